This is an optimization exercise on Yosys and OpenROAD, whose aim is small area, not a production implementation. Only simulation tests tie the RTL to the original design; equivalence was not proved. The runs stand in the order in which they began. Some may have run side by side, so a run need not build on the results above it, and the first need not be the original design. Some runs may be left out. An edit can pass the tests and still lose a function that they never use. Power figures rest on the tool's default switching activity, not on a simulated workload.

<file path="flow/design.v">
package overlay_pkg;
    localparam int COORD_W = 16;
    typedef logic [COORD_W-1:0] coord_t;     
    typedef struct packed {
        coord_t x0;                          
        coord_t y0;                          
        coord_t x1;                          
        coord_t y1;                          
    } box_t;
    typedef logic [15:0] rgb565_t;           
    localparam int BYTES_PER_BOX = 8;        
    localparam int BORDER_MARGIN = 2;        
    localparam logic [7:0] MARK_R = 8'd255;
    localparam logic [7:0] MARK_G = 8'd0;
    localparam logic [7:0] MARK_B = 8'd0;
endpackage
`timescale 1ns/1ps
module video_timing (
    input  logic        pix_clk,
    input  logic        rst_n_i,
    output logic [11:0] k_o,
    output logic        kwrap_o,     
    output logic [9:0]  u_o,
    output logic        de_o,
    output logic        hs_o,
    output logic        vs_o
);
    logic signed [11:0] k;
    logic [9:0]         u;
    logic               kwrap;
    logic               late;        
    assign kwrap = (k == 12'sd1301);
    assign late  = (k <= 12'sd1);
    always_ff @(posedge pix_clk or negedge rst_n_i)
    begin
        if (!rst_n_i)
        begin
            k <= 12'sd1;
            u <= 10'd0;
        end
        else
        begin
            k <= kwrap ? -12'sd348 : k + 12'sd1;
            if (kwrap)
                u <= (u == 10'd749) ? 10'd0 : u + 10'd1;
        end
    end
    assign k_o     = k;
    assign kwrap_o = kwrap;
    assign u_o     = u;
    assign de_o    = (k >= 12'sd2) && (k <= 12'sd1281) && (u < 10'd720);
    assign hs_o    = (k >= -12'sd258) && (k < -12'sd218);
    assign vs_o    = late ? ((u >= 10'd726) && (u <= 10'd730))
                          : ((u >= 10'd725) && (u <= 10'd729));
endmodule
`timescale 1ns/1ps
module box_loader #(
    parameter int NUM_BOXES = 24
) (
    input  logic        pix_clk,
    input  logic        rst_n_i,
    input  logic        rx_valid_i,
    input  logic [7:0]  rx_byte_i,
    output logic        pend_o,      
    output logic [4:0]  spos_o,      
    output logic        land_o,      
    output logic [41:0] st_o         
);
    localparam logic [4:0] LAST = 5'(NUM_BOXES - 1);
    logic [2:0]  byte_cnt;
    logic [3:0]  hi_q;           
    logic [10:0] x0_q;
    logic [9:0]  y0_q;
    logic [10:0] x1_q;
    logic [10:0] raw;
    logic [10:0] xc;
    logic [9:0]  yc;
    logic        rec_done;
    logic [41:0] st_q;
    logic [4:0]  opos;
    logic [4:0]  spos;
    logic        pend;
    logic        land;
    function automatic logic [4:0] inc1(input logic [4:0] p);
        inc1 = (p == LAST) ? 5'd0 : p + 5'd1;
    endfunction
    assign raw = {hi_q[2:0], rx_byte_i};
    assign xc  = (hi_q[3] || raw >= 11'd1281) ? 11'd1282 : raw + 11'd1;
    assign yc  = (hi_q[3] || hi_q[2] || raw[9:0] >= 10'd721) ? 10'd722 : raw[9:0] + 10'd1;
    assign rec_done = rx_valid_i && (byte_cnt == 3'd7);
    assign land     = pend && (spos == 5'd7 || spos == 5'd15 || spos == 5'd23);
    always_ff @(posedge pix_clk)
    begin
        if (rx_valid_i)
        begin
            if (!byte_cnt[0])
                hi_q <= {|rx_byte_i[7:3], rx_byte_i[2:0]};
            if (byte_cnt == 3'd1)
                x0_q <= xc;
            if (byte_cnt == 3'd3)
                y0_q <= yc;
            if (byte_cnt == 3'd5)
                x1_q <= xc;
        end
        if (rec_done)
            st_q <= {x0_q, y0_q, x1_q, yc};
    end
    always_ff @(posedge pix_clk or negedge rst_n_i)
    begin
        if (!rst_n_i)
        begin
            byte_cnt <= '0;
            opos     <= '0;
            spos     <= '0;
            pend     <= 1'b0;
        end
        else
        begin
            if (rx_valid_i)
                byte_cnt <= byte_cnt + 3'd1;
            if (rec_done)
            begin
                opos <= inc1(inc1(opos));
                spos <= inc1(opos);
                pend <= 1'b1;
            end
            else
            begin
                opos <= inc1(opos);
                spos <= inc1(spos);
                if (land)
                    pend <= 1'b0;
            end
        end
    end
    assign pend_o = pend;
    assign spos_o = spos;
    assign land_o = land;
    assign st_o   = st_q;
endmodule
`timescale 1ns/1ps
module border_hit #(
    parameter int NUM_BOXES = 24
) (
    input  logic        pix_clk,
    input  logic        rst_n_i,
    input  logic [11:0] k_i,
    input  logic        kwrap_i,
    input  logic [9:0]  u_i,
    input  logic        pend_i,
    input  logic [4:0]  spos_i,
    input  logic        land_i,
    input  logic [41:0] st_i,
    output logic        hit_o
);
    localparam int L    = 8;
    localparam int NSEG = NUM_BOXES / L;
    localparam int EW   = 46;            
    function automatic logic le10(input logic [9:0] a, input logic [9:0] b);
        logic r;
        r = 1'b1;
        for (int i = 0; i < 10; i++)
            r = (~a[i] & b[i]) | ((~a[i] | b[i]) & r);
        le10 = r;
    endfunction
    function automatic logic [1:0] vflags(input logic [9:0] y0, input logic [9:0] y1,
                                          input logic [9:0] u, input logic [9:0] u2);
        logic a0, c0, b1, a1;
        a0 = le10(y0, u2);       
        c0 = le10(u, y0);        
        b1 = le10(u, y1);        
        a1 = le10(y1, u2);       
        vflags = {(a0 && c0) || (a1 && b1), a0 && b1};
    endfunction
    function automatic logic ent_hit(input logic [11:0] z, input logic [11:0] w,
                                     input logic p, input logic q,
                                     input logic [15:0] m_le, input logic [15:0] m_ge,
                                     input logic [15:0] m_win);
        logic a, bw, hx0, hx1;
        a   = z[11] || (~|z[10:4] && m_le[z[3:0]]);      
        bw  = !w[11] && (|w[10:4] || m_ge[w[3:0]]);      
        hx0 = ~|z[11:4] && m_win[z[3:0]];                
        hx1 = ~|w[11:4] && m_win[w[3:0]];                
        ent_hit = (p && a && bw) || (q && (hx0 || hx1));
    endfunction
    function automatic logic [15:0] mask_le(input int c);
        for (int i = 0; i < 16; i++)
            mask_le[i] = (i <= c);
    endfunction
    function automatic logic [15:0] mask_ge(input int c);
        for (int i = 0; i < 16; i++)
            mask_ge[i] = (i >= c);
    endfunction
    logic signed [11:0] k;
    logic [9:0]  u2;
    logic [10:0] st_x0, st_x1;
    logic [9:0]  st_y0, st_y1;
    logic [11:0] dz, dw;
    logic [1:0]  st_pq;
    logic        win;
    logic        st_hit;
    logic [NUM_BOXES-1:0][EW-1:0] e, e_d;
    logic [NUM_BOXES-1:0]         val, val_d;
    logic [NUM_BOXES-1:0]         ent_hits;
    assign k  = k_i;
    assign u2 = u_i + 10'd2;
    assign {st_x0, st_y0, st_x1, st_y1} = st_i;
    assign dz    = {1'b0, st_x0} - k_i + 12'd9;
    assign dw    = {1'b0, st_x1} - k_i + 12'd9;
    assign st_pq = vflags(st_y0, st_y1, u_i, u2);
    assign win = kwrap_i || ((k >= -12'sd348) && (k <= -12'sd342));
    for (genvar s = 0; s < NSEG; s++)
    begin : g_link
        localparam int Q  = s * L;
        localparam int PR = (Q + NUM_BOXES - 1) % NUM_BOXES;
        logic        land_s;
        logic        cf;
        logic [11:0] zin, win_w, zn, wn;
        logic [9:0]  y0in, y1in;
        logic [1:0]  pq;
        assign land_s = land_i && (spos_i == 5'(PR));
        assign zin    = land_s ? dz : e[PR][45:34];
        assign win_w  = land_s ? dw : e[PR][33:22];
        assign y0in   = land_s ? st_y0 : e[PR][21:12];
        assign y1in   = land_s ? st_y1 : e[PR][11:2];
        assign cf     = land_s ? kwrap_i : win;
        assign zn     = zin   + (cf ? 12'd1642 : 12'hff8);
        assign wn     = win_w + (cf ? 12'd1642 : 12'hff8);
        if (s == 0)
        begin : g_v
            assign pq = vflags(y0in, y1in, u_i, u2);
        end
        else
        begin : g_nv
            assign pq = land_s ? st_pq : e[PR][1:0];
        end
        assign e_d[Q]   = {zn, wn, y0in, y1in, pq};
        assign val_d[Q] = val[PR] || land_s;
        for (genvar j = 1; j < L; j++)
        begin : g_mv
            assign e_d[Q+j]   = e[Q+j-1];
            assign val_d[Q+j] = val[Q+j-1];
        end
    end
    always_ff @(posedge pix_clk)
        e <= e_d;
    always_ff @(posedge pix_clk or negedge rst_n_i)
    begin
        if (!rst_n_i)
            val <= '0;
        else
            val <= val_d;
    end
    for (genvar p = 0; p < NUM_BOXES; p++)
    begin : g_hit
        localparam int J = p % L;
        localparam logic [15:0] M_LE  = mask_le(J + 2);
        localparam logic [15:0] M_GE  = mask_ge(J);
        localparam logic [15:0] M_WIN = M_LE & M_GE;
        assign ent_hits[p] = val[p] && !(pend_i && spos_i == 5'(p))
                          && ent_hit(e[p][45:34], e[p][33:22], e[p][1], e[p][0],
                                     M_LE, M_GE, M_WIN);
    end
    assign st_hit = pend_i && ent_hit(dz, dw, st_pq[1], st_pq[0],
                                      mask_le(9), mask_ge(7), mask_le(9) & mask_ge(7));
    assign hit_o = st_hit || (|ent_hits);
endmodule
`timescale 1ns/1ps
module pixel_mixer (
    input  logic                 pix_clk,
    input  logic                 rst_n_i,
    input  logic                 mark_hit_i,
    input  logic                 mark_de_i,
    input  logic                 mark_hs_i,
    input  logic                 mark_vs_i,
    input  overlay_pkg::rgb565_t pix_rgb565_i,
    output logic                 vs_o,
    output logic                 hs_o,
    output logic                 de_o,
    output logic [7:0]           r_o,
    output logic [7:0]           g_o,
    output logic [7:0]           b_o
);
    logic red;
    assign red = mark_hit_i && mark_de_i;
    always_ff @(posedge pix_clk or negedge rst_n_i)
    begin
        if (!rst_n_i)
        begin
            vs_o <= 1'b0;
            hs_o <= 1'b0;
            de_o <= 1'b0;
            r_o  <= '0;
            g_o  <= '0;
            b_o  <= '0;
        end
        else
        begin
            vs_o <= mark_vs_i;
            hs_o <= mark_hs_i;
            de_o <= mark_de_i;
            r_o  <= red ? 8'hff : {pix_rgb565_i[15:11], 3'b000};
            g_o  <= red ? 8'h00 : {pix_rgb565_i[10:5],  2'b00};
            b_o  <= red ? 8'h00 : {pix_rgb565_i[4:0],   3'b000};
        end
    end
endmodule
`timescale 1ns/1ps
module box_overlay_top #(
    parameter int H_ACTIVE  = 1280,
    parameter int H_FRONT   = 110,
    parameter int H_SYNC    = 40,
    parameter int H_BACK    = 220,
    parameter int V_ACTIVE  = 720,
    parameter int V_FRONT   = 5,
    parameter int V_SYNC    = 5,
    parameter int V_BACK    = 20,
    parameter int NUM_BOXES = 24
) (
    input  logic                 pix_clk,
    input  logic                 rst_n_i,
    input  logic                 rx_valid_i,    
    input  logic [7:0]           rx_byte_i,
    input  overlay_pkg::rgb565_t pix_rgb565_i,  
    output logic                 pix_req_o,
    output logic                 vs_o,
    output logic                 hs_o,
    output logic                 de_o,
    output logic [7:0]           r_o,
    output logic [7:0]           g_o,
    output logic [7:0]           b_o
);
    logic [11:0] k;
    logic        kwrap;
    logic [9:0]  u;
    logic        raster_de, raster_hs, raster_vs;
    logic        pend, land;
    logic [4:0]  spos;
    logic [41:0] st;
    logic        hit;
    logic        mark_hit, mark_de, mark_hs, mark_vs;
    video_timing i_video_timing (
        .pix_clk (pix_clk),
        .rst_n_i (rst_n_i),
        .k_o     (k),
        .kwrap_o (kwrap),
        .u_o     (u),
        .de_o    (raster_de),
        .hs_o    (raster_hs),
        .vs_o    (raster_vs)
    );
    assign pix_req_o = raster_de;
    box_loader #(.NUM_BOXES(NUM_BOXES)) i_box_loader (
        .pix_clk    (pix_clk),
        .rst_n_i    (rst_n_i),
        .rx_valid_i (rx_valid_i),
        .rx_byte_i  (rx_byte_i),
        .pend_o     (pend),
        .spos_o     (spos),
        .land_o     (land),
        .st_o       (st)
    );
    border_hit #(.NUM_BOXES(NUM_BOXES)) i_border_hit (
        .pix_clk  (pix_clk),
        .rst_n_i  (rst_n_i),
        .k_i      (k),
        .kwrap_i  (kwrap),
        .u_i      (u),
        .pend_i   (pend),
        .spos_i   (spos),
        .land_i   (land),
        .st_i     (st),
        .hit_o    (hit)
    );
    always_ff @(posedge pix_clk or negedge rst_n_i)
    begin
        if (!rst_n_i)
        begin
            mark_hit <= 1'b0;
            mark_de  <= 1'b0;
            mark_hs  <= 1'b0;
            mark_vs  <= 1'b0;
        end
        else
        begin
            mark_hit <= hit;
            mark_de  <= raster_de;
            mark_hs  <= raster_hs;
            mark_vs  <= raster_vs;
        end
    end
    pixel_mixer i_pixel_mixer (
        .pix_clk      (pix_clk),
        .rst_n_i      (rst_n_i),
        .mark_hit_i   (mark_hit),
        .mark_de_i    (mark_de),
        .mark_hs_i    (mark_hs),
        .mark_vs_i    (mark_vs),
        .pix_rgb565_i (pix_rgb565_i),
        .vs_o         (vs_o),
        .hs_o         (hs_o),
        .de_o         (de_o),
        .r_o          (r_o),
        .g_o          (g_o),
        .b_o          (b_o)
    );
endmodule
</file>
<file path="flow/run.sh">
#!/bin/bash
# synth_recipe.tcl (not shown) runs the flow's synth.tcl, then flattens the netlist and writes it again
# the make line also repeats each setting of config.mk as NAME=value (left out here)
make -C /OpenROAD-flow-scripts/flow DESIGN_CONFIG=/design/flow/config.mk WORK_HOME=/design/flow/orfs CLKGATE_MAP_FILE= SYNTH_SCRIPT=/design/flow/synth_recipe.tcl finish
</file>
<file path="flow/config.mk">
export PLATFORM = sky130hd
export DESIGN_NAME = box_overlay_top
export DESIGN_NICKNAME = box_overlay_top
export VERILOG_FILES = /design/flow/design.v
export SDC_FILE = /design/flow/constraint.sdc
export NUM_CORES = 4
export LEC_CHECK = 0
export CAP_MARGIN = 20
export CORE_MARGIN = 2
export CORE_UTILIZATION = 40
export SLEW_MARGIN = 20
</file>
<file path="flow/constraint.sdc">
create_clock -name core_clock -period 6.0 [get_ports {pix_clk}]
set_input_delay 1.2000 -clock core_clock [delete_from_list [all_inputs] [get_ports {pix_clk}]]
set_output_delay 1.2000 -clock core_clock [all_outputs]
set_load 0.01 [all_outputs]
</file>
==> impl_metrics.ini, run 1 <==
[sta]
slew_violations = 0
timing.max_slew.rel_slack_pct = 27.4
setup_violations = 0
fin_crit_sh_pct = 75.1
rsz0062_at_grt = false
finalHoldViolCount = 0
skew_ns = 0.0425
post-route-min-period_ns = 4.51
worstMarginPinSlew_ns = 1.08
max_freq_mhz = 222
tns_ns = 0
holdWs_ns = 0.296

[critical_path]
arrival_ns = 5.10
cp_max_fo = 6
reg2regPathDepth = 13
reg2reg_to = mark_hit
path_class = register to register
crit_path_start_kind = register
rrSetupSlack_ns = 1.49
endpoint_kind = register
cp.required_ns = 6.60
timing.rr.start = i_video_timing.k[0]

[die]
core_um2 = 91700
dieArea_um2 = 95100
io_pins = 55
start_util_pct = 40.4
die_h_um = 308
row_count = 111
dieWidth_um = 308

[detailed_routing]
remaining_drc_errors = 0
wl_per_cell_um = 18.8
via_count = 21500
avgViaCountPerCell = 4.96
first_pass_iters = 5
antenna_left = 0
drt_iter0_markers = 1747
wl_mm = 81.2

[grt]
grt_pass1_wl_mm = 124
grt_max_degree = 68
gr-total-overflow = 0
grt_usage_pct = 17.1
grt_pass1_vias = 21300
grt_antenna_before_repair = 2

[power_and_ir_drop]
power_density_nw_per_um2 = 540
max-vdd-ir-drop_mv = 0.277
power_mw = 23.1
netSwitchingFraction_pct = 27.2
clkPwrFrac_pct = 32.0
power.switching_mw = 6.30
p_leak_nw = 17.0
internal_power_mw = 16.8
comb_power_share_pct = 12.4
seqPwrFrac_pct = 55.6

[synth]
seq_area_frac_synth_pct = 71.7
yosysWarnings = 5
synth-edff-count = 78
syn_inst = 2936
synth_async_sr_flop_share_pct = 6.64
ys_seq_elements = 1266
syn-cell-area_um2 = 37000
yosysUniqueCellTypes = 95
syn_area_per_cell_um2 = 12.6
ys.flop_type = dfxtp_1

[worst_hold_path]
hold_depth = 0
hold_class = register to register
min_from = i_border_hit.e[831]
hold_end = i_border_hit.e[877]

[clock_tree]
cts_resized = 0
cts_tree = done
cts_buffers = 114
clockBufferDepth = 3
clk_latency_ns = 0.69
cts_setup_buffers = 0
htree_levels = 3
cts_sinks = 1266
cts_hold_buf = 0
root_buffer = clkbuf_16
cts.clk_slew.worst_paths_ns = 0.07

[place]
placed_cells = 4118
port_buffers = 49
place_congestion = 0.935
dp.final_hpwl_mm = 57.6

[finish]
layout-drive-gt1-share_pct = 8.46
area_growth_pct = 15.5
instances_no_fill = 4331
finish.utilization_pct = 46.7
layout.nets = 3171

[run_status]
outcome = complete, no violations

[run]
cap_violations = 0
==> metrics by stage <==
stage                     setup WS (ns)  instance area [µm²]
final                              1.49                42800
after global routing               1.33                42800
after CTS                          1.61                42800
after detailed placement           1.60                38800
after global placement             1.64                38800
after floorplan                    1.85                37100
==> cells in the final DEF, fill, tap and decap left out, types with 21 or more instances in the layout <==
cell type	Yosys	final
a211oi_1	21	21
a21oi_1	87	87
a31oi_1	27	27
and2_1	25	25
clkbuf_1	42	23
clkbuf_16	0	121
clkbuf_8	0	24
clkdlybuf4s50_1	0	48
dfrtp_1	83	83
dfxtp_1	1104	1104
edfxtp_1	78	78
ha_1	94	94
inv_1	96	95
mux2_2	31	31
mux2i_1	34	34
nand2_1	252	250
nand2b_1	44	44
nand3_1	64	64
nor2_1	107	107
nor3_1	73	73
nor4_1	90	90
o21ai_0	142	142
xnor2_1	66	64
xor2_1	38	38
==> worst max path at each step <==
| stage | from | end | slack [ns] | cells past startpoint |
|---|---|---|---|---|
| 2_1_floorplan | i_box_loader.spos[0] | i_border_hit.e[781] | 1.85 | 17 |
| 3_3_place_gp | i_video_timing.k[0] | mark_hit | 1.64 | 13 |
| 3_5_place_dp | i_video_timing.k[0] | mark_hit | 1.60 | 13 |
| 4_1_cts | i_video_timing.k[0] | mark_hit | 1.61 | 13 |
| 5_1_grt | i_video_timing.k[10] | i_border_hit.e[781] | 1.33 | 12 |
| 6_report | i_video_timing.k[0] | mark_hit | 1.49 | 13 |
==> power groups by stage <==
stage | clock, mW | combinational (mW) | sequential, mW
floorplan | 0 | 1.97 | 12.3
global placement | 0 | 2.81 | 13.0
detailed placement | 0 | 2.81 | 13.0
CTS | 7.56 | 2.84 | 12.9
global route | 7.92 | 3.15 | 13.1
finish | 7.40 | 2.86 | 12.9
==> layout make-up <==
cell class | count | area [µm²]
Antenna cell | 2 | 5.00
Clock buffer | 168 | 3440
Tap cell | 1186 | 1480
Timing Repair Buffer | 58 | 556
Multi-Input combinational cell | 1509 | 9860
Clock inverter | 43 | 532
Fill cell | 8203 | 48900
Sequential cell | 1266 | 26500
Inverter | 99 | 372
==> logic make-up after synthesis <==
kind of cell	synth area share, %
compound gates	7.95
buf+inv	1.81
simple gates	10.6
flops	71.7
other cells	0.0101
mux	1.86
fa+ha+maj	3.62
xor+xnor	2.50
==> worst max-delay path: stages (launching register included) <==
cell,delay (ns)
dfstp_2,0.58
inv_1,0.09
ha_1,0.21
ha_1,0.22
fa_1,0.48
a211oi_1,0.32
o21ai_0,0.17
a211oi_1,0.30
nor2_1,0.09
xnor2_1,0.51
nand3_1,0.23
o41ai_1,0.81
nand4b_1,0.29
o211ai_1,0.15
==> layer usage <==
layer | GRT usage, % | part of all wire [%] | up-vias | wire length, µm
li1 | - | - | 10500 | -
met1 | 23.2 | 47 | 10300 | 37800
met2 | 27.2 | 45 | 572 | 36300
met3 | 3.01 | 5.1 | 170 | 4130
met4 | 6.98 | 3.7 | 0 | 3040
met5 | 0 | 0 | - | 0
==> synthesized netlist by cell type, types with 6 or more instances <==
master        n  area share [%]
mux2i_1      34            0.92
and3_1       17            0.29
xnor2_1      66             1.6
o22ai_1      12            0.20
nand2_1     252             2.6
nor3b_1      12            0.24
buf_2         8            0.11
ha_1         94             3.2
dfxtp_1    1104              60
nor2b_1      18            0.30
maj3_1        9            0.24
mux2_2       31            0.94
a21o_1       19            0.39
o41ai_1      10            0.24
dfrtp_1      83             5.6
or4_1         7            0.14
and2_1       25            0.42
nor4b_1      12            0.28
o32ai_1       6            0.14
nand2b_1     44            0.74
o2111ai_1    11            0.26
nand4b_1     11            0.26
a2111oi_0     9            0.21
a21oi_1      87             1.2
nor3_1       73            0.99
nand3_1      64            0.86
o211ai_1      6            0.12
a211oi_1     21            0.43
o21ai_0     142             1.9
nand4_1      15            0.25
buf_4        11            0.22
inv_1        96            0.97
nor4_1       90             1.5
edfxtp_1     78             6.3
o21ai_1       6           0.081
o21a_1        8            0.16
o31ai_1      18            0.36
xor2_1       38            0.90
clkbuf_1     42            0.43
nor2_1      107             1.1
nand3b_1      6            0.12
a31oi_1      27            0.46
==> sequential cells by signal, indices dropped and copies added (netlist names), 5 cells and up <==
name and count:
i_border_hit.e 1104, i_box_loader.st_q 42, i_border_hit.val 24, i_video_timing.k 12, i_box_loader.x0_q 11, i_box_loader.x1_q 11, i_box_loader.y0_q 10, i_video_timing.u 10
i_pixel_mixer.g_o 6, i_pixel_mixer.r_o 6, i_box_loader.opos 5, i_box_loader.spos 5, i_pixel_mixer.b_o 5
==> run 2, diff against run 1 <==
--- a/flow/design.v
+++ b/flow/design.v
@@ -14,4 +14,14 @@
     localparam logic [7:0] MARK_G = 8'd0;
     localparam logic [7:0] MARK_B = 8'd0;
+    function automatic logic le_u(input logic [11:0] a, input logic [11:0] b);
+        logic r;
+        r = 1'b1;
+        for (int i = 0; i < 12; i++)
+            r = (~a[i] & b[i]) | ((~a[i] | b[i]) & r);
+        le_u = r;
+    endfunction
+    function automatic logic le_s(input logic [11:0] a, input logic [11:0] b);
+        le_s = le_u({~a[11], a[10:0]}, {~b[11], b[10:0]});
+    endfunction
 endpackage
 `timescale 1ns/1ps
@@ -26,20 +36,20 @@
     output logic        vs_o
 );
-    logic signed [11:0] k;
-    logic [9:0]         u;
-    logic               kwrap;
-    logic               late;        
-    assign kwrap = (k == 12'sd1301);
-    assign late  = (k <= 12'sd1);
+    logic [11:0] k;
+    logic [9:0]  u;
+    logic        kwrap;
+    logic        late;               
+    assign kwrap = (k == 12'd1279);
+    assign late  = k[11];
     always_ff @(posedge pix_clk or negedge rst_n_i)
     begin
         if (!rst_n_i)
         begin
-            k <= 12'sd1;
+            k <= 12'hfff;
             u <= 10'd0;
         end
         else
         begin
-            k <= kwrap ? -12'sd348 : k + 12'sd1;
+            k <= kwrap ? 12'(-370) : k + 12'd1;
             if (kwrap)
                 u <= (u == 10'd749) ? 10'd0 : u + 10'd1;
@@ -49,8 +59,8 @@
     assign kwrap_o = kwrap;
     assign u_o     = u;
-    assign de_o    = (k >= 12'sd2) && (k <= 12'sd1281) && (u < 10'd720);
-    assign hs_o    = (k >= -12'sd258) && (k < -12'sd218);
-    assign vs_o    = late ? ((u >= 10'd726) && (u <= 10'd730))
-                          : ((u >= 10'd725) && (u <= 10'd729));
+    assign de_o    = !late && !overlay_pkg::le_u(12'd720, {2'b00, u});
+    assign hs_o    = overlay_pkg::le_s(12'(-260), k) && overlay_pkg::le_s(k, 12'(-221));
+    assign vs_o    = late ? (overlay_pkg::le_u(12'd726, {2'b00, u}) && overlay_pkg::le_u({2'b00, u}, 12'd730))
+                          : (overlay_pkg::le_u(12'd725, {2'b00, u}) && overlay_pkg::le_u({2'b00, u}, 12'd729));
 endmodule
 `timescale 1ns/1ps
@@ -86,6 +96,7 @@
     endfunction
     assign raw = {hi_q[2:0], rx_byte_i};
-    assign xc  = (hi_q[3] || raw >= 11'd1281) ? 11'd1282 : raw + 11'd1;
-    assign yc  = (hi_q[3] || hi_q[2] || raw[9:0] >= 10'd721) ? 10'd722 : raw[9:0] + 10'd1;
+    assign xc  = (hi_q[3] || overlay_pkg::le_u(12'd1281, {1'b0, raw})) ? 11'd1281 : raw;
+    assign yc  = (hi_q[3] || hi_q[2] || overlay_pkg::le_u(12'd721, {2'b00, raw[9:0]}))
+               ? 10'd722 : raw[9:0] + 10'd1;
     assign rec_done = rx_valid_i && (byte_cnt == 3'd7);
     assign land     = pend && (spos == 5'd7 || spos == 5'd15 || spos == 5'd23);
@@ -206,8 +217,8 @@
     assign u2 = u_i + 10'd2;
     assign {st_x0, st_y0, st_x1, st_y1} = st_i;
-    assign dz    = {1'b0, st_x0} - k_i + 12'd9;
-    assign dw    = {1'b0, st_x1} - k_i + 12'd9;
+    assign dz    = {1'b0, st_x0} - k_i + 12'd8;
+    assign dw    = {1'b0, st_x1} - k_i + 12'd8;
     assign st_pq = vflags(st_y0, st_y1, u_i, u2);
-    assign win = kwrap_i || ((k >= -12'sd348) && (k <= -12'sd342));
+    assign win = kwrap_i || (overlay_pkg::le_s(12'(-370), k) && overlay_pkg::le_s(k, 12'(-364)));
     for (genvar s = 0; s < NSEG; s++)
     begin : g_link
--- a/flow/config.mk
+++ b/flow/config.mk
@@ -8,4 +8,7 @@
 export CAP_MARGIN = 20
 export CORE_MARGIN = 2
-export CORE_UTILIZATION = 40
+export CORE_UTILIZATION = 55
+export CTS_BUF_LIST = sky130_fd_sc_hd__clkbuf_16
+export CTS_CLUSTER_DIAMETER = 60
+export CTS_CLUSTER_SIZE = 24
 export SLEW_MARGIN = 20
==> impl_metrics.ini, run 2 <==
[grt]
gr-total-overflow = 0
grt_pass1_wl_mm = 125
grt_usage_pct = 23.8
grt_pass1_vias = 20700
grt_max_degree = 64
grt_antenna_before_repair = 5

[die]
io_pins = 55
die_h_um = 262
start_util_pct = 55.6
row_count = 94
dieWidth_um = 262
core_um2 = 66000
dieArea_um2 = 68800

[sta]
max_freq_mhz = 218
slew_violations = 0
rsz0062_at_grt = false
skew_ns = 0.0216
setup_violations = 0
post-route-min-period_ns = 4.59
fin_crit_sh_pct = 76.4
finalHoldViolCount = 0
worstMarginPinSlew_ns = 1.04
timing.max_slew.rel_slack_pct = 30.2
tns_ns = 0

[clock_tree]
cts.clk_slew.worst_paths_ns = 0.09
cts_sinks = 1266
clockBufferDepth = 3
cts_hold_buf = 0
htree_levels = 3
cts_tree = done
cts_setup_buffers = 0
clk_latency_ns = 0.64
cts_buffers = 70
root_buffer = clkbuf_16
cts_resized = 0

[finish]
instances_no_fill = 3880
layout_commonest_cell = dfxtp_1
area_growth_pct = 9.70
fill_cells = 5267
final_cell_mix = 1104 x dfxtp_1, 233 x nand2_1, 161 x o21ai_0
layout-drive-gt1-share_pct = 5.60
largest_reg_flops = 1104
finish.utilization_pct = 61.0
regMostFlops = i_border_hit.e
antennaDiodeCount = 0
reg_top3 = i_border_hit.e x1104, i_box_loader.st_q x42, i_border_hit.val x24
layout.nets = 3100

[critical_path]
cp.required_ns = 6.47
reg2regPathDepth = 12
rrSetupSlack_ns = 1.41
path_class = register to register
timing.rr.start = i_box_loader.spos[0]
crit_path_start_kind = register
cp_max_fo = 26
reg2reg_to = i_border_hit.e[1]
arrival_ns = 5.06
endpoint_kind = register

[worst_hold_path]
min_from = i_border_hit.e[787]
hold_end = i_border_hit.e[833]
hold_depth = 0
hold_class = register to register

[synth]
syn_inst = 2902
yosysTopAreaCell = dfxtp_1
synthTopCellsByArea = dfxtp_1 60%, edfxtp_1 6.4%, dfrtp_1 4.9%
syn-cell-area_um2 = 36700
syn_area_per_cell_um2 = 12.7
synth_async_sr_flop_share_pct = 6.64
synth_most_common_cell = dfxtp_1
seq_area_frac_synth_pct = 72.3
ys_seq_elements = 1266
synth-edff-count = 78
ys.flop_type = dfxtp_1
synth_common_cells = 1104 x dfxtp_1, 236 x nand2_1, 161 x o21ai_0
yosysUniqueCellTypes = 89
synth_top_area_share_pct = 60.2
yosysWarnings = 5

[detailed_routing]
wl_met1_mm = 41.0
remaining_drc_errors = 0
wl_per_cell_um = 21.1
drt_iter0_markers = 1510
routed-wl-met2_mm = 33.3
first_pass_iters = 7
avgViaCountPerCell = 5.43
antenna_left = 0
top_layer = met5
wl_mm = 81.9
via_count = 21100
wl_met3_mm = 5.80

[place]
placed_cells = 3768
port_buffers = 49
dp.final_hpwl_mm = 61.6
place_congestion = 0.936

[power_and_ir_drop]
clkPwrFrac_pct = 23.9
power_density_nw_per_um2 = 518
comb_power_share_pct = 13.6
internal_power_mw = 14.8
power.switching_mw = 6.10
seqPwrFrac_pct = 62.6
max-vdd-ir-drop_mv = 0.348
netSwitchingFraction_pct = 29.2
p_leak_nw = 16.1

[run_status]
outcome = complete, no violations

[run]
cap_violations = 0
-- run 2: worst max-delay path, cell delays in order (launching register included) --
cell,delay (ns)
dfrtp_1,0.43
ha_1,0.36
nor2b_1,0.69
nand2_2,0.43
buf_4,0.40
mux2i_1,0.54
o21ai_0,0.24
a221oi_2,0.43
o31ai_1,0.12
a31oi_1,0.28
o221ai_1,0.17
o211ai_1,0.14
o311ai_1,0.16
-- run 2: cell families (layout without fill, tap and decap cells) --
kind of cell | count (synthesis) | after routing | synth area share (%)
muxes | 46 | 46 | 1.32
other | 1 | 5 | 0.0102
AOI/OAI and AO/OA | 463 | 463 | 8.03
xor gates and xnor gates | 103 | 103 | 2.50
and+or+nand+nor | 738 | 738 | 10.1
adders and majority gates | 110 | 110 | 3.72
DFF | 1266 | 1266 | 72.3
buffers and inverters | 175 | 285 | 1.94
-- run 2: how the worst max path moves through the flow --
| stage | startpoint | endpoint | slack (ns) |
|---|---|---|---|
| 2_1_floorplan | i_box_loader.spos[0] | i_border_hit.e[33] | 1.87 |
| 3_3_place_gp | i_box_loader.spos[0] | i_border_hit.e[1] | 1.39 |
| 3_5_place_dp | i_box_loader.spos[0] | i_border_hit.e[1] | 1.37 |
| 4_1_cts | i_box_loader.spos[0] | i_border_hit.e[1] | 1.34 |
| 5_1_grt | i_box_loader.spos[0] | i_border_hit.e[1] | 0.99 |
| 6_report | i_box_loader.spos[0] | i_border_hit.e[1] | 1.41 |
-- run 2: metal layers --
layer | vias up | track usage (%)
met2 | 594 | 34.1
met3 | 116 | 5.52
met5 | - | 0
met4 | 2 | 6.01
li1 | 10200 | -
met1 | 10200 | 36.4
-- run 2: layout make-up --
cell class | instances | area, µm² | area share (%)
Tap cell | 864 | 1080 | 2.68
Sequential cell | 1266 | 26600 | 65.9
Clock inverter | 40 | 362 | 0.898
Clock buffer | 72 | 1800 | 4.47
Multi-Input combinational cell | 1465 | 9480 | 23.5
Inverter | 113 | 424 | 1.05
Timing Repair Buffer | 60 | 571 | 1.42
-- run 2: metrics by stage --
step	hold slack (ns)	setup slack [ns]	total power, mW	instance area (µm²)
floorplan	0.310	1.87	14.3	36700
global placement	0.310	1.39	15.9	38100
detailed placement	0.312	1.37	16.0	38100
CTS	0.322	1.34	21.0	40300
global route	0.326	0.994	21.9	40300
finish	0.320	1.41	20.9	40300
-- run 2: power groups by stage --
stage | registers [mW] | logic (mW) | clock network (mW)
6_report | 13.1 | 2.84 | 4.98
5_1_grt | 13.4 | 3.11 | 5.40
4_1_cts | 13.1 | 2.81 | 5.10
3_5_place_dp | 13.2 | 2.78 | 0
3_3_place_gp | 13.1 | 2.75 | 0
2_1_floorplan | 12.4 | 1.93 | 0
==> run 3, diff against run 2 <==
--- a/flow/config.mk
+++ b/flow/config.mk
@@ -9,6 +9,6 @@
 export CORE_MARGIN = 2
 export CORE_UTILIZATION = 55
-export CTS_BUF_LIST = sky130_fd_sc_hd__clkbuf_16
-export CTS_CLUSTER_DIAMETER = 60
-export CTS_CLUSTER_SIZE = 24
+export CTS_BUF_LIST = sky130_fd_sc_hd__clkbuf_8
+export CTS_CLUSTER_DIAMETER = 50
+export CTS_CLUSTER_SIZE = 16
 export SLEW_MARGIN = 20
==> impl_metrics.ini, run 3 <==
[run_status]
outcome = complete, no violations

[place]
pre_cts_ws_ns = 1.37
port_buffers = 49
placed_cells = 3768
dp.final_hpwl_mm = 61.6
placed_cell_area_um2 = 38100
place_congestion = 0.936

[detailed_routing]
avgViaCountPerCell = 5.42
drt_iter0_markers = 1530
remaining_drc_errors = 0
antenna_left = 0
wl_mm = 82.1
first_pass_iters = 5
wl_per_cell_um = 20.9
via_count = 21300

[critical_path]
arrival_ns = 5.19
endpoint_kind = register
crit_path_start_kind = register
cp_max_fo = 26
cp.required_ns = 6.55
path_class = register to register

[grt]
grt_pass1_vias = 21000
gr-total-overflow = 0
grt_usage_pct = 23.9
grt_antenna_before_repair = 5
grt_pass1_wl_mm = 126
grt_max_degree = 64

[finish]
final_cell_mix = 1104 x dfxtp_1, 233 x nand2_1, 161 x o21ai_0
layout_commonest_cell = dfxtp_1
area_growth_pct = 9.10
regMostFlops = i_border_hit.e
postLayoutCellArea_um2 = 40100
instances_no_fill = 3936
layout.nets = 3132
largest_reg_flops = 1104
reg_top3 = i_border_hit.e x1104, i_box_loader.st_q x42, i_border_hit.val x24
layout-drive-gt1-share_pct = 7.10
finish.utilization_pct = 60.7

[sta]
timing.max_slew.rel_slack_pct = 30.8
slew_violations = 0
fin_ws_ns = 1.36
max_freq_mhz = 216
finalHoldViolCount = 0
rsz0062_at_grt = false
fin_crit_sh_pct = 77.3
holdWs_ns = 0.314
setup_violations = 0
skew_ns = 0.0377
worstMarginPinSlew_ns = 1.03
post-route-min-period_ns = 4.64
tns_ns = 0

[synth]
synth_async_sr_flop_share_pct = 6.64
synth-edff-count = 78
synth_most_common_cell = dfxtp_1
synthTopCellsByArea = dfxtp_1 60%, edfxtp_1 6.4%, dfrtp_1 4.9%
syn_inst = 2902
syn_area_per_cell_um2 = 12.7
yosysTopAreaCell = dfxtp_1
synth_top_area_share_pct = 60.2
yosysUniqueCellTypes = 89
yosysWarnings = 5
ys_seq_elements = 1266
seq_area_frac_synth_pct = 72.3
syn-cell-area_um2 = 36700
synth_common_cells = 1104 x dfxtp_1, 236 x nand2_1, 161 x o21ai_0
ys.flop_type = dfxtp_1

[clock_tree]
htree_levels = 3
cts_tree = done
cts_sinks = 1266
cts_setup_buffers = 0
cts_hold_buf = 0
clk_latency_ns = 0.73
cts_resized = 0
cts.clk_slew.worst_paths_ns = 0.10
root_buffer = clkbuf_8
cts_buffers = 102
clockBufferDepth = 3

[power_and_ir_drop]
max-vdd-ir-drop_mv = 0.356
power_density_nw_per_um2 = 509
p_leak_nw = 16.1
power_mw = 20.4

[die]
start_util_pct = 55.6
io_pins = 55
dieArea_um2 = 68800
die_h_um = 262
row_count = 94
dieWidth_um = 262
core_um2 = 66000

[run]
cap_violations = 0

[worst_hold_path]
hold_class = register to register
run 3: cell counts after synthesis:
No cell type changed its count.
run 3: logic make-up (layout without fill, tap and decap cells):
kind of cell / count (synthesis) / in the layout / synth area share [%]
mux: 46 / 46 / 1.32
other cells: 1 / 7 / 0.0102
fa+ha+maj: 110 / 110 / 3.72
simple gates: 738 / 738 / 10.1
compound gates: 463 / 463 / 8.03
flops: 1266 / 1266 / 72.3
xor+xnor: 103 / 103 / 2.50
buf+inv: 175 / 339 / 1.94
run 3: final cells by class:
class                   instances  area, µm²
inverters                     113        424
clock buffers                 107       1470
diodes                          2       5.00
well taps                     864       1080
flip-flops and latches       1266      26600
repair buffers                 60        571
fillers                      5319      25900
multi-input cells            1465       9480
clock inverters                59        464
run 3: path summary, 6_finish.rpt:
kind                                      startpoint                   end  slack [ns]  cells past startpoint
worst max-delay path            i_box_loader.spos[0]     i_border_hit.e[1]        1.36                     12
worst min-delay path             i_border_hit.e[109]   i_border_hit.e[155]        0.31                      0
worst max register to register  i_box_loader.spos[0]     i_border_hit.e[1]        1.36                     12
worst min register to register   i_border_hit.e[109]   i_border_hit.e[155]        0.31                      0
max in group asynchronous                    rst_n_i   i_video_timing.u[3]        4.46                      2
min in group asynchronous                    rst_n_i  i_pixel_mixer.b_o[7]        0.39                      1
run 3: report_power, final:
| part | switching (mW) | internal [mW] | leakage (nW) | total, mW |
|---|---|---|---|---|
| Combinational | 1.74 | 1.10 | 4.15 | 2.85 |
| Clock | 2.69 | 1.81 | 1.09 | 4.50 |
| Sequential | 1.66 | 11.4 | 10.8 | 13.1 |
| Total | 6.09 | 14.3 | 16.1 | 20.4 |
run 3: per-layer routing:
metal  vias up  GRT usage [%]  share of wire, %
met1     10300           37.0                50
met2       654           33.8                41
met4         0           6.88               2.4
li1      10300              -                 -
met5         -              0                 0
met3       117           4.62               6.9
run 3: worst max-delay path, stage by stage, from the launching register on:
cell and delay, ns:
dfrtp_1 0.44, ha_1 0.35, nor2b_1 0.72, nand2_2 0.44, buf_4 0.40, mux2i_1 0.53
o21ai_0 0.24, a221oi_2 0.45, o21ai_0 0.16, a31oi_1 0.25, o221ai_1 0.17, o211ai_1 0.15
o311ai_1 0.15
==> run 4, diff against run 3 <==
--- a/flow/config.mk
+++ b/flow/config.mk
@@ -10,5 +10,5 @@
 export CORE_UTILIZATION = 55
 export CTS_BUF_LIST = sky130_fd_sc_hd__clkbuf_8
-export CTS_CLUSTER_DIAMETER = 50
-export CTS_CLUSTER_SIZE = 16
+export CTS_CLUSTER_DIAMETER = 60
+export CTS_CLUSTER_SIZE = 20
 export SLEW_MARGIN = 20
==> impl_metrics.ini, run 4 <==
[clock_tree]
cts_buffers = 78
clk_latency_ns = 0.72
htree_levels = 3
cts_tree = done
cts.clk_slew.worst_paths_ns = 0.12
cts_sinks = 1266
clockBufferDepth = 3
cts_resized = 0
root_buffer = clkbuf_8
cts_setup_buffers = 0
cts_hold_buf = 0

[sta]
post-route-min-period_ns = 4.61
fin_ws_ns = 1.39
skew_ns = 0.0452
max_freq_mhz = 217
tns_ns = 0
finalHoldViolCount = 0
rsz0062_at_grt = false
fin_crit_sh_pct = 76.9
slew_violations = 0
timing.max_slew.rel_slack_pct = 26.7
worstMarginPinSlew_ns = 1.09
holdWs_ns = 0.321
setup_violations = 0

[synth]
synth-edff-count = 78
seq_area_frac_synth_pct = 72.3
synth_async_sr_flop_share_pct = 6.64
ys.flop_type = dfxtp_1
yosysTopAreaCell = dfxtp_1
synthTopCellsByArea = dfxtp_1 60%, edfxtp_1 6.4%, dfrtp_1 4.9%
syn-cell-area_um2 = 36700
yosysWarnings = 5
synth_common_cells = 1104 x dfxtp_1, 236 x nand2_1, 161 x o21ai_0
yosysUniqueCellTypes = 89
synth_most_common_cell = dfxtp_1
ys_seq_elements = 1266
syn_inst = 2902
synth_top_area_share_pct = 60.2
syn_area_per_cell_um2 = 12.7

[finish]
ff_latch_area_um2 = 26600
final_cell_mix = 1104 x dfxtp_1, 233 x nand2_1, 161 x o21ai_0
largest_reg_flops = 1104
postLayoutCellArea_um2 = 39500
reg_top3 = i_border_hit.e x1104, i_box_loader.st_q x42, i_border_hit.val x24
layout-drive-gt1-share_pct = 5.67
area_growth_pct = 7.60
instances_no_fill = 3882
regMostFlops = i_border_hit.e
fill_cells = 5351
multiInputGateArea_um2 = 9480
layout_commonest_cell = dfxtp_1
layout.nets = 3108

[critical_path]
timing.critical_path.max_delay_family = compound AO/OA/AOI/OAI gates
crit_chain = inv_1 > ha_1 > ha_1 > inv_1 > fa_1 > nor2b_1 > o21ai_0 > a21boi_0 > o21a_1 > nor3_1 > or2_2 > o21ai_0 > ha_1 > a21o_1 > a21o_1 > nor3b_1 > xnor2_1
cp_slowest_cell = a21boi_0
endpoint_kind = register
cp.required_ns = 6.61
path_class = register to register
arrival_ns = 5.23
path_common_cell = ha_1
max_stage_delay_ns = 0.64
crit_path_start_kind = register
worstPathBufferInverterCount = 2
cp_max_fo = 5

[grt]
gr-total-overflow = 0
grt_max_degree = 64
grt_pass1_wl_mm = 125
grt_pass1_vias = 20700
grt_usage_pct = 23.7
grt_antenna_before_repair = 5

[power_and_ir_drop]
netSwitchingFraction_pct = 29.7
max-vdd-ir-drop_mv = 0.357
power.switching_mw = 5.85
clkPwrFrac_pct = 19.4
comb_power_share_pct = 14.4
internal_power_mw = 13.9
power_density_nw_per_um2 = 499
seqPwrFrac_pct = 66.2
p_leak_nw = 15.8

[detailed_routing]
wl_per_cell_um = 21.0
remaining_drc_errors = 0
drt_iter0_markers = 1550
first_pass_iters = 5
antenna_left = 0
wl_mm = 81.5
avgViaCountPerCell = 5.44
via_count = 21100

[place]
placed_cells = 3768
port_buffers = 49
dp.final_hpwl_mm = 61.6
placed_cell_area_um2 = 38100
place_congestion = 0.936
pre_cts_ws_ns = 1.37

[worst_hold_path]
hold_class = register to register

[die]
die_h_um = 262
row_count = 94
dieArea_um2 = 68800
io_pins = 55
dieWidth_um = 262
core_um2 = 66000
start_util_pct = 55.6

[run]
cap_violations = 0

[run_status]
outcome = complete, no violations
-- run 4: changes by cell type in the layout (fill, tap and decap cells not counted) --
cell / previous run / this run
inv_1: 130 / 123
clkinv_8: 4 / 3
clkinv_2: 13 / 1
clkinv_4: 4 / 2
inv_4: 0 / 2
inv_16: 0 / 2
clkbuf_8: 107 / 80
inv_8: 4 / 0
inv_6: 4 / 2
inv_12: 4 / 1
-- run 4: cell families (layout without fill, tap and decap cells) --
| group | Yosys count | in the layout | synth area share, % |
|---|---|---|---|
| AO/OA/AOI/OAI | 463 | 463 | 8.03 |
| XOR/XNOR | 103 | 103 | 2.50 |
| adder cells (fa/ha/maj) | 110 | 110 | 3.72 |
| buffers and inverters | 175 | 285 | 1.94 |
| flip-flops | 1266 | 1266 | 72.3 |
| multiplexers | 46 | 46 | 1.32 |
| other | 1 | 7 | 0.0102 |
| AND/OR/NAND/NOR | 738 | 738 | 10.1 |
-- run 4: power groups by stage --
stage / logic, mW / registers [mW] / clock network [mW]
global placement: 2.75 / 13.1 / 0
detailed placement: 2.78 / 13.2 / 0
global route: 3.10 / 13.3 / 4.26
floorplan: 1.93 / 12.4 / 0
CTS: 2.81 / 13.0 / 3.94
finish: 2.84 / 13.0 / 3.83
-- run 4: area by class of cell --
cell class / instances / area share, %
Antenna cell: 2 / 0.0127
Clock buffer: 80 / 2.79
Clock inverter: 32 / 0.722
Inverter: 113 / 1.07
Multi-Input combinational cell: 1465 / 24.0
Sequential cell: 1266 / 67.2
Tap cell: 864 / 2.74
Timing Repair Buffer: 60 / 1.44
-- run 4: metrics by stage --
step	total power, mW	util [%]
after floorplan	14.3	-
after global placement	15.9	57.8
after detailed placement	16.0	57.8
after CTS	19.8	59.9
after global routing	20.7	59.9
final	19.7	59.9
-- run 4: routing by layer --
layer / share of wire (%) / GRT usage [%]
met1: 50 / 36.3
met2: 40 / 33.7
met3: 6.9 / 5.41
met4: 2.4 / 5.95
met5: 0 / 0
-- run 4: final timing paths --
| check | from | endpoint | slack [ns] | cells past startpoint |
|---|---|---|---|---|
| worst min-delay path | i_border_hit.e[648] | i_border_hit.e[694] | 0.32 | 0 |
| min in group asynchronous | rst_n_i | i_pixel_mixer.b_o[7] | 0.40 | 1 |
| worst min register to register | i_border_hit.e[648] | i_border_hit.e[694] | 0.32 | 0 |
| worst max register to register | i_video_timing.k[1] | i_border_hit.e[401] | 1.39 | 17 |
| worst max-delay path | i_video_timing.k[1] | i_border_hit.e[401] | 1.39 | 17 |
| max in group asynchronous | rst_n_i | i_video_timing.u[3] | 4.46 | 2 |
==> run 5, diff against run 4 <==
==> flow/flow/run.sh (new file) <==
#!/bin/bash
# The standard layout (bash standard.sh, unchanged synthesis), with the clock
# tree built without dummy loads. The make output goes to flow.log here; the
# tools' own logs stay under orfs/logs.
set -euo pipefail
export CTS_ARGS="-sink_clustering_enable -repair_clock_nets -dont_use_dummy_load -buf_list sky130_fd_sc_hd__clkbuf_8 -sink_clustering_size 20 -sink_clustering_max_diameter 60"
bash standard.sh > flow.log 2>&1
==> flow/standard.sh (new file) <==
#!/bin/bash
# synth_recipe.tcl (not shown) runs the flow's synth.tcl, then flattens the netlist and writes it again
# the make line also repeats each setting of config.mk as NAME=value (left out here)
make -C /OpenROAD-flow-scripts/flow DESIGN_CONFIG=/design/flow/config.mk WORK_HOME=/design/flow/orfs CLKGATE_MAP_FILE= SYNTH_SCRIPT=/design/flow/synth_recipe.tcl "${@:-finish}"
--- a/flow/config.mk
+++ b/flow/config.mk
@@ -10,5 +10,5 @@
 export CORE_UTILIZATION = 55
 export CTS_BUF_LIST = sky130_fd_sc_hd__clkbuf_8
-export CTS_CLUSTER_DIAMETER = 60
-export CTS_CLUSTER_SIZE = 20
+export CTS_CLUSTER_DIAMETER = 50
+export CTS_CLUSTER_SIZE = 16
 export SLEW_MARGIN = 20
removed: flow/run.sh
==> impl_metrics.ini, run 5 <==
[detailed_routing]
drt_iter0_markers = 1417
wl_per_cell_um = 21.2
antenna_left = 0
via_count = 21100
wl_mm = 81.5
first_pass_iters = 5
remaining_drc_errors = 0
avgViaCountPerCell = 5.47

[critical_path]
crit_path_start_kind = register
cp_slowest_cell = nor2b_1
worstPathBufferInverterCount = 1
timing.critical_path.max_delay_family = compound AO/OA/AOI/OAI gates
cp_max_fo = 26
crit_chain = ha_1 > nor2b_1 > nand2_2 > buf_4 > mux2i_1 > o21ai_0 > a221oi_2 > o31ai_1 > a31oi_1 > o221ai_1 > o211ai_1 > o311ai_1
rrSetupSlack_ns = 1.36
endpoint_kind = register
arrival_ns = 5.17
max_stage_delay_ns = 0.72
path_class = register to register
cp.required_ns = 6.52

[sta]
setup_violations = 0
finalHoldViolCount = 0
slew_violations = 0
tns_ns = 0
timing.max_slew.rel_slack_pct = 27.7
fin_crit_sh_pct = 77.4
max_freq_mhz = 215
skew_ns = 0.0980
worstMarginPinSlew_ns = 1.08
rsz0062_at_grt = false
post-route-min-period_ns = 4.64

[synth]
ys_seq_elements = 1266
synthTopCellsByArea = dfxtp_1 60%, edfxtp_1 6.4%, dfrtp_1 4.9%
synth_async_sr_flop_share_pct = 6.64
seq_area_frac_synth_pct = 72.3
synth_common_cells = 1104 x dfxtp_1, 236 x nand2_1, 161 x o21ai_0
syn_area_per_cell_um2 = 12.7
synth_most_common_cell = dfxtp_1
yosysUniqueCellTypes = 89
yosysTopAreaCell = dfxtp_1
synth_top_area_share_pct = 60.2
syn_inst = 2902
ys.flop_type = dfxtp_1
syn-cell-area_um2 = 36700
yosysWarnings = 5
synth-edff-count = 78

[clock_tree]
clockBufferDepth = 3
cts.clk_slew.worst_paths_ns = 0.11
cts_hold_buf = 0
cts_sinks = 1266
htree_levels = 3
cts_setup_buffers = 0
root_buffer = clkbuf_8
clk_latency_ns = 0.72
cts_buffers = 78
cts_tree = done
cts_resized = 0

[finish]
layout.nets = 3108
fill_cells = 5371
instances_no_fill = 3849
layout-drive-gt1-share_pct = 5.13
regMostFlops = i_border_hit.e
largest_reg_flops = 1104
reg_top3 = i_border_hit.e x1104, i_box_loader.st_q x42, i_border_hit.val x24
layout_commonest_cell = dfxtp_1
area_growth_pct = 6.75
final_cell_mix = 1104 x dfxtp_1, 233 x nand2_1, 161 x o21ai_0

[place]
placed_cells = 3768
place_congestion = 0.936
port_buffers = 49
dp.final_hpwl_mm = 61.6

[die]
die_h_um = 262
row_count = 94
core_um2 = 66000
start_util_pct = 55.6
dieArea_um2 = 68800
dieWidth_um = 262
io_pins = 55

[grt]
grt_max_degree = 64
grt_antenna_before_repair = 5
grt_pass1_vias = 20600
gr-total-overflow = 0
grt_usage_pct = 23.7
grt_pass1_wl_mm = 124

[power_and_ir_drop]
power_density_nw_per_um2 = 494
max-vdd-ir-drop_mv = 0.353
p_leak_nw = 15.5

[worst_hold_path]
hold_class = register to register

[run]
cap_violations = 0

[run_status]
outcome = complete, no violations
-- run 5: cell count changes in the layout (fill, tap and decap cells not counted), sizes merged --
cell and delta:
bufinv -2, diode +1, clkinvlp -1, inv -23, clkinv -6, clkbuf -2
-- run 5: cells by family (layout without fill, tap and decap cells) --
family / after synthesis / after routing / share of synthesized area [%]
mux: 46 / 46 / 1.32
fa+ha+maj: 110 / 110 / 3.72
other cells: 1 / 8 / 0.0102
xor+xnor: 103 / 103 / 2.50
flops: 1266 / 1266 / 72.3
compound gates: 463 / 463 / 8.03
simple gates: 738 / 738 / 10.1
buf+inv: 175 / 251 / 1.94
-- run 5: worst paths after layout --
kind / start / to / cells after the start
worst max-delay path: i_box_loader.spos[0] / i_border_hit.e[1] / 12
worst min-delay path: i_border_hit.e[773] / i_border_hit.e[819] / 0
worst max register to register: i_box_loader.spos[0] / i_border_hit.e[1] / 12
worst min register to register: i_border_hit.e[773] / i_border_hit.e[819] / 0
max in group asynchronous: rst_n_i / i_video_timing.u[3] / 2
min in group asynchronous: rst_n_i / i_pixel_mixer.b_o[7] / 1
-- run 5: layout make-up --
cell class | count | area, µm² | area share, %
Sequential cell | 1266 | 26600 | 67.8
Clock buffer | 78 | 1070 | 2.74
Inverter | 113 | 424 | 1.08
Tap cell | 864 | 1080 | 2.76
Timing Repair Buffer | 60 | 571 | 1.46
Antenna cell | 3 | 7.51 | 0.0192
Multi-Input combinational cell | 1465 | 9480 | 24.2
-- run 5: power by group --
group | switching (mW) | internal, mW
Clock | 2.29 | 1.18
Sequential | 1.65 | 11.4
Combinational | 1.74 | 1.10
Total | 5.69 | 13.7
-- run 5: layer usage --
metal	up-vias	GRT usage, %	part of all wire [%]
met4	0	6.06	2.4
met5	-	0	0
li1	10200	-	-
met1	10200	36.3	50
met2	595	33.7	40
met3	116	5.43	7.1
-- run 5: per-stage QoR --
step	util (%)	power, mW	setup slack, ns	area, µm²	hold WS (ns)
3_3_place_gp	57.8	15.9	1.39	38100	0.310
2_1_floorplan	-	14.3	1.87	36700	0.310
3_5_place_dp	57.8	16.0	1.37	38100	0.312
4_1_cts	59.4	19.4	1.35	39200	0.287
5_1_grt	59.4	20.3	0.998	39200	0.291
6_report	59.4	19.4	1.36	39200	0.283
==> run 6, diff against run 5 <==
--- a/flow/design.v
+++ b/flow/design.v
@@ -75,5 +75,6 @@
     output logic [4:0]  spos_o,      
     output logic        land_o,      
-    output logic [41:0] st_o         
+    output logic [41:0] st_o,        
+    output logic        vx_o         
 );
     localparam logic [4:0] LAST = 5'(NUM_BOXES - 1);
@@ -88,6 +89,7 @@
     logic        rec_done;
     logic [41:0] st_q;
-    logic [4:0]  opos;
     logic [4:0]  spos;
+    logic [4:0]  nwr;
+    logic [4:0]  dd;
     logic        pend;
     logic        land;
@@ -122,6 +124,6 @@
         begin
             byte_cnt <= '0;
-            opos     <= '0;
             spos     <= '0;
+            nwr      <= '0;
             pend     <= 1'b0;
         end
@@ -132,11 +134,11 @@
             if (rec_done)
             begin
-                opos <= inc1(inc1(opos));
-                spos <= inc1(opos);
+                spos <= inc1(inc1(spos));
                 pend <= 1'b1;
+                if (nwr != 5'(NUM_BOXES))
+                    nwr <= nwr + 5'd1;
             end
             else
             begin
-                opos <= inc1(opos);
                 spos <= inc1(spos);
                 if (land)
@@ -149,4 +151,6 @@
     assign land_o = land;
     assign st_o   = st_q;
+    assign dd   = inc1(inc1(spos));
+    assign vx_o = (nwr == 5'(NUM_BOXES)) || ((dd != 5'd0) && (dd <= nwr));
 endmodule
 `timescale 1ns/1ps
@@ -163,9 +167,10 @@
     input  logic        land_i,
     input  logic [41:0] st_i,
+    input  logic        vx_i,
     output logic        hit_o
 );
     localparam int L    = 8;
     localparam int NSEG = NUM_BOXES / L;
-    localparam int EW   = 46;            
+    localparam int EW   = 44;            
     function automatic logic le10(input logic [9:0] a, input logic [9:0] b);
         logic r;
@@ -212,5 +217,5 @@
     logic        st_hit;
     logic [NUM_BOXES-1:0][EW-1:0] e, e_d;
-    logic [NUM_BOXES-1:0]         val, val_d;
+    logic [NUM_BOXES-1:0][1:0]    pq, pq_d;         
     logic [NUM_BOXES-1:0]         ent_hits;
     assign k  = k_i;
@@ -229,10 +234,10 @@
         logic [11:0] zin, win_w, zn, wn;
         logic [9:0]  y0in, y1in;
-        logic [1:0]  pq;
+        logic [1:0]  lpq;
         assign land_s = land_i && (spos_i == 5'(PR));
-        assign zin    = land_s ? dz : e[PR][45:34];
-        assign win_w  = land_s ? dw : e[PR][33:22];
-        assign y0in   = land_s ? st_y0 : e[PR][21:12];
-        assign y1in   = land_s ? st_y1 : e[PR][11:2];
+        assign zin    = land_s ? dz : e[PR][43:32];
+        assign win_w  = land_s ? dw : e[PR][31:20];
+        assign y0in   = land_s ? st_y0 : e[PR][19:10];
+        assign y1in   = land_s ? st_y1 : e[PR][9:0];
         assign cf     = land_s ? kwrap_i : win;
         assign zn     = zin   + (cf ? 12'd1642 : 12'hff8);
@@ -240,16 +245,16 @@
         if (s == 0)
         begin : g_v
-            assign pq = vflags(y0in, y1in, u_i, u2);
+            assign lpq = vflags(y0in, y1in, u_i, u2) & {2{land_s || vx_i}};
         end
         else
         begin : g_nv
-            assign pq = land_s ? st_pq : e[PR][1:0];
+            assign lpq = land_s ? st_pq : pq[PR];
         end
-        assign e_d[Q]   = {zn, wn, y0in, y1in, pq};
-        assign val_d[Q] = val[PR] || land_s;
+        assign e_d[Q]  = {zn, wn, y0in, y1in};
+        assign pq_d[Q] = lpq;
         for (genvar j = 1; j < L; j++)
         begin : g_mv
-            assign e_d[Q+j]   = e[Q+j-1];
-            assign val_d[Q+j] = val[Q+j-1];
+            assign e_d[Q+j]  = e[Q+j-1];
+            assign pq_d[Q+j] = pq[Q+j-1];
         end
     end
@@ -259,7 +264,7 @@
     begin
         if (!rst_n_i)
-            val <= '0;
+            pq <= '0;
         else
-            val <= val_d;
+            pq <= pq_d;
     end
     for (genvar p = 0; p < NUM_BOXES; p++)
@@ -269,6 +274,6 @@
         localparam logic [15:0] M_GE  = mask_ge(J);
         localparam logic [15:0] M_WIN = M_LE & M_GE;
-        assign ent_hits[p] = val[p] && !(pend_i && spos_i == 5'(p))
-                          && ent_hit(e[p][45:34], e[p][33:22], e[p][1], e[p][0],
+        assign ent_hits[p] = !(pend_i && spos_i == 5'(p))
+                          && ent_hit(e[p][43:32], e[p][31:20], pq[p][1], pq[p][0],
                                      M_LE, M_GE, M_WIN);
     end
@@ -349,4 +354,5 @@
     logic [4:0]  spos;
     logic [41:0] st;
+    logic        vx;
     logic        hit;
     logic        mark_hit, mark_de, mark_hs, mark_vs;
@@ -370,5 +376,6 @@
         .spos_o     (spos),
         .land_o     (land),
-        .st_o       (st)
+        .st_o       (st),
+        .vx_o       (vx)
     );
     border_hit #(.NUM_BOXES(NUM_BOXES)) i_border_hit (
@@ -382,4 +389,5 @@
         .land_i   (land),
         .st_i     (st),
+        .vx_i     (vx),
         .hit_o    (hit)
     );
==> impl_metrics.ini, run 6 <==
[synth]
syn_area_per_cell_um2 = 12.4
synthTopCellsByArea = dfxtp_1 57%, dfrtp_1 6.5%, edfxtp_1 6.3%
syn_inst = 2980
synth_async_sr_flop_share_pct = 8.70
yosysWarnings = 5
yosysTopAreaCell = dfxtp_1
syn-cell-area_um2 = 37000
ys.flop_type = dfxtp_1
synth-edff-count = 78
synth_common_cells = 1056 x dfxtp_1, 312 x nand2_1, 113 x nor2_1
synth_top_area_share_pct = 57.1
ys_seq_elements = 1242
yosysUniqueCellTypes = 101
seq_area_frac_synth_pct = 70.8
synth_most_common_cell = dfxtp_1

[die]
die_h_um = 263
row_count = 95
dieWidth_um = 263
core_um2 = 66900
start_util_pct = 55.3
dieArea_um2 = 69400
io_pins = 55

[detailed_routing]
via_count = 21400
first_pass_iters = 5
drt_iter0_markers = 1750
avgViaCountPerCell = 5.45
remaining_drc_errors = 0
wl_per_cell_um = 21.1
antenna_left = 0
wl_mm = 83.1

[critical_path]
path_class = register to register
cp.required_ns = 6.57
endpoint_kind = register
crit_chain = and3_1 > and3_1 > nand3_1 > nor2_1 > nand3_1 > o21ai_1 > inv_1 > ha_1 > a21boi_0 > a2111oi_0 > nand2_1 > a21o_1 > a21oi_1 > nand2_1 > xor2_1
crit_path_start_kind = register
worstPathBufferInverterCount = 1
cp_slowest_cell = dfstp_2
critical_path_depth = 15
timing.critical_path.max_delay_family = compound AO/OA/AOI/OAI gates
reg2regPathDepth = 15
max_stage_delay_ns = 0.64
cp_max_fo = 9
arrival_ns = 4.84

[clock_tree]
cts_setup_buffers = 0
cts_sinks = 1242
cts_buffers = 79
htree_levels = 3
cts_tree = done
cts.clk_slew.worst_paths_ns = 0.11
cts_resized = 0
root_buffer = clkbuf_8
clk_latency_ns = 0.72
cts_hold_buf = 0
clockBufferDepth = 3

[grt]
grt_max_degree = 66
met2_usage_pct = 34.0
met1_usage_pct = 37.0
grt_usage_pct = 23.9
grt_antenna_before_repair = 9
grt_pass1_wl_mm = 126
met3_usage_pct = 4.83
gr-total-overflow = 0
grt_busiest_layer = met1
grt_pass1_vias = 21200

[run_status]
outcome = complete, no violations

[finish]
area_growth_pct = 6.77
reg_top3 = i_border_hit.e x1056, i_border_hit.pq x48, i_box_loader.st_q x42
largest_reg_flops = 1056
final_cell_mix = 1056 x dfxtp_1, 310 x nand2_1, 112 x inv_1, 112 x nor2_1, 109 x o21ai_0
layout_commonest_cell = dfxtp_1
layout.nets = 3190
postLayoutCellArea_um2 = 39500
layout-drive-gt1-share_pct = 5.10
regMostFlops = i_border_hit.e

[sta]
timing.max_slew.rel_slack_pct = 22.9
worstMarginPinSlew_ns = 1.14
rsz0062_at_grt = false
setup_violations = 0
skew_ns = 0.0994
finalHoldViolCount = 0
fin_crit_sh_pct = 71.1
post-route-min-period_ns = 4.27
slew_violations = 0
max_freq_mhz = 234
tns_ns = 0

[power_and_ir_drop]
p_leak_nw = 15.8
max-vdd-ir-drop_mv = 0.302
power_density_nw_per_um2 = 498

[place]
dp.final_hpwl_mm = 62.1
port_buffers = 49
place_congestion = 0.943
placed_cell_area_um2 = 38400

[worst_hold_path]
hold_class = register to register
hold_depth = 0

[run]
cap_violations = 0
run 6: cell families after synthesis:
logic type	count (synthesis)	synth area share, %
mux	45	1.30
xor+xnor	108	2.63
buf+inv	186	2.11
compound gates	446	8.06
simple gates	832	11.1
other cells	1	0.0101
fa+ha+maj	120	3.99
flops	1242	70.8
run 6: worst reg2reg max path, delay by kind of cell (launching register included):
kind            cells  cell delay (ns)
buf+inv             1             0.32
compound gates      5             1.56
simple gates        7             1.07
fa+ha+maj           1             0.41
flops               1             0.64
xor+xnor            1             0.15
run 6: power breakdown:
part	internal [mW]	switching (mW)	total, mW
registers	11.3	1.65	13.0
clock network	1.19	2.30	3.49
logic	1.28	1.95	3.23
run 6: path summary, 6_finish.rpt:
path	startpoint	slack [ns]	end
min in group asynchronous	rst_n_i	0.47	i_border_hit.pq[29]
min reg2reg	i_border_hit.e[53]	0.29	i_border_hit.e[97]
max reg2reg	i_video_timing.k[3]	1.73	i_border_hit.e[734]
min	i_border_hit.e[53]	0.29	i_border_hit.e[97]
max	i_video_timing.k[3]	1.73	i_border_hit.e[734]
max in group asynchronous	rst_n_i	4.35	i_video_timing.k[1]
run 6: area by class of cell:
type,instances,area (µm²)
diodes,5,12.5
clock buffers,79,1090
fillers,5450,27400
inverters,115,432
multi-input cells,1556,10100
flip-flops and latches,1242,26200
well taps,873,1090
repair buffers,66,628
run 6: per-layer routing:
| layer | up-vias | part of all wire, % |
|---|---|---|
| met5 | - | 0.061 |
| met4 | 6 | 2.8 |
| met3 | 148 | 6.2 |
| met2 | 590 | 40 |
| met1 | 10300 | 51 |
| li1 | 10400 | - |
run 6: through the flow:
stage          setup slack [ns]  instances  utilization, %  power, mW  hold slack (ns)
2_1_floorplan              2.09       2984               -       14.5            0.310
3_5_place_dp               1.79       3851            57.4       16.3            0.312
6_report                   1.73       3936            59.0       19.7            0.293
5_1_grt                    1.41       3932            59.0       20.7            0.284
3_3_place_gp               1.85       3851            57.4       16.1            0.310
4_1_cts                    1.76       3930            59.0       19.7            0.298
==> run 7, diff against run 6 <==
==> flow/design.v: back to that of run 2 <==
==> flow/flow/run.sh (replaced) <==
#!/bin/bash
# The standard layout (bash standard.sh, unchanged synthesis), with the clock
# tree built without dummy loads. The make output goes to flow.log here; the
# tools' own logs stay under orfs/logs.
set -euo pipefail
export CTS_ARGS="-sink_clustering_enable -repair_clock_nets -dont_use_dummy_load -buf_list sky130_fd_sc_hd__clkbuf_8 -sink_clustering_size 16 -sink_clustering_max_diameter 50"
bash standard.sh > flow.log 2>&1
==> impl_metrics.ini, run 7 <==
[finish]
layout-drive-gt1-share_pct = 5.89
ff_latch_area_um2 = 26600
layout_commonest_cell = dfxtp_1
area_growth_pct = 7.65
final_cell_mix = 1104 x dfxtp_1, 233 x nand2_1, 161 x o21ai_0
layout.nets = 3132
postLayoutCellArea_um2 = 39500
largest_reg_flops = 1104
fill_cells = 5357
reg_top3 = i_border_hit.e x1104, i_box_loader.st_q x42, i_border_hit.val x24
finish.utilization_pct = 59.9
multiInputGateArea_um2 = 9480
instances_no_fill = 3873
regMostFlops = i_border_hit.e

[synth]
synth_most_common_cell = dfxtp_1
yosysTopAreaCell = dfxtp_1
synth_async_sr_flop_share_pct = 6.64
syn_area_per_cell_um2 = 12.7
synth_common_cells = 1104 x dfxtp_1, 236 x nand2_1, 161 x o21ai_0
yosysUniqueCellTypes = 89
syn_inst = 2902
synthTopCellsByArea = dfxtp_1 60%, edfxtp_1 6.4%, dfrtp_1 4.9%
yosysWarnings = 5
ys_seq_elements = 1266
ys.flop_type = dfxtp_1
synth-edff-count = 78
seq_area_frac_synth_pct = 72.3
synth_top_area_share_pct = 60.2
syn-cell-area_um2 = 36700

[power_and_ir_drop]
netSwitchingFraction_pct = 29.2
clkPwrFrac_pct = 19.6
seqPwrFrac_pct = 66.0
power_density_nw_per_um2 = 501
internal_power_mw = 14.0
max-vdd-ir-drop_mv = 0.319
power_mw = 19.8
p_leak_nw = 15.7
power.switching_mw = 5.78
comb_power_share_pct = 14.4

[place]
place_congestion = 0.936
placed_cells = 3768
port_buffers = 49
dp.final_hpwl_mm = 61.6
placed_cell_area_um2 = 38100

[critical_path]
endpoint_kind = register
cp.required_ns = 6.56
rrSetupSlack_ns = 1.34
reg2reg_to = i_border_hit.e[1]
path_class = register to register
timing.rr.start = i_box_loader.spos[0]
arrival_ns = 5.22
crit_start = i_box_loader.spos[0]
crit_path_start_kind = register
cp_max_fo = 26
reg2regPathDepth = 12

[sta]
setup_violations = 0
fin_crit_sh_pct = 77.7
post-route-min-period_ns = 4.66
slew_violations = 0
max_freq_mhz = 215
rsz0062_at_grt = false
tns_ns = 0
worstMarginPinSlew_ns = 1.08
timing.max_slew.rel_slack_pct = 27.5
skew_ns = 0.0943
finalHoldViolCount = 0

[detailed_routing]
first_pass_iters = 6
antenna_left = 0
via_count = 21200
wl_per_cell_um = 21.1
remaining_drc_errors = 0
wl_mm = 81.9
avgViaCountPerCell = 5.48
drt_iter0_markers = 1456

[clock_tree]
cts_buffers = 102
cts_tree = done
root_buffer = clkbuf_8
htree_levels = 3
cts_hold_buf = 0
cts.clk_slew.worst_paths_ns = 0.09
clk_latency_ns = 0.73
cts_sinks = 1266
cts_setup_buffers = 0
cts_resized = 0
clockBufferDepth = 3

[die]
die_h_um = 262
core_um2 = 66000
io_pins = 55
dieWidth_um = 262
dieArea_um2 = 68800
row_count = 94
start_util_pct = 55.6

[run_status]
outcome = complete, no violations

[grt]
grt_pass1_wl_mm = 125
gr-total-overflow = 0
grt_max_degree = 64
grt_usage_pct = 23.8
grt_pass1_vias = 20900
grt_antenna_before_repair = 6

[run]
cap_violations = 0

[worst_hold_path]
hold_depth = 0
hold_class = register to register
min_from = i_border_hit.e[18]
hold_end = i_border_hit.e[64]
[run 7: critical path, stage by stage (launching register included)]
cell,delay [ns]
dfrtp_1,0.43
ha_1,0.36
nor2b_1,0.74
nand2_2,0.44
buf_4,0.40
mux2i_1,0.53
and2_1,0.24
o41ai_1,0.13
a221oi_1,0.33
nor3_1,0.10
a221oi_1,0.51
o211ai_1,0.18
o311ai_1,0.13
[run 7: layout make-up]
| type | instances | share of cell area [%] |
|---|---|---|
| Tap cell | 864 | 2.74 |
| Inverter | 113 | 1.07 |
| Multi-Input combinational cell | 1465 | 24.0 |
| Sequential cell | 1266 | 67.2 |
| Clock buffer | 102 | 3.55 |
| Timing Repair Buffer | 60 | 1.44 |
| Antenna cell | 3 | 0.0190 |
[run 7: per-layer routing]
| metal | GRT usage [%] | vias up | part of all wire (%) |
|---|---|---|---|
| li1 | - | 10200 | - |
| met1 | 36.6 | 10300 | 50 |
| met2 | 33.8 | 622 | 40 |
| met3 | 4.90 | 138 | 6.9 |
| met4 | 6.91 | 2 | 2.5 |
| met5 | 0 | - | 0.016 |
[run 7: per-stage QoR]
stage,setup slack [ns],hold WS (ns)
after global routing,0.989,0.271
after global placement,1.39,0.310
after detailed placement,1.37,0.312
after CTS,1.34,0.261
final,1.34,0.264
after floorplan,1.87,0.310
[run 7: worst max path at each step]
stage                    endpoint  slack (ns)  depth (start not counted)
2_1_floorplan  i_border_hit.e[33]        1.87                         19
3_3_place_gp    i_border_hit.e[1]        1.39                         12
3_5_place_dp    i_border_hit.e[1]        1.37                         12
4_1_cts         i_border_hit.e[1]        1.34                         12
5_1_grt         i_border_hit.e[1]        0.99                         12
6_report        i_border_hit.e[1]        1.34                         12
[run 7: cell families (layout without fill, tap and decap cells)]
logic type	Yosys count	count (layout)	synth area share, %
fa+ha+maj	110	110	3.72
compound gates	463	463	8.03
xor+xnor	103	103	2.50
buf+inv	175	275	1.94
mux	46	46	1.32
other cells	1	8	0.0102
simple gates	738	738	10.1
flops	1266	1266	72.3
[run 7: power groups by stage]
| stage | logic (mW) | registers [mW] | clock network, mW |
|---|---|---|---|
| floorplan | 1.93 | 12.4 | 0 |
| global placement | 2.75 | 13.1 | 0 |
| detailed placement | 2.78 | 13.2 | 0 |
| CTS | 2.81 | 13.0 | 4.02 |
| global route | 3.10 | 13.3 | 4.33 |
| finish | 2.85 | 13.1 | 3.89 |
==> run 8, diff against run 7 <==
==> flow/design.v: back to that of run 6 <==
==> flow/flow/run.sh (replaced) <==
#!/bin/bash
# The standard layout (standard.sh, with the standard flow's synthesis script), with
# three changes to how the layout is made:
#  - ABC maps the logic with the area script in flow/abc_area.script (more
#    optimisation rounds than ORFS's; ABC_AREA=1 is set in config.mk); it
#    runs on the combinational logic only, so the registers are the same;
#  - the clock tree is built without dummy loads;
#  - the port buffers are sky130_fd_sc_hd__buf_1.
# The make output goes to flow.log here; each tool's log stays in orfs/logs.
set -euo pipefail
here=$(pwd)
rm -rf "$here/scripts"
cp -r "$FLOW_HOME/scripts" "$here/scripts"
cp "$here/flow/abc_area.script" "$here/scripts/abc_area.script"
export SCRIPTS_DIR="$here/scripts"
export CTS_ARGS="-sink_clustering_enable -repair_clock_nets -dont_use_dummy_load -buf_list sky130_fd_sc_hd__clkbuf_8 -sink_clustering_size 18 -sink_clustering_max_diameter 55"
export BUFFER_PORTS_ARGS="-buffer_cell sky130_fd_sc_hd__buf_1"
bash standard.sh > flow.log 2>&1
==> flow/flow/abc_area.script (new file) <==
strash
dc2
&get -n
&st
&dch -f
&nf -R 1000
&put
mfs3 -ae
topo
stime -c
buffer -c
upsize -c
dnsize -c
--- a/flow/config.mk
+++ b/flow/config.mk
@@ -6,9 +6,10 @@
 export NUM_CORES = 4
 export LEC_CHECK = 0
+export ABC_AREA = 1
 export CAP_MARGIN = 20
 export CORE_MARGIN = 2
 export CORE_UTILIZATION = 55
 export CTS_BUF_LIST = sky130_fd_sc_hd__clkbuf_8
-export CTS_CLUSTER_DIAMETER = 50
-export CTS_CLUSTER_SIZE = 16
+export CTS_CLUSTER_DIAMETER = 55
+export CTS_CLUSTER_SIZE = 18
 export SLEW_MARGIN = 20
==> impl_metrics.ini, run 8 <==
[place]
dp.final_hpwl_mm = 55.2
port_buffers = 49
place_congestion = 0.939
placed_cell_area_um2 = 36500

[power_and_ir_drop]
max-vdd-ir-drop_mv = 0.307
p_leak_nw = 14.9
power_density_nw_per_um2 = 520

[critical_path]
path_common_cell = maj3_2
path_class = register to register
crit_path_start_kind = register
cp_slowest_cell = nor2b_1
cp.required_ns = 6.58
crit_chain = nor2b_1 > and3_4 > buf_4 > mux2i_1 > inv_1 > nor2_1 > a211oi_1 > a21oi_1 > o21ai_1 > maj3_2 > maj3_2 > maj3_2 > maj3_2 > a211oi_2 > o21a_1
cp_max_fo = 42
reg2reg_to = i_border_hit.pq[1]
endpoint_kind = register
arrival_ns = 5.22
timing.rr.start = i_box_loader.spos[2]
reg2regPathDepth = 15
max_stage_delay_ns = 0.63
rrSetupSlack_ns = 1.37

[synth]
yosysTopAreaCell = dfxtp_1
syn-cell-area_um2 = 35400
synth_most_common_cell = dfxtp_1
yosysUniqueCellTypes = 76
synth_async_sr_flop_share_pct = 8.70
seq_area_frac_synth_pct = 74.1
ys.flop_type = dfxtp_1
syn_inst = 2740
synth_top_area_share_pct = 59.8
synth-edff-count = 78
ys_seq_elements = 1242
synthTopCellsByArea = dfxtp_1 60%, dfrtp_1 6.8%, edfxtp_1 6.6%
yosysWarnings = 5
synth_common_cells = 1056 x dfxtp_1, 212 x nand2_1, 145 x nor2_1
syn_area_per_cell_um2 = 12.9

[finish]
layout-drive-gt1-share_pct = 5.46
largest_reg_flops = 1056
fill_cells = 5116
area_growth_pct = 6.44
regMostFlops = i_border_hit.e
postLayoutCellArea_um2 = 37600
final_cell_mix = 1056 x dfxtp_1, 211 x nand2_1, 145 x nor2_1
layout_commonest_cell = dfxtp_1
reg_top3 = i_border_hit.e x1056, i_border_hit.pq x48, i_box_loader.st_q x42
finish.utilization_pct = 59.4
layout.nets = 2969

[run]
cap_violations = 0

[grt]
gr-total-overflow = 0
grt_pass1_wl_mm = 113
grt_max_degree = 72
grt_usage_pct = 22.7
grt_antenna_before_repair = 6
grt_pass1_vias = 19400

[detailed_routing]
antenna_left = 0
via_count = 19800
wl_mm = 75.0
wl_per_cell_um = 20.3
first_pass_iters = 6
remaining_drc_errors = 0
avgViaCountPerCell = 5.36
drt_iter0_markers = 1525

[sta]
skew_ns = 0.0993
setup_violations = 0
post-route-min-period_ns = 4.63
rsz0062_at_grt = false
tns_ns = 0
fin_crit_sh_pct = 77.2
max_freq_mhz = 216
timing.max_slew.rel_slack_pct = 26.1
slew_violations = 0
worstMarginPinSlew_ns = 1.10
finalHoldViolCount = 0

[run_status]
outcome = complete, no violations

[clock_tree]
root_buffer = clkbuf_8
clk_latency_ns = 0.72
clockBufferDepth = 3
cts_tree = done
htree_levels = 3
cts_resized = 0
cts_buffers = 85
cts_sinks = 1242
cts.clk_slew.worst_paths_ns = 0.10
cts_setup_buffers = 0
cts_hold_buf = 0

[die]
dieArea_um2 = 66300
start_util_pct = 55.8
core_um2 = 63300
die_h_um = 258
dieWidth_um = 258
row_count = 92
io_pins = 55

[worst_hold_path]
hold_end = i_border_hit.e[268]
min_from = i_border_hit.e[224]
hold_depth = 0
hold_class = register to register
run 8: worst max-delay path by stage:
stage,start,end,depth (start not counted)
floorplan,i_box_loader.spos[0],i_border_hit.e[31],20
global placement,i_box_loader.spos[2],i_border_hit.pq[1],15
detailed placement,i_box_loader.spos[2],i_border_hit.pq[1],15
CTS,i_box_loader.spos[2],i_border_hit.pq[1],15
global route,i_box_loader.spos[2],i_border_hit.pq[1],15
finish,i_box_loader.spos[2],i_border_hit.pq[1],15
run 8: where the power goes:
part | total, mW | internal [mW] | switching [mW]
clock | 3.54 | 1.27 | 2.27
sequential | 13.1 | 11.4 | 1.62
combinational | 2.97 | 1.10 | 1.87
total | 19.6 | 13.8 | 5.76
run 8: cell type report:
cell class | instances | area, µm² | share of cell area (%)
Antenna cell | 4 | 10.0 | 0.0266
Clock buffer | 85 | 1170 | 3.11
Inverter | 93 | 349 | 0.928
Multi-Input combinational cell | 1358 | 8580 | 22.8
Sequential cell | 1242 | 26200 | 69.6
Tap cell | 846 | 1060 | 2.81
Timing Repair Buffer | 59 | 263 | 0.698
run 8: kinds of logic (layout without fill, tap and decap cells):
group                    Yosys count  count (layout)  synth area share (%)
AO/OA/AOI/OAI                    445             445                  7.71
XOR/XNOR                          98              98                  2.43
adder cells (fa/ha/maj)          117             117                  4.10
buffers and inverters            144             237                  1.72
flip-flops                      1242            1242                  74.1
multiplexers                      32              32                 0.987
other                              1               9                0.0106
AND/OR/NAND/NOR                  661             661                  8.95
run 8: metal layers:
layer / part of all wire (%) / track usage, % / vias to the layer above
li1: - / - / 9546
met1: 47 / 32.4 / 9452
met2: 41 / 32.6 / 601
met3: 9.0 / 7.35 / 155
met4: 3.1 / 7.47 / 4
met5: 0.031 / 0 / -
run 8: worst max-delay path, delay by kind of cell, from the launching register on:
| family | cells | cell delay (ns) |
|---|---|---|
| fa+ha+maj | 4 | 1.27 |
| mux | 1 | 0.29 |
| simple gates | 3 | 1.23 |
| flops | 1 | 0.53 |
| compound gates | 5 | 0.62 |
| buf+inv | 2 | 0.60 |
run 8: metrics by stage:
| step | power [mW] | setup slack, ns | instances | hold WS (ns) |
|---|---|---|---|---|
| 6_report | 19.6 | 1.37 | 3687 | 0.275 |
| 5_1_grt | 20.6 | 1.12 | 3685 | 0.273 |
| 4_1_cts | 19.7 | 1.42 | 3683 | 0.275 |
| 3_5_place_dp | 16.1 | 1.48 | 3598 | 0.312 |
| 3_3_place_gp | 16.0 | 1.58 | 3598 | 0.310 |
| 2_1_floorplan | 14.5 | 1.81 | 2744 | 0.310 |
==> run 9, diff against run 8 <==
--- a/flow/flow/run.sh
+++ b/flow/flow/run.sh
@@ -3,6 +3,8 @@
 # three changes to how the layout is made:
 #  - ABC maps the logic with the area script in flow/abc_area.script (more
-#    optimisation rounds than ORFS's; ABC_AREA=1 is set in config.mk); it
-#    runs on the combinational logic only, so the registers are the same;
+#    optimisation, and ABC's area mapper; ABC_AREA=1 is set in config.mk),
+#    and adders are left to ABC too instead of being mapped to adder cells
+#    first (ADDER_MAP_FILE empty); both touch the combinational logic only,
+#    so the registers are the same;
 #  - the clock tree is built without dummy loads;
 #  - the port buffers are sky130_fd_sc_hd__buf_1.
@@ -14,4 +16,5 @@
 cp "$here/flow/abc_area.script" "$here/scripts/abc_area.script"
 export SCRIPTS_DIR="$here/scripts"
+export ADDER_MAP_FILE=
 export CTS_ARGS="-sink_clustering_enable -repair_clock_nets -dont_use_dummy_load -buf_list sky130_fd_sc_hd__clkbuf_8 -sink_clustering_size 18 -sink_clustering_max_diameter 55"
 export BUFFER_PORTS_ARGS="-buffer_cell sky130_fd_sc_hd__buf_1"
==> flow/flow/abc_area.script (replaced) <==
strash
dc2
dch -f
amap
mfs3 -ae
strash
dc2
dch -f
amap
mfs3 -ae
topo
stime -c
buffer -c
upsize -c
dnsize -c
==> impl_metrics.ini, run 9 <==
[grt]
grt_antenna_before_repair = 1
grt_usage_pct = 24.0
grt_pass1_vias = 19700
grt_pass1_wl_mm = 115
gr-total-overflow = 0
grt_max_degree = 58

[synth]
synth-edff-count = 78
synthTopCellsByArea = dfxtp_1 62%, dfrtp_1 7.0%, edfxtp_1 6.9%
seq_area_frac_synth_pct = 76.6
syn_area_per_cell_um2 = 12.3
ys_seq_elements = 1242
synth_most_common_cell = dfxtp_1
synth_async_sr_flop_share_pct = 8.70
yosysUniqueCellTypes = 71
synth_common_cells = 1056 x dfxtp_1, 233 x o21ai_0, 219 x nor2_1
ys.flop_type = dfxtp_1
synth_top_area_share_pct = 61.8
syn_inst = 2789
syn-cell-area_um2 = 34200
yosysTopAreaCell = dfxtp_1
yosysWarnings = 5

[critical_path]
crit_path_start_kind = register
cp.required_ns = 6.55
path_class = register to register
endpoint_kind = register
cp_max_fo = 6
cp_slowest_cell = dfstp_2
path_common_cell = nor2_1
max_stage_delay_ns = 0.56
arrival_ns = 5.48

[run]
cap_violations = 0

[place]
placed_cells = 3640
pre_cts_ws_ns = 1.20
place_congestion = 0.989
dp.final_hpwl_mm = 56.3
port_buffers = 49

[finish]
area_growth_pct = 6.82
largest_reg_flops = 1056
instances_no_fill = 3730
reg_top3 = i_border_hit.e x1056, i_border_hit.pq x48, i_box_loader.st_q x42
final_cell_mix = 1056 x dfxtp_1, 232 x o21ai_0, 218 x nor2_1
finish.utilization_pct = 59.3
layout-drive-gt1-share_pct = 5.61
layout_commonest_cell = dfxtp_1
regMostFlops = i_border_hit.e
layout.nets = 2917

[sta]
tns_ns = 0
worstMarginPinSlew_ns = 0.955
skew_ns = 0.0962
holdWs_ns = 0.291
max_freq_mhz = 203
finalHoldViolCount = 0
fin_ws_ns = 1.06
post-route-min-period_ns = 4.94
timing.max_slew.rel_slack_pct = 35.8
setup_violations = 0
slew_violations = 0
fin_crit_sh_pct = 82.3
rsz0062_at_grt = false

[die]
start_util_pct = 55.5
row_count = 91
core_um2 = 61600
die_h_um = 253
io_pins = 55
dieWidth_um = 253
dieArea_um2 = 64200

[detailed_routing]
first_pass_iters = 6
avgViaCountPerCell = 5.28
remaining_drc_errors = 0
antenna_left = 0
wl_per_cell_um = 20.2
via_count = 19700
drt_iter0_markers = 1347
wl_mm = 75.5

[clock_tree]
cts.clk_slew.worst_paths_ns = 0.10
cts_resized = 0
htree_levels = 3
cts_setup_buffers = 0
clk_latency_ns = 0.69
cts_tree = done
clockBufferDepth = 3
cts_hold_buf = 0
cts_buffers = 85
cts_sinks = 1242
root_buffer = clkbuf_8

[power_and_ir_drop]
seqPwrFrac_pct = 70.2
power_density_nw_per_um2 = 452
internal_power_mw = 12.2
clkPwrFrac_pct = 21.4
power.switching_mw = 4.26
max-vdd-ir-drop_mv = 0.330
netSwitchingFraction_pct = 25.8
comb_power_share_pct = 8.3
p_leak_nw = 14.2

[worst_hold_path]
hold_class = register to register

[run_status]
outcome = complete, no violations
==> run 9: worst paths after layout <==
path | cells after the start | slack (ns) | endpoint | start
max reg2reg | 28 | 1.06 | mark_hit | i_video_timing.k[2]
max in group asynchronous | 2 | 4.41 | i_border_hit.pq[46] | rst_n_i
max | 28 | 1.06 | mark_hit | i_video_timing.k[2]
min reg2reg | 0 | 0.29 | i_border_hit.e[825] | i_border_hit.e[781]
min | 0 | 0.29 | i_border_hit.e[825] | i_border_hit.e[781]
min in group asynchronous | 1 | 0.40 | mark_vs | rst_n_i
==> run 9: cell type report <==
cell class | instances | area, µm²
flip-flops and latches | 1242 | 26200
fillers | 4968 | 25100
multi-input cells | 1317 | 7110
clock buffers | 85 | 1170
well taps | 837 | 1050
inverters | 179 | 672
repair buffers | 65 | 308
diodes | 5 | 12.5
==> run 9: power by group through the flow <==
stage	Combinational [mW]	Sequential [mW]	Clock (mW)
floorplan	0.964	11.2	0
global placement	1.35	11.7	0
detailed placement	1.36	11.8	0
CTS	1.37	11.6	3.67
global route	1.53	11.8	3.96
finish	1.37	11.6	3.54
==> run 9: through the flow <==
| stage | power (mW) | area [µm²] |
|---|---|---|
| after floorplan | 12.2 | 34200 |
| after global placement | 13.1 | 35300 |
| after detailed placement | 13.1 | 35300 |
| after CTS | 16.7 | 36500 |
| after global routing | 17.3 | 36500 |
| final | 16.5 | 36500 |
==> run 9: critical path, delay by kind of cell (launching register included) <==
kind	cells	cell delay (ns)
AOI/OAI and AO/OA	13	2.03
DFF	1	0.56
xor gates and xnor gates	1	0.45
and+or+nand+nor	13	1.68
buffers and inverters	1	0.07
==> run 9: layer usage <==
metal / track usage, % / wire length, µm / vias up
met2: 40.7 / 36400 / 403
met3: 3.29 / 2520 / 160
met1: 30.9 / 33300 / 9393
met4: 10.1 / 3280 / 0
li1: - / - / 9724
met5: 0 / 0 / -
==> run 9: kinds of logic after synthesis <==
family	after synthesis	synth area share, %
flops	1242	76.6
simple gates	677	9.34
compound gates	632	11.3
buf+inv	234	2.65
xor+xnor	3	0.0988
other cells	1	0.0110
==> run 10, diff against run 9 <==
==> flow/flow/abc_area.script (replaced) <==
strash
dc2
dch -f
amap
mfs3 -ae
strash
dc2
dch -f
amap
mfs3 -ae
topo
==> impl_metrics.ini, run 10 <==
[run_status]
outcome = complete, no violations

[worst_hold_path]
hold_class = register to register

[detailed_routing]
first_pass_iters = 6
wl_mm = 73.5
wl_per_cell_um = 20.0
avgViaCountPerCell = 5.35
via_count = 19700
antenna_left = 0
remaining_drc_errors = 0
drt_iter0_markers = 1419

[synth]
yosysWarnings = 5
yosysUniqueCellTypes = 55
yosysTopAreaCell = dfxtp_1
synth_top_area_share_pct = 62.3
synthTopCellsByArea = dfxtp_1 62%, dfrtp_1 7.1%, edfxtp_1 6.9%
synth_common_cells = 1056 x dfxtp_1, 246 x o21ai_0, 220 x nor2_1
ys.flop_type = dfxtp_1
synth_async_sr_flop_share_pct = 8.70
syn-cell-area_um2 = 33900
synth-edff-count = 78
syn_area_per_cell_um2 = 12.4
syn_inst = 2741
seq_area_frac_synth_pct = 77.3
ys_seq_elements = 1242
synth_most_common_cell = dfxtp_1

[critical_path]
crit_end = mark_hit
reg2reg_to = mark_hit
max_stage_delay_ns = 0.56
arrival_ns = 5.89
cp.required_ns = 6.57
rrSetupSlack_ns = 0.69
timing.rr.start = i_video_timing.k[2]
path_class = register to register
cp_max_fo = 6
crit_start = i_video_timing.k[2]
crit_path_start_kind = register
reg2regPathDepth = 31
endpoint_kind = register
cp_slowest_cell = dfstp_2

[finish]
layout.nets = 2917
layout-drive-gt1-share_pct = 4.19
instances_no_fill = 3680
layout_commonest_cell = dfxtp_1
fill_cells = 4949
area_growth_pct = 7.26
final_cell_mix = 1056 x dfxtp_1, 243 x o21ai_0, 218 x nor2_1
postLayoutCellArea_um2 = 36400
regMostFlops = i_border_hit.e
reg_top3 = i_border_hit.e x1056, i_border_hit.pq x48, i_box_loader.st_q x42
largest_reg_flops = 1056

[sta]
tns_ns = 0
slew_violations = 0
skew_ns = 0.0833
setup_violations = 0
worstMarginPinSlew_ns = 1.12
timing.max_slew.rel_slack_pct = 25.1
finalHoldViolCount = 0
fin_crit_sh_pct = 88.6
rsz0062_at_grt = false
post-route-min-period_ns = 5.31
max_freq_mhz = 188

[place]
placed_cell_area_um2 = 35200
port_buffers = 49
place_congestion = 0.950
dp.final_hpwl_mm = 54.5
placed_cells = 3593

[clock_tree]
cts_resized = 0
cts_setup_buffers = 0
cts.clk_slew.worst_paths_ns = 0.10
clockBufferDepth = 3
root_buffer = clkbuf_8
cts_sinks = 1242
cts_hold_buf = 0
clk_latency_ns = 0.69
cts_buffers = 85
cts_tree = done
htree_levels = 3

[grt]
grt_pass1_wl_mm = 112
grt_usage_pct = 23.4
grt_antenna_before_repair = 2
grt_max_degree = 61
gr-total-overflow = 0
grt_pass1_vias = 19200

[die]
row_count = 91
io_pins = 55
core_um2 = 61400
dieArea_um2 = 63700
die_h_um = 252
start_util_pct = 55.3
dieWidth_um = 252

[power_and_ir_drop]
p_leak_nw = 13.5
max-vdd-ir-drop_mv = 0.257
power_mw = 16.5
power_density_nw_per_um2 = 454

[run]
cap_violations = 0
## run 10: cell count changes in the layout (fill, tap and decap cells not counted), sizes merged
cell	change
nor2b	+1
clkinv	+172
diode	-3
inv	-172
and2b	-1
## run 10: layout make-up
cell class / count / area, µm² / share of cell area, %
inverters: 179 / 672 / 1.85
well taps: 790 / 988 / 2.72
repair buffers: 65 / 308 / 0.846
flip-flops and latches: 1242 / 26200 / 72.0
clock buffers: 85 / 1170 / 3.22
multi-input cells: 1317 / 7030 / 19.3
diodes: 2 / 5.00 / 0.0138
## run 10: worst max-delay path, delay by kind of cell, from the launching register on
family                 cells  cell delay [ns]
AO/OA/AOI/OAI             14             2.41
AND/OR/NAND/NOR           13             1.48
flip-flops                 1             0.56
XOR/XNOR                   2             0.45
buffers and inverters      2             0.33
## run 10: how the worst min path moves through the flow
stage / from / endpoint / slack [ns] / depth (start not counted)
3_5_place_dp: i_border_hit.e[362] / i_border_hit.e[406] / 0.31 / 0
3_3_place_gp: i_border_hit.e[590] / i_border_hit.e[634] / 0.31 / 0
5_1_grt: i_border_hit.e[984] / i_border_hit.e[1028] / 0.29 / 0
6_report: i_border_hit.e[391] / i_border_hit.e[435] / 0.28 / 0
2_1_floorplan: i_border_hit.e[56] / i_border_hit.e[100] / 0.31 / 0
4_1_cts: i_border_hit.e[391] / i_border_hit.e[435] / 0.27 / 0
## run 10: cells by family (layout without fill, tap and decap cells)
kind of cell | after synthesis | in the layout | synth area share (%)
AND/OR/NAND/NOR | 677 | 677 | 9.33
other | 1 | 7 | 0.0111
flip-flops | 1242 | 1242 | 77.3
XOR/XNOR | 3 | 3 | 0.0775
AO/OA/AOI/OAI | 632 | 632 | 11.2
buffers and inverters | 186 | 329 | 2.14
## run 10: stage by stage
step	hold slack [ns]	worst slack (ns)	utilization [%]
after floorplan	0.310	0.544	-
after global placement	0.310	0.619	57.3
after detailed placement	0.312	0.411	57.3
after CTS	0.275	0.392	59.2
after global routing	0.286	0.0555	59.3
final	0.284	0.685	59.3
## run 10: where the power goes
group          internal [mW]  total (mW)  switching (mW)  leakage (nW)
sequential              10.5        11.6            1.11          10.6
clock                   1.27        3.57            2.29         0.611
combinational          0.498        1.38           0.882          2.32
total                   12.2        16.5            4.28          13.5
## run 10: per-layer routing
| layer | global-route usage (%) | vias up | wire, µm |
|---|---|---|---|
| met1 | 32.6 | 9330 | 34300 |
| li1 | - | 9767 | - |
| met3 | 3.20 | 117 | 3220 |
| met5 | 0 | - | 0 |
| met2 | 38.0 | 479 | 34100 |
| met4 | 7.44 | 0 | 1920 |
==> run 11, diff against run 10 <==
--- a/flow/config.mk
+++ b/flow/config.mk
@@ -9,7 +9,8 @@
 export CAP_MARGIN = 20
 export CORE_MARGIN = 2
-export CORE_UTILIZATION = 55
+export CORE_UTILIZATION = 70
 export CTS_BUF_LIST = sky130_fd_sc_hd__clkbuf_8
 export CTS_CLUSTER_DIAMETER = 55
 export CTS_CLUSTER_SIZE = 18
+export PLACE_DENSITY = 0.78
 export SLEW_MARGIN = 20
==> impl_metrics.ini, run 11 <==
[run_status]
outcome = complete, no violations

[sta]
setup_violations = 0
fin_crit_sh_pct = 88.7
timing.max_slew.rel_slack_pct = 39.0
slew_violations = 0
skew_ns = 0.0891
rsz0062_at_grt = false
finalHoldViolCount = 0
tns_ns = 0
max_freq_mhz = 188
post-route-min-period_ns = 5.32
worstMarginPinSlew_ns = 0.906

[clock_tree]
cts_buffers = 81
cts_sinks = 1242
root_buffer = clkbuf_8
clockBufferDepth = 3
cts_tree = done
cts.clk_slew.worst_paths_ns = 0.10
htree_levels = 3
clk_latency_ns = 0.70

[power_and_ir_drop]
p_leak_nw = 13.5
comb_power_share_pct = 8.5
max-vdd-ir-drop_mv = 0.361
power_density_nw_per_um2 = 456
netSwitchingFraction_pct = 26.0
power.switching_mw = 4.29
seqPwrFrac_pct = 70.4
clkPwrFrac_pct = 21.1
internal_power_mw = 12.2

[grt]
met1_usage_pct = 36.3
grt_max_degree = 60
grt_antenna_before_repair = 0
grt_pass1_wl_mm = 111
grt_pass1_vias = 20300
grt_usage_pct = 29.3
gr-total-overflow = 0
met3_usage_pct = 4.35
met2_usage_pct = 49.1
grt_busiest_layer = met2

[synth]
synth_most_common_cell = dfxtp_1
syn_inst = 2741
syn-cell-area_um2 = 33900
seq_area_frac_synth_pct = 77.3
yosysUniqueCellTypes = 55
yosysTopAreaCell = dfxtp_1
synth-edff-count = 78
yosysWarnings = 5
ys_seq_elements = 1242
synth_async_sr_flop_share_pct = 8.70
synth_common_cells = 1056 x dfxtp_1, 246 x o21ai_0, 220 x nor2_1
synth_top_area_share_pct = 62.3
syn_area_per_cell_um2 = 12.4
ys.flop_type = dfxtp_1
synthTopCellsByArea = dfxtp_1 62%, dfrtp_1 7.1%, edfxtp_1 6.9%

[critical_path]
endpoint_kind = register
max_stage_delay_ns = 0.56
path_class = register to register
crit_start = i_video_timing.k[2]
timing.rr.start = i_video_timing.k[2]
arrival_ns = 5.81
cp_max_fo = 6
cp_slowest_cell = dfstp_2
cp.required_ns = 6.49
path_common_cell = o21ai_0
crit_path_start_kind = register

[detailed_routing]
via_count = 20300
wl_mm = 72.9
antenna_left = 0
drt_iter0_markers = 1683
wl_per_cell_um = 20.8
first_pass_iters = 6
remaining_drc_errors = 0
avgViaCountPerCell = 5.81

[die]
start_util_pct = 71.0
dieArea_um2 = 50200
io_pins = 55
dieWidth_um = 224
core_um2 = 47700
die_h_um = 224
row_count = 80

[finish]
layout.nets = 2912
postLayoutCellArea_um2 = 36100
layout_commonest_cell = dfxtp_1
reg_top3 = i_border_hit.e x1056, i_border_hit.pq x48, i_box_loader.st_q x42
layout-drive-gt1-share_pct = 4.06
regMostFlops = i_border_hit.e
final_cell_mix = 1056 x dfxtp_1, 242 x o21ai_0, 218 x nor2_1
largest_reg_flops = 1056
area_growth_pct = 6.43

[worst_hold_path]
min_from = i_border_hit.e[393]
hold_class = register to register

[place]
port_buffers = 49
placed_cell_area_um2 = 35000
place_congestion = 1.03
dp.final_hpwl_mm = 53.1

[run]
cap_violations = 0
[run 11: repair_timing]
action	4_1_cts	5_1_grt
hold buffers	0	0
setup buffers	0	0
setup endpoints to repair	0	3
resized for setup	0	5
[run 11: cell type report]
| class | instances | area, µm² |
|---|---|---|
| tap | 615 | 769 |
| timing repair buffer | 64 | 300 |
| sequential | 1242 | 26200 |
| inverter | 179 | 672 |
| fill | 2977 | 11600 |
| clock buffer | 81 | 1110 |
| multi-input combinational | 1317 | 7040 |
| antenna | 1 | 2.50 |
[run 11: routing by layer]
layer / up-vias / routed length [µm]
met3: 251 / 3630
met1: 9613 / 29500
met5: - / 0
met2: 721 / 34800
li1: 9737 / -
met4: 0 / 4980
[run 11: logic make-up after synthesis]
kind of cell	Yosys count	synth area share [%]
flip-flops	1242	77.3
AND/OR/NAND/NOR	677	9.33
AO/OA/AOI/OAI	632	11.2
buffers and inverters	186	2.14
XOR/XNOR	3	0.0775
other	1	0.0111
[run 11: through the flow]
step,cells,total power [mW],setup WS [ns],util [%],hold slack [ns]
3_5_place_dp,3417,13.1,0.432,73.2,0.312
4_1_cts,3498,16.5,0.305,75.6,0.293
6_report,3499,16.5,0.678,75.6,0.292
5_1_grt,3498,17.1,0.00372,75.6,0.286
2_1_floorplan,2745,12.2,0.544,-,0.310
3_3_place_gp,3417,13.0,0.638,73.2,0.311
[run 11: power groups by stage]
stage	registers [mW]	clock network, mW	logic (mW)
6_report	11.6	3.47	1.40
2_1_floorplan	11.3	0	0.925
3_3_place_gp	11.7	0	1.32
3_5_place_dp	11.8	0	1.37
4_1_cts	11.6	3.53	1.38
5_1_grt	11.8	3.83	1.53
[run 11: final timing paths]
| check | cells after the start | slack (ns) | end |
|---|---|---|---|
| worst max-delay path | 30 | 0.68 | mark_hit |
| worst min-delay path | 0 | 0.29 | i_border_hit.e[437] |
| worst max register to register | 30 | 0.68 | mark_hit |
| worst min register to register | 0 | 0.29 | i_border_hit.e[437] |
| max in group asynchronous | 2 | 4.08 | i_video_timing.u[5] |
| min in group asynchronous | 1 | 0.58 | i_pixel_mixer.g_o[6] |
[run 11: critical path, delay by kind of cell, from the launching register on]
kind / cells / cell delay (ns)
xor gates and xnor gates: 1 / 0.44
and+or+nand+nor: 13 / 1.79
buffers and inverters: 2 / 0.34
AOI/OAI and AO/OA: 14 / 2.02
DFF: 1 / 0.56
==> run 12, diff against run 11 <==
--- a/flow/config.mk
+++ b/flow/config.mk
@@ -7,5 +7,5 @@
 export LEC_CHECK = 0
 export ABC_AREA = 1
-export CAP_MARGIN = 20
+export CAP_MARGIN = 5
 export CORE_MARGIN = 2
 export CORE_UTILIZATION = 70
@@ -14,3 +14,3 @@
 export CTS_CLUSTER_SIZE = 18
 export PLACE_DENSITY = 0.78
-export SLEW_MARGIN = 20
+export SLEW_MARGIN = 5
==> impl_metrics.ini, run 12 <==
[sta]
worstMarginPinSlew_ns = 1.33
max_freq_mhz = 188
rsz0062_at_grt = false
fin_ws_ns = 0.674
slew_violations = 0
holdWs_ns = 0.294
fin_crit_sh_pct = 88.8
setup_violations = 0
post-route-min-period_ns = 5.33
timing.max_slew.rel_slack_pct = 10.8
finalHoldViolCount = 0
skew_ns = 0.0853
tns_ns = 0

[die]
dieWidth_um = 224
io_pins = 55
core_um2 = 47700
row_count = 80
start_util_pct = 71.0
dieArea_um2 = 50200
die_h_um = 224

[clock_tree]
cts_tree = done
cts_hold_buf = 0
cts.clk_slew.worst_paths_ns = 0.10
clockBufferDepth = 3
cts_setup_buffers = 0
root_buffer = clkbuf_8
clk_latency_ns = 0.70
cts_sinks = 1242
htree_levels = 3
cts_buffers = 81

[grt]
met2_usage_pct = 49.1
grt_usage_pct = 29.3
met1_usage_pct = 36.3
grt_busiest_layer = met2
grt_pass1_wl_mm = 111
grt_antenna_before_repair = 0
grt_pass1_vias = 20300
gr-total-overflow = 0
met3_usage_pct = 4.35
grt_max_degree = 60

[finish]
final_cell_mix = 1056 x dfxtp_1, 242 x o21ai_0, 219 x nor2_1
layout.nets = 2912
area_growth_pct = 6.43
postLayoutCellArea_um2 = 36100
largest_reg_flops = 1056
layout_commonest_cell = dfxtp_1
multiInputGateArea_um2 = 7040
layout-drive-gt1-share_pct = 4.02
reg_top3 = i_border_hit.e x1056, i_border_hit.pq x48, i_box_loader.st_q x42
regMostFlops = i_border_hit.e
ff_latch_area_um2 = 26200
fill_cells = 2978

[critical_path]
cp_slowest_cell = dfstp_2
worstPathBufferInverterCount = 2
cp.required_ns = 6.50
arrival_ns = 5.82
crit_path_start_kind = register
timing.rr.start = i_video_timing.k[2]
max_stage_delay_ns = 0.56
timing.critical_path.max_delay_family = compound AO/OA/AOI/OAI gates
cp_max_fo = 6
path_common_cell = o21ai_0
path_class = register to register
crit_start = i_video_timing.k[2]
endpoint_kind = register

[synth]
synth_most_common_cell = dfxtp_1
synthTopCellsByArea = dfxtp_1 62%, dfrtp_1 7.1%, edfxtp_1 6.9%
yosysWarnings = 5
synth_common_cells = 1056 x dfxtp_1, 246 x o21ai_0, 220 x nor2_1
yosysTopAreaCell = dfxtp_1
synth_async_sr_flop_share_pct = 8.70
syn_area_per_cell_um2 = 12.4
synth_top_area_share_pct = 62.3
seq_area_frac_synth_pct = 77.3
ys_seq_elements = 1242
yosysUniqueCellTypes = 55
syn_inst = 2741
synth-edff-count = 78
ys.flop_type = dfxtp_1
syn-cell-area_um2 = 33900

[detailed_routing]
remaining_drc_errors = 0
wl_per_cell_um = 20.8
via_count = 20300
first_pass_iters = 6
wl_mm = 72.8
antenna_left = 0
drt_iter0_markers = 1657
avgViaCountPerCell = 5.80

[power_and_ir_drop]
max-vdd-ir-drop_mv = 0.361
power_density_nw_per_um2 = 456
p_leak_nw = 13.5
power_mw = 16.5

[run_status]
outcome = complete, no violations

[worst_hold_path]
hold_class = register to register
min_from = i_border_hit.e[394]

[place]
pre_cts_ws_ns = 0.432
placed_cell_area_um2 = 35000
dp.final_hpwl_mm = 53.1
port_buffers = 49
place_congestion = 1.03

[run]
cap_violations = 0
run 12: worst register-to-register path, delay by kind of cell, from the launching register on:
family	cells	cell delay, ns
AO/OA/AOI/OAI	14	2.01
XOR/XNOR	1	0.44
flip-flops	1	0.56
AND/OR/NAND/NOR	13	1.80
buffers and inverters	2	0.34
run 12: final cells by class:
class | instances | area share [%]
Sequential cell | 1242 | 72.6
Multi-Input combinational cell | 1317 | 19.5
Clock buffer | 81 | 3.09
Tap cell | 615 | 2.13
Inverter | 179 | 1.86
Timing Repair Buffer | 64 | 0.832
Antenna cell | 1 | 0.00693
run 12: worst paths after layout:
check / end / slack [ns] / depth (start not counted)
max: mark_hit / 0.67 / 30
min reg2reg: i_border_hit.e[438] / 0.29 / 0
min: i_border_hit.e[438] / 0.29 / 0
max reg2reg: mark_hit / 0.67 / 30
min in group asynchronous: i_pixel_mixer.g_o[6] / 0.58 / 1
max in group asynchronous: i_video_timing.u[5] / 4.07 / 2
run 12: cell families (layout without fill, tap and decap cells):
group / Yosys count / count (layout) / share of synthesized area, %
compound gates: 632 / 632 / 11.2
xor+xnor: 3 / 3 / 0.0775
buf+inv: 186 / 324 / 2.14
simple gates: 677 / 677 / 9.33
other cells: 1 / 6 / 0.0111
flops: 1242 / 1242 / 77.3
run 12: metrics by stage:
| step | util [%] | cells |
|---|---|---|
| 4_1_cts | 75.6 | 3498 |
| 5_1_grt | 75.6 | 3498 |
| 3_3_place_gp | 73.2 | 3417 |
| 2_1_floorplan | - | 2745 |
| 3_5_place_dp | 73.2 | 3417 |
| 6_report | 75.6 | 3499 |
run 12: metal layers:
layer	wire length, µm	vias up
met5	0	-
met4	4860	0
met3	3560	245
met2	34900	713
met1	29500	9581
li1	-	9742
run 12: power breakdown:
| part | leakage (nW) | internal [mW] | switching, mW |
|---|---|---|---|
| Combinational | 2.32 | 0.498 | 0.904 |
| Sequential | 10.6 | 10.5 | 1.13 |
| Clock | 0.582 | 1.22 | 2.26 |
| Total | 13.5 | 12.2 | 4.29 |
run 12: repair_timing:
action,4_1_cts,5_1_grt
setup endpoints to repair,0,3
hold endpoints to repair,0,0
resized for setup,0,5
==> run 13, diff against run 12 <==
--- a/flow/flow/run.sh
+++ b/flow/flow/run.sh
@@ -17,5 +17,5 @@
 export SCRIPTS_DIR="$here/scripts"
 export ADDER_MAP_FILE=
-export CTS_ARGS="-sink_clustering_enable -repair_clock_nets -dont_use_dummy_load -buf_list sky130_fd_sc_hd__clkbuf_8 -sink_clustering_size 18 -sink_clustering_max_diameter 55"
+export CTS_ARGS="-sink_clustering_enable -repair_clock_nets -dont_use_dummy_load -buf_list sky130_fd_sc_hd__clkbuf_8 -sink_clustering_size 20 -sink_clustering_max_diameter 45"
 export BUFFER_PORTS_ARGS="-buffer_cell sky130_fd_sc_hd__buf_1"
 bash standard.sh > flow.log 2>&1
--- a/flow/config.mk
+++ b/flow/config.mk
@@ -7,5 +7,5 @@
 export LEC_CHECK = 0
 export ABC_AREA = 1
-export CAP_MARGIN = 5
+export CAP_MARGIN = 20
 export CORE_MARGIN = 2
 export CORE_UTILIZATION = 70
@@ -14,3 +14,3 @@
 export CTS_CLUSTER_SIZE = 18
 export PLACE_DENSITY = 0.78
-export SLEW_MARGIN = 5
+export SLEW_MARGIN = 20
==> impl_metrics.ini, run 13 <==
[critical_path]
cp.required_ns = 6.51
cp_max_fo = 6
path_common_cell = o21ai_0
path_class = register to register
arrival_ns = 5.76
max_stage_delay_ns = 0.55
worstPathBufferInverterCount = 2
timing.critical_path.max_delay_family = compound AO/OA/AOI/OAI gates
crit_path_start_kind = register
endpoint_kind = register
cp_slowest_cell = dfstp_2

[synth]
seq_area_frac_synth_pct = 77.3
synth_common_cells = 1056 x dfxtp_1, 246 x o21ai_0, 220 x nor2_1
syn-cell-area_um2 = 33900
syn_inst = 2741
synth-edff-count = 78
synth_top_area_share_pct = 62.3
yosysUniqueCellTypes = 55
yosysTopAreaCell = dfxtp_1
ys_seq_elements = 1242
yosysWarnings = 5
syn_area_per_cell_um2 = 12.4
ys.flop_type = dfxtp_1
synth_async_sr_flop_share_pct = 8.70
synthTopCellsByArea = dfxtp_1 62%, dfrtp_1 7.1%, edfxtp_1 6.9%
synth_most_common_cell = dfxtp_1

[detailed_routing]
avgViaCountPerCell = 5.78
remaining_drc_errors = 0
wl_met1_mm = 29.6
wl_mm = 73.5
routed-wl-met2_mm = 35.1
wl_per_cell_um = 20.9
drt_iter0_markers = 1519
wl_met3_mm = 3.68
via_count = 20300
antenna_left = 0
first_pass_iters = 6
top_layer = met4

[power_and_ir_drop]
power_density_nw_per_um2 = 461
max-vdd-ir-drop_mv = 0.363
clkPwrFrac_pct = 22.2
power.switching_mw = 4.35
seqPwrFrac_pct = 69.5
netSwitchingFraction_pct = 26.1
internal_power_mw = 12.4
comb_power_share_pct = 8.4
p_leak_nw = 13.6
power_mw = 16.7

[clock_tree]
cts_tree = done
cts_resized = 0
cts_hold_buf = 0
cts_buffers = 93
cts_setup_buffers = 0
cts.clk_slew.worst_paths_ns = 0.10
root_buffer = clkbuf_8
cts_sinks = 1242
clk_latency_ns = 0.72
htree_levels = 3
clockBufferDepth = 3

[die]
start_util_pct = 71.0
dieArea_um2 = 50200
row_count = 80
die_h_um = 224
dieWidth_um = 224
io_pins = 55
core_um2 = 47700

[run]
cap_violations = 0

[place]
dp.final_hpwl_mm = 53.1
place_congestion = 1.03
placed_cell_area_um2 = 35000
port_buffers = 49
placed_cells = 3417

[grt]
grt_pass1_vias = 20400
grt_antenna_before_repair = 1
grt_pass1_wl_mm = 112
grt_max_degree = 60
grt_usage_pct = 29.7
gr-total-overflow = 0

[run_status]
outcome = complete, no violations

[sta]
rsz0062_at_grt = false
holdWs_ns = 0.256
slew_violations = 0
tns_ns = 0
finalHoldViolCount = 0
timing.max_slew.rel_slack_pct = 39.6
max_freq_mhz = 190
post-route-min-period_ns = 5.25
fin_crit_sh_pct = 87.5
setup_violations = 0
worstMarginPinSlew_ns = 0.904
skew_ns = 0.0915

[worst_hold_path]
hold_class = register to register

[finish]
final_cell_mix = 1056 x dfxtp_1, 242 x o21ai_0, 218 x nor2_1
largest_reg_flops = 1056
reg_top3 = i_border_hit.e x1056, i_border_hit.pq x48, i_box_loader.st_q x42
multiInputGateArea_um2 = 7040
regMostFlops = i_border_hit.e
layout_commonest_cell = dfxtp_1
postLayoutCellArea_um2 = 36300
ff_latch_area_um2 = 26200
fill_cells = 2952
antennaDiodeCount = 0
layout.nets = 2924
instances_no_fill = 3510
layout-drive-gt1-share_pct = 4.46
area_growth_pct = 6.91
run 13: cell counts after synthesis:
No cell type changed its count.
run 13: worst register-to-register path: cells and delay by family (launching register included):
family,cells,cell delay [ns]
XOR/XNOR,1,0.44
AO/OA/AOI/OAI,14,2.01
buffers and inverters,2,0.34
AND/OR/NAND/NOR,13,1.76
flip-flops,1,0.55
run 13: through the flow:
step	utilization [%]	setup WS [ns]
after CTS	75.9	0.334
after detailed placement	73.2	0.432
after global placement	73.2	0.638
after global routing	75.9	0.0279
after floorplan	-	0.544
final	75.9	0.748
run 13: cell families after synthesis:
group,synth area share [%]
other cells,0.0111
xor+xnor,0.0775
compound gates,11.2
buf+inv,2.14
flops,77.3
simple gates,9.33
run 13: power by group through the flow:
stage	logic (mW)	registers (mW)	clock network [mW]
after detailed placement	1.37	11.8	0
after floorplan	0.925	11.3	0
after global placement	1.32	11.7	0
after global routing	1.53	11.8	4.06
final	1.40	11.6	3.70
after CTS	1.38	11.6	3.76
run 13: path summary, 6_finish.rpt:
kind                                     start                  endpoint  slack [ns]  depth (start not counted)
min in group asynchronous              rst_n_i       i_border_hit.pq[23]        0.57                          1
hold reg to reg            i_border_hit.e[364]       i_border_hit.e[408]        0.26                          0
setup / recovery           i_video_timing.k[2]                  mark_hit        0.75                         30
max in group asynchronous              rst_n_i  i_box_loader.byte_cnt[0]        4.07                          2
setup reg to reg           i_video_timing.k[2]                  mark_hit        0.75                         30
hold / removal             i_border_hit.e[364]       i_border_hit.e[408]        0.26                          0
run 13: per-layer routing:
metal | global-route usage, % | vias to the layer above
met1 | 36.2 | 9574
met5 | 0 | -
li1 | - | 9768
met4 | 18.7 | 0
met3 | 4.96 | 244
met2 | 49.6 | 703
run 13: area by class of cell:
type / instances / share of cell area, %
sequential: 1242 / 72.3
multi-input combinational: 1317 / 19.4
clock buffer: 93 / 3.53
tap: 615 / 2.12
inverter: 179 / 1.85
timing repair buffer: 64 / 0.828
==> run 14, diff against run 13 <==
--- a/flow/flow/run.sh
+++ b/flow/flow/run.sh
@@ -17,5 +17,5 @@
 export SCRIPTS_DIR="$here/scripts"
 export ADDER_MAP_FILE=
-export CTS_ARGS="-sink_clustering_enable -repair_clock_nets -dont_use_dummy_load -buf_list sky130_fd_sc_hd__clkbuf_8 -sink_clustering_size 20 -sink_clustering_max_diameter 45"
+export CTS_ARGS="-sink_clustering_enable -repair_clock_nets -dont_use_dummy_load -buf_list sky130_fd_sc_hd__clkbuf_8 -sink_clustering_size 18 -sink_clustering_max_diameter 55"
 export BUFFER_PORTS_ARGS="-buffer_cell sky130_fd_sc_hd__buf_1"
 bash standard.sh > flow.log 2>&1
--- a/flow/config.mk
+++ b/flow/config.mk
@@ -9,8 +9,8 @@
 export CAP_MARGIN = 20
 export CORE_MARGIN = 2
-export CORE_UTILIZATION = 70
+export CORE_UTILIZATION = 80
 export CTS_BUF_LIST = sky130_fd_sc_hd__clkbuf_8
 export CTS_CLUSTER_DIAMETER = 55
 export CTS_CLUSTER_SIZE = 18
-export PLACE_DENSITY = 0.78
+export PLACE_DENSITY = 0.88
 export SLEW_MARGIN = 20
==> impl_metrics.ini, run 14 <==
[run_status]
outcome = complete, but fails checks
violations = setup timing

[sta]
max_freq_mhz = 163
skew_ns = 0.114
slew_violations = 0
timing.max_slew.rel_slack_pct = 12.3
worstMarginPinSlew_ns = 1.30
finalHoldViolCount = 0
post-route-min-period_ns = 6.12
rsz0062_at_grt = false
fin_crit_sh_pct = 102
setup_violations = 1
fin_ws_ns = -0.119

[finish]
reg_top3 = i_border_hit.e x1056, i_border_hit.pq x48, i_box_loader.st_q x42
largest_reg_flops = 1056
layout_commonest_cell = dfxtp_1
finish.utilization_pct = 86.0
postLayoutCellArea_um2 = 36000
layout-drive-gt1-share_pct = 4.16
final_cell_mix = 1056 x dfxtp_1, 243 x o21ai_0, 215 x nor2_1
fill_cells = 1716
ff_latch_area_um2 = 26200
layout.nets = 2911
regMostFlops = i_border_hit.e
instances_no_fill = 3423
multiInputGateArea_um2 = 7040
area_growth_pct = 6.17

[synth]
syn_inst = 2741
syn_area_per_cell_um2 = 12.4
synth_most_common_cell = dfxtp_1
synthTopCellsByArea = dfxtp_1 62%, dfrtp_1 7.1%, edfxtp_1 6.9%
yosysTopAreaCell = dfxtp_1
ys.flop_type = dfxtp_1
syn-cell-area_um2 = 33900
yosysWarnings = 5
synth-edff-count = 78
ys_seq_elements = 1242
seq_area_frac_synth_pct = 77.3
synth_async_sr_flop_share_pct = 8.70
synth_common_cells = 1056 x dfxtp_1, 246 x o21ai_0, 220 x nor2_1
synth_top_area_share_pct = 62.3
yosysUniqueCellTypes = 55

[critical_path]
path_class = register to register
cp_max_fo = 11
crit_chain = clkinvlp_4 > nor2_1 > and2_0 > nand2_1 > nor2_2 > nand2_1 > nor2b_1 > and2_0 > clkinv_1 > o21ai_0 > a21oi_1 > o21ai_0 > o21ai_0 > o21a_1 > a21oi_1 > nor2b_1 > nor2_2 > a221oi_1 > a31oi_1 > nor2_1 > a21oi_1 > o21bai_1
rrSetupSlack_ns = -0.12
reg2reg_to = mark_hit
cp_slowest_cell = dfrtp_1
cp.required_ns = 6.50
timing.critical_path.max_delay_family = simple AND/OR/NAND/NOR gates
crit_path_start_kind = register
arrival_ns = 6.62
worstPathBufferInverterCount = 2
timing.rr.start = i_video_timing.u[1]
max_stage_delay_ns = 0.67
endpoint_kind = register
reg2regPathDepth = 22

[place]
placed_cells = 3341
port_buffers = 49
pre_cts_ws_ns = 0.804
place_congestion = 1.02
dp.final_hpwl_mm = 60.4
placed_cell_area_um2 = 34900

[grt]
met3_usage_pct = 8.50
grt_max_degree = 65
met2_usage_pct = 70.9
grt_usage_pct = 42.6
grt_antenna_before_repair = 2
met1_usage_pct = 49.4
grt_busiest_layer = met2
grt_pass1_wl_mm = 138
grt_pass1_vias = 22900
gr-total-overflow = 0

[detailed_routing]
via_count = 22500
remaining_drc_errors = 0
wl_per_cell_um = 26.9
wl_mm = 92.0
drt_iter0_markers = 3243
antenna_left = 0
avgViaCountPerCell = 6.58
first_pass_iters = 8

[die]
core_um2 = 41900
row_count = 75
start_util_pct = 81.0
dieWidth_um = 210
dieArea_um2 = 44100
io_pins = 55
die_h_um = 210

[worst_hold_path]
min_from = i_border_hit.e[540]
hold_class = register to register
hold_depth = 0
hold_end = i_border_hit.e[584]

[clock_tree]
cts.clk_slew.worst_paths_ns = 0.11
clockBufferDepth = 3
cts_buffers = 80
clk_latency_ns = 0.73
htree_levels = 3
cts_hold_buf = 0
cts_sinks = 1242
cts_setup_buffers = 0
cts_resized = 0
root_buffer = clkbuf_8
cts_tree = done

[power_and_ir_drop]
max-vdd-ir-drop_mv = 0.424
power_density_nw_per_um2 = 470
p_leak_nw = 13.5

[run]
cap_violations = 0
-- run 14: cell counts after synthesis --
Identical to the previous run, type by type.
-- run 14: area by class of cell --
cell class	instances	area share (%)
timing repair buffer	64	0.844
antenna	2	0.0139
clock buffer	80	3.06
inverter	179	1.89
tap	539	1.87
sequential	1242	72.8
multi-input combinational	1317	19.6
-- run 14: per-stage QoR --
step	TNS [ns]	total power [mW]	hold WS (ns)
finish	-0.119	16.9	0.286
global placement	0	13.0	0.310
detailed placement	0	13.3	0.312
global route	0	17.4	0.293
floorplan	0	12.2	0.310
CTS	0	16.8	0.287
-- run 14: worst register-to-register path, stage by stage (launching register included) --
cell        delay [ns]
dfrtp_1           0.67
clkinvlp_4        0.41
nor2_1            0.47
and2_0            0.32
nand2_1           0.15
nor2_2            0.32
nand2_1           0.24
nor2b_1           0.35
and2_0            0.36
clkinv_1          0.26
o21ai_0           0.41
a21oi_1           0.23
o21ai_0           0.14
o21ai_0           0.16
o21a_1            0.18
a21oi_1           0.25
nor2b_1           0.11
nor2_2            0.34
a221oi_1          0.10
a31oi_1           0.17
nor2_1            0.06
a21oi_1           0.13
o21bai_1          0.08
-- run 14: kinds of logic after synthesis --
family                 synth area share (%)
other                                0.0111
buffers and inverters                  2.14
AND/OR/NAND/NOR                        9.33
XOR/XNOR                             0.0775
AO/OA/AOI/OAI                          11.2
flip-flops                             77.3
-- run 14: how the worst max path moves through the flow --
stage                               startpoint  cells after the start  slack [ns]                   to
after floorplan           i_box_loader.spos[0]                     24        0.54  i_border_hit.e[395]
after global placement     i_video_timing.k[2]                     32        0.90             mark_hit
after detailed placement   i_video_timing.u[1]                     22        0.80             mark_hit
after CTS                  i_video_timing.u[1]                     22       0.006             mark_hit
after global routing       i_video_timing.u[1]                     22        0.01             mark_hit
final                      i_video_timing.u[1]                     22       -0.12             mark_hit
-- run 14: report_power, final --
group / total [mW] / internal [mW] / switching, mW
logic: 1.53 / 0.499 / 1.03
clock network: 3.56 / 1.21 / 2.36
registers: 11.8 / 10.5 / 1.37
total: 16.9 / 12.2 / 4.76
-- run 14: routing by layer --
| layer | share of wire [%] | routed length (µm) |
|---|---|---|
| met1 | 34 | 31600 |
| met2 | 48 | 43800 |
| met3 | 8.9 | 8150 |
| met4 | 9.2 | 8510 |
| met5 | 0 | 0 |

port drivers added, routing unchanged:
How much do the figures lean on ideal ports? The routed layouts below were timed once more, with nothing changed but the port constraints.
Step 1 assumes that a clkbuf_16 drives the clock port and a buf_2 every other input.
Step 2 adds t to the input delays and takes it off the output delays; t is the mean of the earliest and latest rising clock arrival at the registers after step 1. Input paths then give back, and output paths get back, about the clock's delay inside the block.
Slacks: ideal ports / drivers / drivers and shift; pairs: ideal ports / drivers.
run	t, ns	setup WS [ns]	worst slew at a driven data input, ns
run 1	0.739	1.493 / 1.493 / 1.493	0.07
run 2	0.689	1.413 / 1.413 / 1.413	0.05
run 3	0.774	1.362 / 1.362 / 1.362	0.05
run 4	0.758	1.386 / 1.386 / 1.386	0.05
run 5	0.733	1.356 / 1.356 / 1.356	0.05
run 6	0.729	1.732 / 1.732 / 1.732	0.05
run 7	0.739	1.338 / 1.338 / 1.338	0.05
run 8	0.734	1.367 / 1.367 / 1.367	0.08
run 9	0.710	1.064 / 1.064 / 1.064	0.07
run 10	0.713	0.685 / 0.685 / 0.685	0.04
run 11	0.708	0.678 / 0.678 / 0.678	0.04
run 12	0.710	0.674 / 0.674 / 0.674	0.04
run 13	0.724	0.748 / 0.748 / 0.748	0.05
run 14	0.737	-0.119 / -0.119 / -0.119	0.05
